What follows belongs to an exercise in optimizing a design on an open flow for small area; a production flow would make more cautious choices.
RTL that was checked went through simulation tests only; none was proved equivalent to the original.
Order is by start time. A run may have started before the one above it ended, and the first run may already hold edits.
The series may have gaps, and a smaller design here may also do less where the tests do not look.
No functional check of the RTL was part of runs 1 to 3.
Power and IR drop assume default switching activity.

--- flow/constraint.sdc ---
create_clock -name core_clock -period 8.0 [get_ports {clk_i}]
set_input_delay 1.6000 -clock core_clock [delete_from_list [all_inputs] [get_ports {clk_i}]]
set_output_delay 1.6000 -clock core_clock [all_outputs]
set_load 0.01 [all_outputs]
--- flow/design.v ---
module cache_ctrl_fsm #(
  parameter int ADDR_W   = 32,
  parameter int INDEX_W  = 4,
  parameter int OFFSET_W = 4
) (
  input  logic                clk_i,
  input  logic                rst_i,
  input  logic                cpu_req_i,
  input  logic                cpu_we_i,
  input  logic [ADDR_W-1:0]   cpu_addr_i,
  output logic                cpu_ready_o,
  output logic                cpu_hit_o,
  output logic                busy_o,
  input  logic [1:0]          lru_way_i,
  output logic                lru_update_o,
  output logic [INDEX_W-1:0]  lru_set_o,
  output logic [1:0]          lru_access_way_o,
  output logic                mem_req_o,
  output logic                mem_we_o,
  output logic [ADDR_W-1:0]   mem_addr_o,
  input  logic                mem_ack_i,
  output logic                fill_pulse_o,
  output logic [15:0]         hit_count_o,
  output logic [15:0]         miss_count_o
);
  localparam int TAG_W = ADDR_W - INDEX_W - OFFSET_W;
  localparam int SETS  = 1 << INDEX_W;
  localparam int LINES = SETS * 4;
  localparam logic [2:0] S_IDLE = 3'b000;
  localparam logic [2:0] S_CMP  = 3'b001;
  localparam logic [2:0] S_WB   = 3'b011;
  localparam logic [2:0] S_RF   = 3'b010;
  localparam logic [2:0] S_FILL = 3'b110;
  localparam logic [2:0] S_RDYM = 3'b100;
  localparam logic [2:0] S_RDYH = 3'b101;
  logic [2:0]         state_q;
  logic               p_q;
  logic [TAG_W-1:0]   tag_q   [LINES];
  logic [LINES-1:0]   dirty_q;
  logic [2:0]         vcnt_q  [SETS];    
  logic               we_q;
  logic [TAG_W-1:0]   req_tag_q;
  logic [INDEX_W-1:0] idx_q;
  logic [1:0]         way_q;
  logic               st_idle, st_cmp, st_wb, st_rf, st_fill, st_rdym, st_rdyh;
  assign st_idle = (state_q == S_IDLE);
  assign st_cmp  = (state_q == S_CMP);
  assign st_wb   = (state_q == S_WB);
  assign st_rf   = (state_q == S_RF);
  assign st_fill = (state_q == S_FILL);
  assign st_rdym = (state_q == S_RDYM);
  assign st_rdyh = (state_q == S_RDYH);
  logic [TAG_W-1:0]   x_s;             
  logic [TAG_W-1:0]   rd_s [4];
  logic [2:0]         vc_s;
  logic [3:0]         valid_s, match_s, drd_s;
  logic               hit_s, allv_s, victim_dirty_s;
  logic [1:0]         hit_way_s, inv_way_s, victim_way_s;
  assign x_s  = req_tag_q ^ {TAG_W{p_q}};
  assign vc_s = vcnt_q[idx_q];
  assign valid_s = {vc_s[2] & ~vc_s[0], vc_s[2], vc_s[1], vc_s[1] | vc_s[0]};
  assign allv_s  = vc_s[2] & ~vc_s[0];
  assign inv_way_s = {vc_s[1], vc_s[0] & (vc_s[2] | ~vc_s[1])};
  always_comb begin
    for (int w = 0; w < 4; w++) begin
      rd_s[w]    = tag_q[{idx_q, 2'(w)}];
      drd_s[w]   = dirty_q[{idx_q, 2'(w)}];
      match_s[w] = valid_s[w] && (rd_s[w] == x_s);
    end
  end
  assign hit_s = |match_s;
  assign hit_way_s = {match_s[3] | match_s[2], match_s[3] | match_s[1]};
  assign victim_way_s = allv_s ? lru_way_i : inv_way_s;
  assign victim_dirty_s = allv_s & drd_s[lru_way_i];
  always_ff @(posedge clk_i) begin
    if (rst_i) begin
      state_q <= S_IDLE;
    end else begin
      case (state_q)
        S_IDLE:  if (cpu_req_i) state_q <= S_CMP;
        S_CMP:   state_q <= hit_s ? S_RDYH : (victim_dirty_s ? S_WB : S_RF);
        S_WB:    if (mem_ack_i) state_q <= S_RF;
        S_RF:    if (mem_ack_i) state_q <= S_FILL;
        S_FILL:  state_q <= S_RDYM;
        default: state_q <= S_IDLE;
      endcase
    end
  end
  always_ff @(posedge clk_i) begin
    if (rst_i) p_q <= 1'b0;
    else       p_q <= ~p_q;
  end
  always_ff @(posedge clk_i) begin
    if (st_idle && cpu_req_i) begin
      we_q      <= cpu_we_i;
      req_tag_q <= cpu_addr_i[ADDR_W-1 -: TAG_W];
    end
  end
  always_ff @(posedge clk_i) begin
    if (rst_i) begin
      idx_q <= '0;
      way_q <= 2'd0;
    end else begin
      if (st_idle && cpu_req_i) idx_q <= cpu_addr_i[OFFSET_W +: INDEX_W];
      if (st_cmp) way_q <= hit_s ? hit_way_s : victim_way_s;
    end
  end
  always_ff @(posedge clk_i) begin
    for (int s = 0; s < SETS; s++) begin
      if (rst_i) vcnt_q[s] <= 3'b000;
      else if (st_rf && mem_ack_i && idx_q == 4'(s))
        vcnt_q[s] <= {vcnt_q[s][1], vcnt_q[s][1] | vcnt_q[s][0], ~vcnt_q[s][2]};
    end
  end
  always_ff @(posedge clk_i) begin
    if ((st_rdyh && we_q) || st_rdym) dirty_q[{idx_q, way_q}] <= we_q;
  end
  logic wr_s;
  assign wr_s = st_fill | st_rdym;
  genvar gl;
  generate
    for (gl = 0; gl < LINES; gl++) begin : g_line
      logic wl;
      assign wl = wr_s && ({idx_q, way_q} == 6'(gl));
      always_ff @(posedge clk_i) tag_q[gl] <= ~(tag_q[gl] | ({TAG_W{wl}} & x_s));
    end
  endgenerate
  assign cpu_ready_o      = st_rdyh | st_rdym;
  assign cpu_hit_o        = st_rdyh;
  assign busy_o           = ~st_idle;
  assign lru_update_o     = st_rdyh | st_rdym;
  assign lru_set_o        = idx_q;
  assign lru_access_way_o = way_q;
  assign mem_req_o        = st_wb | st_rf;
  assign mem_we_o         = st_wb;
  assign fill_pulse_o     = st_fill;
  assign mem_addr_o       = {({TAG_W{st_wb}} & (rd_s[way_q] ^ {TAG_W{p_q}})) |
                             ({TAG_W{st_rf}} & req_tag_q),
                             idx_q & {INDEX_W{st_wb | st_rf}}, {OFFSET_W{1'b0}}};
  logic unused_s;
  assign unused_s = ^{cpu_addr_i[OFFSET_W-1:0]};
  logic [15:0] hit_cnt_q, miss_cnt_q;
  always_ff @(posedge clk_i) begin
    if (rst_i) begin
      hit_cnt_q  <= 16'd0;
      miss_cnt_q <= 16'd0;
    end else begin
      if (st_rdyh && hit_cnt_q != 16'hFFFF) hit_cnt_q <= hit_cnt_q + 16'd1;
      if (st_rdym && miss_cnt_q != 16'hFFFF) miss_cnt_q <= miss_cnt_q + 16'd1;
    end
  end
  assign hit_count_o  = hit_cnt_q;
  assign miss_count_o = miss_cnt_q;
endmodule
--- flow/config.mk ---
export PLATFORM = sky130hd
export DESIGN_NAME = cache_ctrl_fsm
export DESIGN_NICKNAME = cache_ctrl_fsm
export VERILOG_FILES = /design/flow/design.v
export SDC_FILE = /design/flow/constraint.sdc
export NUM_CORES = 4
export LEC_CHECK = 0
export CAP_MARGIN = 20
export CORE_MARGIN = 2
export CORE_UTILIZATION = 40
export SLEW_MARGIN = 20
--- flow/run.sh ---
#!/bin/bash
# synth_recipe.tcl (not shown) runs the flow's synth.tcl, then flattens the netlist and writes it again
# the make line also repeats each setting of config.mk as NAME=value (left out here)
make -C /OpenROAD-flow-scripts/flow DESIGN_CONFIG=/design/flow/config.mk WORK_HOME=/design/flow/orfs CLKGATE_MAP_FILE= SYNTH_SCRIPT=/design/flow/synth_recipe.tcl finish
==> results_dict.tcl, run 1 <==
set metrics [dict create \
    worstSetupPathType "reg2out" \
    ys_top_cells_by_count "a21oi_1 (1763), dfxtp_1 (1626), clkbuf_1 (412), nor2_1 (368), nand2_1 (220)" \
    grt_pass1_wl_mm 434 \
    power_frac_seq_pct 40.0 \
    wirelength_mm 316 \
    avgSynthCellArea_sq_um 9.71 \
    insertion_delay_ps 880 \
    final_util_pct 46.7 \
    synth_warnings 4 \
    die_h_um 410 \
    p_switching_mw 7.27 \
    area_growth_pct 16.2 \
    cts_resized 0 \
    worstHoldPathType "reg2reg" \
    numCtsBuffers 175 \
    syn_area_sq_mm 0.0660 \
    row_count 149 \
    p_leak_nw 30.8 \
    crit_chain "buf_4 -> and3_1 -> buf_4 -> nand2_1 -> o21ai_0 -> a222oi_1 -> a21oi_1 -> a222oi_1 -> mux2i_1 -> xnor2_1 -> a211oi_1 -> clkdlybuf4s50_1" \
    finalMaxSlewViolations 0 \
    cp-end-kind "primary output" \
    crit_family "compound AO/OA/AOI/OAI gates" \
    vias 60100 \
    hold_slack_ps 399 \
    htree_levels 4 \
    timing.critical_path.buf_inv 3 \
    pre_cts_ws_ps 1050 \
    grt_max_degree 92 \
    finalCriticalPeriod_ps 8090 \
    rsz0062_at_grt "no" \
    relSlewSlack_pct 20.2 \
    worst_slack_ps -91.5 \
    powerDensity_mw_per_mm2 291 \
    post_cts_buffers 0 \
    routedWlPerCell_um 34.8 \
    so_faults "setup timing" \
    io_pins 116 \
    intPower_mw 15.1 \
    clk_pin_slew_ps 60 \
    seq_area_frac_synth_pct 53.3 \
    pwr-share-comb_pct 20.9 \
    dr.pass1.iters 9 \
    worstPathArrival_ps 6490 \
    synthArstFlopShare_pct 0 \
    crit_required_ps 6400 \
    fp.dieW_um 410 \
    fmax_mhz 124 \
    max_cap_viol_count 0 \
    core_sq_mm 0.164 \
    synth_top_area_cell "dfxtp_1" \
    drt-initial-drc-count 9968 \
    cts.sinks 1715 \
    synth_ff_type "dfxtp_1" \
    synth.most_common_cell "a21oi_1" \
    skew_ps 62.0 \
    vdd_drop_max_mv 0.248 \
    dieArea_sq_mm 0.168 \
    overflow 0 \
    final_nets 6796 \
    setup_viol 1 \
    globalplace.congestion 1.02 \
    grt_antenna_before_repair 31 \
    p_clk_share_pct 39.1 \
    yosys_register_bits 1715 \
    synthTopCellsByArea "dfxtp_1 (49%), a21oi_1 (13%), edfxtp_1 (4.0%), mux2i_1 (3.2%), clkbuf_1 (2.3%)" \
    clockRootBuffer "clkbuf_16" \
    crit_slowest_cell "a222oi_1" \
    cpPeakStageDelay_ps 880 \
    status "complete, but fails checks" \
    switching_share_pct 32.5 \
    synth.distinct_cells 102 \
    drive_gt1_share_pct 13.2 \
    syn_inst 6801 \
    yosysTopAreaCellShare_pct 49.3 \
    drc 0 \
    initial_utilization_pct 40.2 \
    io_buffers 107 \
    p_total_mw 22.4 \
    cts_hold_buf 0 \
    route.detailed.vias_per_inst 6.61 \
    period_share_pct 101 \
    path_max_fanout 44 \
    start_kind "flop" \
    grt.total_usage_pct 36.2 \
    grt_pass1_vias 54900 \
    hold_viol_final 0 \
    cts_max_path_buffers 3 \
    tightest_slew_ps 1200 \
    ant_nets 0 \
    dp_hpwl_mm 207 \
    cts_tree "done" \
    synth_edf_count 89 \
]
[per-layer routing]
| layer | part of all wire [%] | track usage [%] | routed length (um) |
|---|---|---|---|
| met3 | 13 | 10.7 | 40700 |
| met4 | 7.9 | 25.0 | 25100 |
| met5 | 0.062 | 0.460 | 197 |
| met1 | 39 | 47.4 | 122000 |
| met2 | 41 | 50.8 | 129000 |
[sequential cells by signal, summed over array words and instances, names as in the netlist]
signal      count
state_q         3
way_q           2
tag_q        1536
dirty_q        64
idx_q           4
hit_cnt_q      16
miss_cnt_q     16
p_q             1
req_tag_q      24
we_q            1
vcnt_q         48
[power groups by stage]
| stage | Sequential [mW] | Combinational (mW) | Clock [mW] |
|---|---|---|---|
| 4_1_cts | 8.93 | 4.42 | 8.76 |
| 6_report | 8.94 | 4.67 | 8.75 |
| 2_1_floorplan | 9.01 | 2.39 | 0 |
| 3_5_place_dp | 9.12 | 4.41 | 0 |
| 3_3_place_gp | 9.11 | 4.39 | 0 |
| 5_1_grt | 8.94 | 4.67 | 9.10 |
[worst register-to-register path: stages, from the launching register on]
cell and delay (ps):
dfxtp_4 930, buf_4 760, and3b_1 1110, a221oi_1 260, a31oi_1 260, a2111oi_0 100, a21oi_1 650, xnor2_1 250
or3_1 400, or4_1 620, and4_4 240, a31o_1 220
[area by class of cell]
| class | count | area (sq um) |
|---|---|---|
| sequential | 1715 | 35200 |
| inverter | 43 | 161 |
| antenna | 16 | 40.0 |
| clock inverter | 63 | 910 |
| timing repair buffer | 420 | 3680 |
| tap | 2189 | 2740 |
| multi-input combinational | 4395 | 28800 |
| clock buffer | 252 | 5230 |
| fill | 15400 | 87700 |
[worst paths after layout]
check,slack (ps),depth (start not counted),endpoint,start
worst max register to register,2100,11,state_q[1],idx_q[1]
worst min-delay path,400,1,tag_q[19][3],tag_q[19][3]
worst max-delay path,-90,12,mem_addr_o[10],idx_q[1]
worst min register to register,400,1,tag_q[19][3],tag_q[19][3]
[through the flow]
stage	instance area, sq um	TNS (ps)	std cells
after floorplan	66000	0	6804
after global placement	70500	0	8758
after detailed placement	70500	0	8761
after CTS	76700	0	9076
after global routing	76700	0	9079
final	76800	-91.5	9093
[placed cells by master, fill, tap and decap left out, types with 27 or more instances in the layout]
cell / n
a211oi_1: 43
a222oi_1: 27
nor2_2: 40
nand3b_1: 85
a21oi_1: 1763
nand2b_1: 33
inv_1: 38
clkbuf_8: 43
clkdlybuf4s50_1: 106
o22ai_1: 96
and3_1: 30
nor2_4: 35
or3b_2: 28
o21ai_0: 125
a22oi_1: 164
mux2_2: 73
buf_4: 291
xnor2_1: 79
nand3_1: 99
o221ai_1: 39
clkbuf_16: 181
a22o_1: 147
edfxtp_1: 89
mux2i_1: 209
dfxtp_1: 1620
xor2_1: 44
clkbuf_1: 28
nand2_1: 216
nor2_1: 294
a221oi_1: 44
nand4_1: 33
a31oi_1: 45
o22a_1: 33
[cell families after synthesis]
logic type,synth area share [%]
buf+inv,4.68
other cells,0.00568
mux,5.34
flops,53.3
compound gates,25.2
simple gates,9.31
xor+xnor,1.95
fa+ha+maj,0.133
==> run 2: changes to the inputs <==
--- a/flow/design.v
+++ b/flow/design.v
@@ -34,10 +34,10 @@
   localparam logic [2:0] S_RDYM = 3'b100;
   localparam logic [2:0] S_RDYH = 3'b101;
   logic [2:0]         state_q;
-  logic               p_q;
-  logic [TAG_W-1:0]   tag_q   [LINES];
-  logic [LINES-1:0]   dirty_q;
-  logic [2:0]         vcnt_q  [SETS];    
+  logic [3:0]         rot_q;
+  logic [TAG_W-1:0]   tag_q   [4][SETS];   
+  logic [SETS-1:0]    dirty_q [4];         
+  logic [2:0]         vcnt_q  [SETS];      
   logic               we_q;
   logic [TAG_W-1:0]   req_tag_q;
   logic [INDEX_W-1:0] idx_q;
@@ -50,22 +50,29 @@
   assign st_fill = (state_q == S_FILL);
   assign st_rdym = (state_q == S_RDYM);
   assign st_rdyh = (state_q == S_RDYH);
-  logic [TAG_W-1:0]   x_s;             
+  logic [3:0]         pos_s, npos_s;
+  logic [SETS-1:0]    sel_s;
+  assign pos_s  = idx_q + rot_q;
+  assign npos_s = pos_s + 4'd1;
   logic [TAG_W-1:0]   rd_s [4];
   logic [2:0]         vc_s;
   logic [3:0]         valid_s, match_s, drd_s;
   logic               hit_s, allv_s, victim_dirty_s;
   logic [1:0]         hit_way_s, inv_way_s, victim_way_s;
-  assign x_s  = req_tag_q ^ {TAG_W{p_q}};
   assign vc_s = vcnt_q[idx_q];
   assign valid_s = {vc_s[2] & ~vc_s[0], vc_s[2], vc_s[1], vc_s[1] | vc_s[0]};
   assign allv_s  = vc_s[2] & ~vc_s[0];
   assign inv_way_s = {vc_s[1], vc_s[0] & (vc_s[2] | ~vc_s[1])};
   always_comb begin
+    for (int j = 0; j < SETS; j++) sel_s[j] = (pos_s == 4'(j));
     for (int w = 0; w < 4; w++) begin
-      rd_s[w]    = tag_q[{idx_q, 2'(w)}];
-      drd_s[w]   = dirty_q[{idx_q, 2'(w)}];
-      match_s[w] = valid_s[w] && (rd_s[w] == x_s);
+      rd_s[w]  = '0;
+      drd_s[w] = 1'b0;
+      for (int j = 0; j < SETS; j++) begin
+        rd_s[w]  = rd_s[w] | (tag_q[w][j] & {TAG_W{sel_s[j]}});
+        drd_s[w] = drd_s[w] | (dirty_q[w][j] & sel_s[j]);
+      end
+      match_s[w] = valid_s[w] && (rd_s[w] == req_tag_q);
     end
   end
   assign hit_s = |match_s;
@@ -87,8 +94,8 @@
     end
   end
   always_ff @(posedge clk_i) begin
-    if (rst_i) p_q <= 1'b0;
-    else       p_q <= ~p_q;
+    if (rst_i) rot_q <= 4'd0;
+    else       rot_q <= rot_q + 4'd1;
   end
   always_ff @(posedge clk_i) begin
     if (st_idle && cpu_req_i) begin
@@ -112,19 +119,23 @@
         vcnt_q[s] <= {vcnt_q[s][1], vcnt_q[s][1] | vcnt_q[s][0], ~vcnt_q[s][2]};
     end
   end
+  logic tag_wr_s, dirty_wr_s;
+  assign tag_wr_s = ~(st_cmp | st_wb);
+  assign dirty_wr_s = st_rf | st_fill | st_rdym | ((st_rdyh | st_idle) & we_q);
   always_ff @(posedge clk_i) begin
-    if ((st_rdyh && we_q) || st_rdym) dirty_q[{idx_q, way_q}] <= we_q;
+    for (int w = 0; w < 4; w++) begin
+      for (int j = 0; j < SETS; j++) begin
+        if (j % 4 == 0 && tag_wr_s && way_q == 2'(w) && npos_s == 4'(j))
+          tag_q[w][j] <= req_tag_q;
+        else
+          tag_q[w][j] <= tag_q[w][(j + SETS - 1) % SETS];
+        if (j % 2 == 0 && dirty_wr_s && way_q == 2'(w) && npos_s == 4'(j))
+          dirty_q[w][j] <= we_q;
+        else
+          dirty_q[w][j] <= dirty_q[w][(j + SETS - 1) % SETS];
+      end
+    end
   end
-  logic wr_s;
-  assign wr_s = st_fill | st_rdym;
-  genvar gl;
-  generate
-    for (gl = 0; gl < LINES; gl++) begin : g_line
-      logic wl;
-      assign wl = wr_s && ({idx_q, way_q} == 6'(gl));
-      always_ff @(posedge clk_i) tag_q[gl] <= ~(tag_q[gl] | ({TAG_W{wl}} & x_s));
-    end
-  endgenerate
   assign cpu_ready_o      = st_rdyh | st_rdym;
   assign cpu_hit_o        = st_rdyh;
   assign busy_o           = ~st_idle;
@@ -134,7 +145,7 @@
   assign mem_req_o        = st_wb | st_rf;
   assign mem_we_o         = st_wb;
   assign fill_pulse_o     = st_fill;
-  assign mem_addr_o       = {({TAG_W{st_wb}} & (rd_s[way_q] ^ {TAG_W{p_q}})) |
+  assign mem_addr_o       = {({TAG_W{st_wb}} & rd_s[way_q]) |
                              ({TAG_W{st_rf}} & req_tag_q),
                              idx_q & {INDEX_W{st_wb | st_rf}}, {OFFSET_W{1'b0}}};
   logic unused_s;
--- a/flow/config.mk
+++ b/flow/config.mk
@@ -7,5 +7,8 @@
 export LEC_CHECK = 0
 export CAP_MARGIN = 20
 export CORE_MARGIN = 2
-export CORE_UTILIZATION = 40
+export CORE_UTILIZATION = 60
+export CTS_CLUSTER_DIAMETER = 80
+export CTS_CLUSTER_SIZE = 30
+export SETUP_SLACK_MARGIN = 0.2
 export SLEW_MARGIN = 20
==> results_dict.tcl, run 2 <==
set metrics [dict create \
    synth_warnings 5 \
    synth.most_common_cell "dfxtp_1" \
    crit_required_ps 6400 \
    clockRootBuffer "clkbuf_16" \
    initial_utilization_pct 60.6 \
    critPathLaunch "idx_q[0]" \
    drive_gt1_share_pct 15.8 \
    fmax_mhz 134 \
    worstPathArrival_ps 5860 \
    vias 40300 \
    layout_commonest_cell "dfxtp_1" \
    seq_area_frac_synth_pct 59.1 \
    dieArea_sq_mm 0.100 \
    n_fill_cell 7720 \
    rsz0062_at_grt "no" \
    pre_cts_ws_ps 1360 \
    overflow 0 \
    row_count 114 \
    status "finished clean" \
    finalCriticalPeriod_ps 7460 \
    globalplace.congestion 0.895 \
    p_total_mw 17.3 \
    dr.pass1.iters 6 \
    insertion_delay_ps 690 \
    htree_levels 3 \
    cts_resized 0 \
    dpl-instance-area_sq_mm 0.0608 \
    worst-r2r-cell-count 13 \
    cts_max_path_buffers 3 \
    avgSynthCellArea_sq_um 11.5 \
    r2r_slack_ps 1690 \
    layout_common_cells "dfxtp_1 (1692), nand2_1 (449), mux2_2 (418)" \
    syn_area_sq_mm 0.0586 \
    io_buffers 107 \
    grt_antenna_before_repair 9 \
    cts.sinks 1718 \
    tns_ps 0 \
    post_cts_buffers 0 \
    yosys_register_bits 1718 \
    tightest_slew_ps 1160 \
    powerDensity_mw_per_mm2 276 \
    grt.total_usage_pct 34.7 \
    regMostFlops "tag_q" \
    hold_viol_final 0 \
    finalMaxSlewViolations 0 \
    final_util_pct 64.9 \
    p_leak_nw 23.2 \
    worstSetupPathType "reg2out" \
    syn_inst 5109 \
    synth_ff_type "dfxtp_1" \
    relSlewSlack_pct 22.3 \
    dp_hpwl_mm 107 \
    route.detailed.vias_per_inst 6.36 \
    largest_reg_flops 1536 \
    cp-end-kind "primary output" \
    core_sq_mm 0.0967 \
    die_h_um 317 \
    yosysTopAreaCellShare_pct 57.8 \
    drt-initial-drc-count 4230 \
    fp.dieW_um 317 \
    crit_path_end "mem_addr_o[23]" \
    ant_nets 0 \
    cts_hold_buf 0 \
    path_max_fanout 31 \
    worst_slack_ps 544 \
    worstHoldPathType "reg2reg" \
    drc 0 \
    design_area_sq_mm 0.0628 \
    reg2reg_from "idx_q[0]" \
    synth_edf_count 25 \
    start_kind "flop" \
    skew_ps 28.7 \
    r2r_end "way_q[0]" \
    final_nets 5083 \
    synth.distinct_cells 88 \
    synth_top_area_cell "dfxtp_1" \
    ys_top_cells_by_count "dfxtp_1 (1693), nand2_1 (458), mux2_2 (418), nand3_1 (291), mux2i_1 (245)" \
    io_pins 116 \
    max_cap_viol_count 0 \
    vdd_drop_max_mv 0.196 \
    period_share_pct 93.2 \
    synthTopCellsByArea "dfxtp_1 (58%), mux2_2 (8.0%), mux2i_1 (4.2%), mux4_2 (3.3%), nand2_1 (2.9%)" \
    grt_pass1_wl_mm 258 \
    cts_tree "done" \
    wirelength_mm 176 \
    grt_max_degree 99 \
    reg_top3 "tag_q (1536), dirty_q (64), vcnt_q (48)" \
    grt_pass1_vias 38200 \
    area_growth_pct 7.10 \
    setup_viol 0 \
    routedWlPerCell_um 27.9 \
    numCtsBuffers 68 \
    synthArstFlopShare_pct 0 \
    clk_pin_slew_ps 110 \
]
run 2: changes by cell type in the layout (fill, tap and decap cells not counted), sizes merged, moves of 61 or more:
cell,previous run,this run
dfxtp,1626,1693
nand3,100,291
a22oi,165,55
a21oi,1763,201
mux2,75,419
nand3b,85,14
buf,314,145
nor2,369,183
nand2,220,460
edfxtp,89,25
mux4,26,87
clkbuf,252,84
a22o,147,26
run 2: cell families after synthesis:
family	share of synthesized area [%]
xor gates and xnor gates	1.74
adders and majority gates	0.162
and+or+nand+nor	9.53
other	0.00640
muxes	15.6
AOI/OAI and AO/OA	10.3
buffers and inverters	3.61
DFF	59.1
run 2: layer usage:
metal / wire (um) / share of wire [%] / track usage, %
met5: 51 / 0.029 / 0
met4: 6680 / 3.8 / 12.2
met3: 14400 / 8.2 / 6.59
met2: 78100 / 44 / 53.5
met1: 77200 / 44 / 49.2
run 2: worst min-delay path by stage:
stage | startpoint | end | slack [ps] | depth (start not counted)
2_1_floorplan | tag_q[25][17] | tag_q[26][17] | 320 | 0
3_5_place_dp | tag_q[5][13] | tag_q[6][13] | 330 | 0
6_report | dirty_q[2][2] | dirty_q[2][3] | 340 | 0
4_1_cts | tag_q[18][0] | tag_q[19][0] | 340 | 0
3_3_place_gp | tag_q[5][13] | tag_q[6][13] | 330 | 0
5_1_grt | dirty_q[2][2] | dirty_q[2][3] | 340 | 0
run 2: power breakdown:
part / internal [mW] / leakage (nW) / switching, mW
Clock: 1.70 / 0.950 / 2.63
Sequential: 9.33 / 13.9 / 0.412
Combinational: 1.08 / 8.28 / 2.19
run 2: cell type report:
| cell class | count | area [sq um] | area share [%] |
|---|---|---|---|
| antenna | 1 | 2.50 | 0.00399 |
| tap | 1276 | 1600 | 2.54 |
| clock inverter | 6 | 60.1 | 0.0957 |
| inverter | 21 | 83.8 | 0.134 |
| sequential | 1718 | 34600 | 55.2 |
| clock buffer | 84 | 1880 | 2.99 |
| timing repair buffer | 251 | 2410 | 3.84 |
| multi-input combinational | 2977 | 22100 | 35.2 |
run 2: worst max-delay path, stage by stage, from the launching register on:
cell and delay [ps]:
dfxtp_1 390, ha_4 190, fa_4 1050, nand2b_2 500, buf_4 750, o22ai_1 190
a2111oi_0 590, o22ai_1 230, mux4_2 550, a22o_1 200, clkdlybuf4s50_1 470
run 2: through the flow:
step | cells | hold WS, ps
after floorplan | 5112 | 323
after global placement | 6243 | 326
after detailed placement | 6243 | 329
after CTS | 6333 | 340
after global routing | 6334 | 342
final | 6334 | 341
==> run 3: changes to the inputs <==
--- a/flow/config.mk
+++ b/flow/config.mk
@@ -8,7 +8,7 @@
 export CAP_MARGIN = 20
 export CORE_MARGIN = 2
 export CORE_UTILIZATION = 60
-export CTS_CLUSTER_DIAMETER = 80
-export CTS_CLUSTER_SIZE = 30
+export CTS_CLUSTER_DIAMETER = 60
+export CTS_CLUSTER_SIZE = 20
 export SETUP_SLACK_MARGIN = 0.2
 export SLEW_MARGIN = 20
==> results_dict.tcl, run 3 <==
set metrics [dict create \
    cts.sinks 1718 \
    synth_warnings 5 \
    clockRootBuffer "clkbuf_16" \
    finalMaxSlewViolations 0 \
    dieArea_sq_mm 0.100 \
    relSlewSlack_pct 24.5 \
    avgSynthCellArea_sq_um 11.5 \
    crit_chain "ha_4 -> fa_4 -> nand2b_2 -> buf_4 -> o22ai_1 -> a2111oi_0 -> o22ai_1 -> mux4_2 -> a22o_1 -> clkdlybuf4s50_1" \
    worstSetupPathType "reg2out" \
    grt_max_degree 99 \
    area_growth_pct 10.3 \
    hold_viol_final 0 \
    cp-end-kind "primary output" \
    route.detailed.vias_per_inst 6.35 \
    instances_no_fill 6437 \
    diodes 0 \
    finalCriticalPeriod_ps 7460 \
    intPower_mw 13.5 \
    vdd_drop_max_mv 0.206 \
    synth_top_area_cell "dfxtp_1" \
    regMostFlops "tag_q" \
    cts_tree "done" \
    start_kind "flop" \
    htree_levels 3 \
    critPathLaunch "idx_q[0]" \
    clk_pin_slew_ps 80 \
    crit_top_cell "o22ai_1" \
    cpPeakStageDelay_ps 1040 \
    numCtsBuffers 114 \
    final_util_pct 66.8 \
    layout_common_cells "dfxtp_1 (1692), nand2_1 (449), mux2_2 (418)" \
    drt-initial-drc-count 4415 \
    hold_slack_ps 340 \
    post_cts_buffers 0 \
    power_frac_seq_pct 50.8 \
    vias 40900 \
    initial_utilization_pct 60.6 \
    yosys_register_bits 1718 \
    path_max_fanout 31 \
    ant_nets 0 \
    io_pins 116 \
    synth.most_common_cell "dfxtp_1" \
    powerDensity_mw_per_mm2 297 \
    skew_ps 25.4 \
    p_total_mw 19.2 \
    synth_edf_count 25 \
    status "finished clean" \
    die_h_um 317 \
    yosysTopAreaCellShare_pct 57.8 \
    crit_slowest_cell "fa_4" \
    synth.distinct_cells 88 \
    grt_pass1_vias 38800 \
    layout_commonest_cell "dfxtp_1" \
    switching_share_pct 29.8 \
    reg_top3 "tag_q (1536), dirty_q (64), vcnt_q (48)" \
    pwr-share-comb_pct 17.1 \
    routedWlPerCell_um 27.7 \
    worstHoldPathType "reg2reg" \
    period_share_pct 93.2 \
    synth_ff_type "dfxtp_1" \
    p_clk_share_pct 32.2 \
    cts_resized 0 \
    max_cap_viol_count 0 \
    cts_hold_buf 0 \
    worst-r2r-cell-count 13 \
    syn_inst 5109 \
    largest_reg_flops 1536 \
    crit_path_end "mem_addr_o[23]" \
    dp_cells 6243 \
    dpl-instance-area_sq_mm 0.0608 \
    row_count 114 \
    grt.total_usage_pct 35.0 \
    worstPathArrival_ps 5860 \
    io_buffers 107 \
    crit_required_ps 6400 \
    worst_slack_ps 542 \
    final_nets 5129 \
    r2r_end "way_q[0]" \
    tightest_slew_ps 1120 \
    synthArstFlopShare_pct 0 \
    overflow 0 \
    globalplace.congestion 0.895 \
    wirelength_mm 178 \
    dr.pass1.iters 5 \
    synthTopCellsByArea "dfxtp_1 (58%), mux2_2 (8.0%), mux2i_1 (4.2%), mux4_2 (3.3%), nand2_1 (2.9%)" \
    fmax_mhz 134 \
    tns_ps 0 \
    p_switching_mw 5.71 \
    syn_area_sq_mm 0.0586 \
    pre_cts_ws_ps 1360 \
    ys_top_cells_by_count "dfxtp_1 (1693), nand2_1 (458), mux2_2 (418), nand3_1 (291), mux2i_1 (245)" \
    insertion_delay_ps 730 \
    dp_hpwl_mm 107 \
    fp.dieW_um 317 \
    drive_gt1_share_pct 17.5 \
    drc 0 \
    design_area_sq_mm 0.0646 \
    p_leak_nw 24.1 \
    reg2reg_from "idx_q[0]" \
    grt_pass1_wl_mm 260 \
    seq_area_frac_synth_pct 59.1 \
    setup_viol 0 \
    core_sq_mm 0.0967 \
    grt_antenna_before_repair 7 \
    rsz0062_at_grt "no" \
    r2r_slack_ps 1620 \
    cts_max_path_buffers 3 \
]
[run 3: worst min path at each step]
stage	depth (start not counted)	start	end	slack, ps
after floorplan	0	tag_q[25][17]	tag_q[26][17]	320
after global placement	0	tag_q[5][13]	tag_q[6][13]	330
after detailed placement	0	tag_q[5][13]	tag_q[6][13]	330
after CTS	0	tag_q[6][15]	tag_q[7][15]	340
after global routing	0	tag_q[0][17]	tag_q[1][17]	340
final	0	tag_q[45][19]	tag_q[46][19]	340
[run 3: layer usage]
metal	wire length, um	up-vias	track usage, %
met5	58	-	0
met4	7430	8	13.2
li1	-	18300	-
met1	77400	20300	49.2
met3	14700	399	6.63
met2	78500	1862	53.7
[run 3: area by class of cell]
type,instances,area (sq um)
Fill cell,7503,32100
Sequential cell,1718,34600
Clock buffer,134,3160
Clock inverter,60,636
Inverter,21,83.8
Timing Repair Buffer,251,2410
Tap cell,1276,1600
Multi-Input combinational cell,2977,22100
[run 3: power groups by stage]
stage               combinational (mW)  sequential [mW]  clock [mW]
floorplan                         2.01             9.76           0
global placement                  3.17             9.89           0
detailed placement                3.18             9.91           0
CTS                               3.20             9.72        6.21
global route                      3.40             9.81        6.52
finish                            3.27             9.74        6.17
[run 3: cell families (layout without fill, tap and decap cells)]
family | count (synthesis) | in the layout | synth area share [%]
DFF | 1718 | 1718 | 59.1
and+or+nand+nor | 1206 | 1206 | 9.53
AOI/OAI and AO/OA | 895 | 895 | 10.3
muxes | 751 | 751 | 15.6
xor gates and xnor gates | 114 | 114 | 1.74
adders and majority gates | 7 | 7 | 0.162
buffers and inverters | 417 | 466 | 3.61
other | 1 | 4 | 0.00640
[run 3: critical path: cells and delay by family (launching register included)]
family          cells  cell delay [ps]
flops               1              380
mux                 1              550
simple gates        1              510
buf+inv             2             1220
fa+ha+maj           2             1240
compound gates      4             1180
==> run 4: changes to the inputs <==
--- a/flow/design.v
+++ b/flow/design.v
@@ -50,10 +50,15 @@
   assign st_fill = (state_q == S_FILL);
   assign st_rdym = (state_q == S_RDYM);
   assign st_rdyh = (state_q == S_RDYH);
-  logic [3:0]         pos_s, npos_s;
-  logic [SETS-1:0]    sel_s;
-  assign pos_s  = idx_q + rot_q;
-  assign npos_s = pos_s + 4'd1;
+  logic [SETS-1:0]    sel_q, nsel_s;
+  logic [3:0]         apos_s;
+  assign nsel_s = {sel_q[SETS-2:0], sel_q[SETS-1]};
+  assign apos_s = cpu_addr_i[OFFSET_W +: INDEX_W] + rot_q + 4'd1;
+  always_ff @(posedge clk_i) begin
+    if (rst_i)                     sel_q <= SETS'(1);
+    else if (st_idle && cpu_req_i) sel_q <= SETS'(1) << apos_s;
+    else                           sel_q <= nsel_s;
+  end
   logic [TAG_W-1:0]   rd_s [4];
   logic [2:0]         vc_s;
   logic [3:0]         valid_s, match_s, drd_s;
@@ -64,13 +69,12 @@
   assign allv_s  = vc_s[2] & ~vc_s[0];
   assign inv_way_s = {vc_s[1], vc_s[0] & (vc_s[2] | ~vc_s[1])};
   always_comb begin
-    for (int j = 0; j < SETS; j++) sel_s[j] = (pos_s == 4'(j));
     for (int w = 0; w < 4; w++) begin
       rd_s[w]  = '0;
       drd_s[w] = 1'b0;
       for (int j = 0; j < SETS; j++) begin
-        rd_s[w]  = rd_s[w] | (tag_q[w][j] & {TAG_W{sel_s[j]}});
-        drd_s[w] = drd_s[w] | (dirty_q[w][j] & sel_s[j]);
+        rd_s[w]  = rd_s[w] | (tag_q[w][j] & {TAG_W{sel_q[j]}});
+        drd_s[w] = drd_s[w] | (dirty_q[w][j] & sel_q[j]);
       end
       match_s[w] = valid_s[w] && (rd_s[w] == req_tag_q);
     end
@@ -125,11 +129,11 @@
   always_ff @(posedge clk_i) begin
     for (int w = 0; w < 4; w++) begin
       for (int j = 0; j < SETS; j++) begin
-        if (j % 4 == 0 && tag_wr_s && way_q == 2'(w) && npos_s == 4'(j))
+        if (j % 4 == 0 && tag_wr_s && way_q == 2'(w) && nsel_s[j])
           tag_q[w][j] <= req_tag_q;
         else
           tag_q[w][j] <= tag_q[w][(j + SETS - 1) % SETS];
-        if (j % 2 == 0 && dirty_wr_s && way_q == 2'(w) && npos_s == 4'(j))
+        if (j % 2 == 0 && dirty_wr_s && way_q == 2'(w) && nsel_s[j])
           dirty_q[w][j] <= we_q;
         else
           dirty_q[w][j] <= dirty_q[w][(j + SETS - 1) % SETS];
--- a/flow/config.mk
+++ b/flow/config.mk
@@ -7,8 +7,7 @@
 export LEC_CHECK = 0
 export CAP_MARGIN = 20
 export CORE_MARGIN = 2
-export CORE_UTILIZATION = 60
-export CTS_CLUSTER_DIAMETER = 60
-export CTS_CLUSTER_SIZE = 20
-export SETUP_SLACK_MARGIN = 0.2
+export CORE_UTILIZATION = 70
+export CTS_CLUSTER_DIAMETER = 70
+export CTS_CLUSTER_SIZE = 25
 export SLEW_MARGIN = 20
==> results_dict.tcl, run 4 <==
set metrics [dict create \
    wirelength_mm 155 \
    pre_cts_ws_ps 2490 \
    synth_ff_type "dfxtp_1" \
    grt_max_degree 112 \
    cts.sinks 1734 \
    syn_inst 4135 \
    row_count 101 \
    routedWlPerCell_um 30.2 \
    synth_top_area_cell "dfxtp_1" \
    cpPeakStageDelay_ps 850 \
    grt.total_usage_pct 38.6 \
    crit_slowest_cell "dfxtp_4" \
    route.detailed.vias_per_inst 7.02 \
    numCtsBuffers 79 \
    crit_chain "buf_4 -> a22o_1 -> a221oi_1 -> and4_1 -> mux4_2 -> o21ai_0 -> clkdlybuf4s50_1" \
    io_buffers 107 \
    ys_top_cells_by_count "dfxtp_1 (1709), mux2_2 (386), a22o_1 (378), a221oi_1 (374), clkbuf_1 (170)" \
    period_share_pct 78.9 \
    grt_pass1_wl_mm 227 \
    vdd_drop_max_mv 0.217 \
    max_cap_viol_count 0 \
    area_growth_pct 6.99 \
    worstHoldPathType "reg2reg" \
    fp.dieW_um 281 \
    insertion_delay_ps 670 \
    layout_common_cells "dfxtp_1 (1690), mux2_2 (386), a22o_1 (378)" \
    dp_hpwl_mm 87.8 \
    synth_edf_count 25 \
    syn_area_sq_mm 0.0537 \
    multi_input_area_sq_mm 0.0173 \
    clk_pin_slew_ps 100 \
    crit_required_ps 6400 \
    io_pins 116 \
    synthArstFlopShare_pct 0 \
    regArea_sq_mm 0.0350 \
    cts_tree "done" \
    grt_pass1_vias 35600 \
    diodes 0 \
    cts_resized 0 \
    drc 0 \
    grt_antenna_before_repair 2 \
    yosysTopAreaCellShare_pct 63.7 \
    final_nets 4118 \
    powerDensity_mw_per_mm2 296 \
    hold_viol_final 0 \
    synthTopCellsByArea "dfxtp_1 (64%), mux2_2 (8.1%), a22o_1 (6.2%), a221oi_1 (6.1%), xnor2_1 (1.6%)" \
    path_max_fanout 50 \
    finalMaxSlewViolations 0 \
    regMostFlops "tag_q" \
    synth.most_common_cell "dfxtp_1" \
    drive_gt1_share_pct 14.8 \
    finalCriticalPeriod_ps 6310 \
    layout_commonest_cell "dfxtp_1" \
    vias 36000 \
    clockRootBuffer "clkbuf_16" \
    worst_slack_ps 1690 \
    p_total_mw 17.0 \
    n_fill_cell 4876 \
    fmax_mhz 158 \
    tns_ps 0 \
    start_kind "flop" \
    reg_top3 "tag_q (1536), dirty_q (64), vcnt_q (48)" \
    globalplace.congestion 0.911 \
    worstPathArrival_ps 4710 \
    dp_cells 5021 \
    core_sq_mm 0.0759 \
    initial_utilization_pct 70.7 \
    seq_area_frac_synth_pct 65.1 \
    synth.distinct_cells 74 \
    rsz0062_at_grt "no" \
    dieArea_sq_mm 0.0789 \
    cts_max_path_buffers 3 \
    cts_hold_buf 0 \
    largest_reg_flops 1536 \
    tightest_slew_ps 1220 \
    cp-end-kind "primary output" \
    r2r_slack_ps 3380 \
    dr.pass1.iters 6 \
    setup_viol 0 \
    yosys_register_bits 1734 \
    skew_ps 27.5 \
    instances_no_fill 5123 \
    status "finished clean" \
    overflow 0 \
    htree_levels 3 \
    drt-initial-drc-count 4273 \
    ant_nets 0 \
    post_cts_buffers 0 \
    worstSetupPathType "reg2out" \
    p_leak_nw 21.3 \
    avgSynthCellArea_sq_um 13.0 \
    relSlewSlack_pct 18.4 \
    die_h_um 281 \
    synth_warnings 5 \
]
-- run 4: cell types whose count changed in the layout (fill, tap and decap cells not counted), sizes merged, moves of 45 or more --
cell,delta
and4,+87
nor3,-49
a21oi,-160
nand3,-252
a22o,+352
a31oi,-66
buf,-85
o21ai,-106
mux2i,-229
nand2,-305
mux4,-63
a221oi,+343
o22ai,-58
xnor2,+45
-- run 4: through the flow --
| step | hold WS [ps] | utilization, % | area [sq um] |
|---|---|---|---|
| after global routing | 341 | 75.6 | 57400 |
| after detailed placement | 336 | 72.8 | 55300 |
| after floorplan | 327 | - | 53700 |
| after CTS | 331 | 75.6 | 57400 |
| after global placement | 332 | 72.8 | 55300 |
| final | 336 | 75.6 | 57400 |
-- run 4: cell type report --
class,count,area share [%]
inverters,17,0.111
well taps,1030,2.24
clock inverters,5,0.109
clock buffers,97,3.63
multi-input cells,2074,30.0
flip-flops and latches,1734,61.0
repair buffers,166,2.86
-- run 4: cell families after synthesis --
| family | Yosys count | share of synthesized area [%] |
|---|---|---|
| flops | 1734 | 65.1 |
| compound gates | 972 | 15.0 |
| simple gates | 533 | 5.28 |
| mux | 429 | 9.47 |
| buf+inv | 330 | 2.83 |
| xor+xnor | 129 | 2.10 |
| fa+ha+maj | 7 | 0.177 |
| other cells | 1 | 0.00699 |
-- run 4: worst max-delay path: cells and delay by family, from the launching register on --
kind,cells,cell delay [ps]
buffers and inverters,2,1520
and+or+nand+nor,1,260
muxes,1,460
DFF,1,850
AOI/OAI and AO/OA,3,870
-- run 4: worst paths after layout --
kind / startpoint / to / cells after the start
worst max-delay path: sel_q[5] / mem_addr_o[18] / 7
worst min register to register: tag_q[46][19] / tag_q[47][19] / 0
worst min-delay path: tag_q[46][19] / tag_q[47][19] / 0
worst max register to register: sel_q[5] / state_q[1] / 10
-- run 4: power by group --
group	switching (mW)	internal [mW]	leakage (nW)
clock network	2.62	1.86	1.05
logic	1.17	0.742	6.24
registers	0.915	9.66	14.1
total	4.70	12.3	21.3
-- run 4: routing by layer --
metal | track usage [%] | vias up | share of wire [%]
met4 | 16.6 | 4 | 4.4
li1 | - | 15200 | -
met3 | 8.16 | 438 | 10
met5 | 0 | - | 0.017
met1 | 51.9 | 18100 | 40
met2 | 60.5 | 2168 | 45
==> run 5: changes to the inputs <==
--- a/flow/config.mk
+++ b/flow/config.mk
@@ -7,7 +7,7 @@
 export LEC_CHECK = 0
 export CAP_MARGIN = 20
 export CORE_MARGIN = 2
-export CORE_UTILIZATION = 70
+export CORE_UTILIZATION = 80
 export CTS_CLUSTER_DIAMETER = 70
 export CTS_CLUSTER_SIZE = 25
 export SLEW_MARGIN = 20
==> results_dict.tcl, run 5 <==
set metrics [dict create \
    crit_slowest_cell "dfxtp_4" \
    largest_reg_flops 1536 \
    final_nets 4126 \
    crit_family "compound AO/OA/AOI/OAI gates" \
    numCtsBuffers 79 \
    min_to "tag_q[55][19]" \
    vias 37000 \
    drc 0 \
    worstPathArrival_ps 4690 \
    finalMaxSlewViolations 0 \
    cts_resized 0 \
    synth.most_common_cell "dfxtp_1" \
    status "finished clean" \
    htree_levels 3 \
    io_buffers 107 \
    initial_utilization_pct 81.2 \
    hold_viol_final 0 \
    synthArstFlopShare_pct 0 \
    ys_top_cells_by_count "dfxtp_1 (1709), mux2_2 (386), a22o_1 (378), a221oi_1 (374), clkbuf_1 (170)" \
    hp-start "tag_q[54][19]" \
    synth_ff_type "dfxtp_1" \
    avgSynthCellArea_sq_um 13.0 \
    reg2reg_from "sel_q[15]" \
    drive_gt1_share_pct 15.1 \
    grt_pass1_wl_mm 233 \
    routedWlPerCell_um 31.9 \
    layout_common_cells "dfxtp_1 (1691), mux2_2 (386), a22o_1 (378)" \
    tightest_slew_ps 1200 \
    synthTopCellsByArea "dfxtp_1 (64%), mux2_2 (8.1%), a22o_1 (6.2%), a221oi_1 (6.1%), xnor2_1 (1.6%)" \
    path_max_fanout 45 \
    cpPeakStageDelay_ps 970 \
    setup_viol 0 \
    io_pins 116 \
    grt_max_degree 112 \
    grt_pass1_vias 37100 \
    n_fill_cell 3120 \
    core_sq_mm 0.0661 \
    rsz0062_at_grt "no" \
    post_cts_buffers 0 \
    dpl-instance-area_sq_mm 0.0551 \
    drt-initial-drc-count 5611 \
    route.detailed.vias_per_inst 7.45 \
    finalCriticalPeriod_ps 6290 \
    synth.distinct_cells 74 \
    fp.dieW_um 263 \
    row_count 94 \
    syn_area_sq_mm 0.0537 \
    max_cap_viol_count 0 \
    dieArea_sq_mm 0.0692 \
    crit_chain "buf_12 -> a22o_1 -> a221oi_1 -> and4_1 -> mux4_2 -> o21ai_0 -> clkdlybuf4s50_1" \
    grt.total_usage_pct 44.6 \
    p_leak_nw 21.4 \
    fmax_mhz 159 \
    whs_path_depth 0 \
    ant_nets 0 \
    design_area_sq_mm 0.0573 \
    cp-end-kind "primary output" \
    cts_hold_buf 0 \
    synth_warnings 5 \
    skew_ps 32.2 \
    timing.critical_path.buf_inv 2 \
    tns_ps 0 \
    worstSetupPathType "reg2out" \
    overflow 0 \
    powerDensity_mw_per_mm2 297 \
    worstHoldPathType "reg2reg" \
    die_h_um 263 \
    syn_inst 4135 \
    worst-r2r-cell-count 10 \
    relSlewSlack_pct 19.1 \
    start_kind "flop" \
    cts.sinks 1734 \
    wirelength_mm 159 \
    insertion_delay_ps 680 \
    grt_antenna_before_repair 0 \
    seq_area_frac_synth_pct 65.1 \
    vdd_drop_max_mv 0.222 \
    r2r_slack_ps 3290 \
    r2r_end "state_q[0]" \
    clk_pin_slew_ps 100 \
    cts_tree "done" \
    dp_hpwl_mm 90.7 \
    yosys_register_bits 1734 \
    globalplace.congestion 0.928 \
    clockRootBuffer "clkbuf_16" \
    dr.pass1.iters 6 \
    synth_edf_count 25 \
    yosysTopAreaCellShare_pct 63.7 \
    synth_top_area_cell "dfxtp_1" \
    regMostFlops "tag_q" \
    crit_required_ps 6400 \
    layout_commonest_cell "dfxtp_1" \
    p_total_mw 17.0 \
    diodes 0 \
    reg_top3 "tag_q (1536), dirty_q (64), vcnt_q (48)" \
    area_growth_pct 6.71 \
    cts_max_path_buffers 3 \
    period_share_pct 78.7 \
]
==> run 5: cell type report <==
type / instances / area, sq um / share of cell area, %
clock buffer: 94 / 2060 / 3.60
inverter: 17 / 63.8 / 0.111
tap: 864 / 1080 / 1.89
clock inverter: 8 / 104 / 0.181
sequential: 1734 / 35000 / 61.2
multi-input combinational: 2074 / 17200 / 30.1
timing repair buffer: 174 / 1690 / 2.95
==> run 5: logic make-up (layout without fill, tap and decap cells) <==
group	Yosys count	after routing	synth area share, %
simple gates	533	533	5.28
flops	1734	1734	65.1
xor+xnor	129	129	2.10
buf+inv	330	293	2.83
mux	429	429	9.47
other cells	1	4	0.00699
compound gates	972	972	15.0
fa+ha+maj	7	7	0.177
==> run 5: worst max-delay path by stage <==
stage                           endpoint  cells after the start  startpoint
after global placement    mem_addr_o[13]                      7   sel_q[14]
after detailed placement  mem_addr_o[13]                      7   sel_q[12]
final                     mem_addr_o[13]                      7   sel_q[12]
after floorplan           mem_addr_o[13]                      4    way_q[1]
after CTS                 mem_addr_o[14]                      7   sel_q[15]
after global routing      mem_addr_o[28]                      7   sel_q[15]
==> run 5: worst register-to-register path: cells and delay by family, from the launching register on <==
family / cells / cell delay [ps]
buf+inv: 1 / 680
simple gates: 3 / 1660
compound gates: 5 / 1060
xor+xnor: 1 / 200
flops: 1 / 1000
==> run 5: routing by layer <==
layer  track usage, %  part of all wire, %
met4             27.9                  7.1
met5                0                    0
met2             68.9                   45
met1             56.7                   36
met3             11.3                   12
==> run 5: power breakdown <==
group | switching (mW) | total, mW | internal (mW) | leakage [nW]
Clock | 2.63 | 4.49 | 1.86 | 1.06
Sequential | 0.978 | 10.6 | 9.66 | 14.1
Combinational | 1.14 | 1.88 | 0.744 | 6.27
==> run 5: stage by stage <==
| step | std cells | worst slack (ps) | hold slack (ps) | utilization, % |
|---|---|---|---|---|
| 5_1_grt | 4965 | 1800 | 345 | 86.7 |
| 2_1_floorplan | 4138 | 4150 | 327 | - |
| 4_1_cts | 4965 | 1940 | 341 | 86.6 |
| 6_report | 4965 | 1710 | 343 | 86.7 |
| 3_3_place_gp | 4863 | 2680 | 332 | 83.4 |
| 3_5_place_dp | 4863 | 2680 | 336 | 83.4 |
==> run 6: changes to the inputs <==
--- a/flow/design.v
+++ b/flow/design.v
@@ -51,38 +51,68 @@
   assign st_rdym = (state_q == S_RDYM);
   assign st_rdyh = (state_q == S_RDYH);
   logic [SETS-1:0]    sel_q, nsel_s;
-  logic [3:0]         apos_s;
+  logic [3:0]         cpos_s;
+  logic               odd_s;
   assign nsel_s = {sel_q[SETS-2:0], sel_q[SETS-1]};
-  assign apos_s = cpu_addr_i[OFFSET_W +: INDEX_W] + rot_q + 4'd1;
+  assign cpos_s = cpu_addr_i[OFFSET_W +: INDEX_W] + rot_q;
   always_ff @(posedge clk_i) begin
     if (rst_i)                     sel_q <= SETS'(1);
-    else if (st_idle && cpu_req_i) sel_q <= SETS'(1) << apos_s;
+    else if (st_idle && cpu_req_i) sel_q <= SETS'(1) << (cpos_s + 4'd1);
     else                           sel_q <= nsel_s;
   end
+  always_comb begin
+    odd_s = 1'b0;
+    for (int j = 1; j < SETS; j += 2) odd_s = odd_s | sel_q[j];
+  end
+  logic [SETS/2-1:0]  rsel_s;
+  logic [TAG_W-1:0]   ctag_s;
   logic [TAG_W-1:0]   rd_s [4];
+  logic [3:0]         eq_s, drd_s, eq_q, drd_q, eqe_s, drde_s;
+  always_comb begin
+    for (int k = 0; k < SETS/2; k++)
+      rsel_s[k] = st_idle ? (cpos_s == 4'(2*k)) : sel_q[2*k];
+  end
+  assign ctag_s = st_idle ? cpu_addr_i[ADDR_W-1 -: TAG_W] : req_tag_q;
+  genvar gw, gk;
+  generate
+    for (gw = 0; gw < 4; gw++) begin : g_rd
+      logic [SETS/2*(TAG_W+1)-1:0] din;
+      for (gk = 0; gk < SETS/2; gk++) begin : g_din
+        assign din[gk*(TAG_W+1) +: TAG_W+1] = {dirty_q[gw][2*gk], tag_q[gw][2*gk]};
+      end
+      logic [TAG_W:0] dout;
+      cache_ctrl_fsm_rdmux #(.N(SETS/2), .W(TAG_W+1)) u_rd (
+        .sel_i(rsel_s), .d_i(din), .q_o(dout)
+      );
+      assign rd_s[gw]  = dout[TAG_W-1:0];
+      assign drd_s[gw] = dout[TAG_W];
+      assign eq_s[gw] = (rd_s[gw] == ctag_s);
+    end
+  endgenerate
+  always_ff @(posedge clk_i) begin
+    eq_q  <= eq_s;
+    drd_q <= drd_s;
+  end
+  assign eqe_s  = odd_s ? eq_q : eq_s;
+  assign drde_s = odd_s ? drd_q : drd_s;
   logic [2:0]         vc_s;
-  logic [3:0]         valid_s, match_s, drd_s;
+  logic [3:0]         valid_s, match_s;
   logic               hit_s, allv_s, victim_dirty_s;
   logic [1:0]         hit_way_s, inv_way_s, victim_way_s;
   assign vc_s = vcnt_q[idx_q];
   assign valid_s = {vc_s[2] & ~vc_s[0], vc_s[2], vc_s[1], vc_s[1] | vc_s[0]};
   assign allv_s  = vc_s[2] & ~vc_s[0];
   assign inv_way_s = {vc_s[1], vc_s[0] & (vc_s[2] | ~vc_s[1])};
-  always_comb begin
-    for (int w = 0; w < 4; w++) begin
-      rd_s[w]  = '0;
-      drd_s[w] = 1'b0;
-      for (int j = 0; j < SETS; j++) begin
-        rd_s[w]  = rd_s[w] | (tag_q[w][j] & {TAG_W{sel_q[j]}});
-        drd_s[w] = drd_s[w] | (dirty_q[w][j] & sel_q[j]);
-      end
-      match_s[w] = valid_s[w] && (rd_s[w] == req_tag_q);
-    end
-  end
+  assign match_s = valid_s & eqe_s;
   assign hit_s = |match_s;
   assign hit_way_s = {match_s[3] | match_s[2], match_s[3] | match_s[1]};
   assign victim_way_s = allv_s ? lru_way_i : inv_way_s;
-  assign victim_dirty_s = allv_s & drd_s[lru_way_i];
+  assign victim_dirty_s = allv_s & drde_s[lru_way_i];
+  logic [1:0]         cway_s;
+  logic [TAG_W-1:0]   rdw_s, wbtag_q;
+  assign cway_s = st_cmp ? victim_way_s : way_q;
+  assign rdw_s  = rd_s[cway_s];
+  always_ff @(posedge clk_i) wbtag_q <= rdw_s;
   always_ff @(posedge clk_i) begin
     if (rst_i) begin
       state_q <= S_IDLE;
@@ -149,7 +179,7 @@
   assign mem_req_o        = st_wb | st_rf;
   assign mem_we_o         = st_wb;
   assign fill_pulse_o     = st_fill;
-  assign mem_addr_o       = {({TAG_W{st_wb}} & rd_s[way_q]) |
+  assign mem_addr_o       = {({TAG_W{st_wb}} & (odd_s ? wbtag_q : rdw_s)) |
                              ({TAG_W{st_rf}} & req_tag_q),
                              idx_q & {INDEX_W{st_wb | st_rf}}, {OFFSET_W{1'b0}}};
   logic unused_s;
@@ -167,3 +197,16 @@
   assign hit_count_o  = hit_cnt_q;
   assign miss_count_o = miss_cnt_q;
 endmodule
+module cache_ctrl_fsm_rdmux #(
+  parameter int N = 8,
+  parameter int W = 25
+) (
+  input  logic [N-1:0]   sel_i,
+  input  logic [N*W-1:0] d_i,
+  output logic [W-1:0]   q_o
+);
+  always_comb begin
+    q_o = '0;
+    for (int k = 0; k < N; k++) q_o = q_o | (d_i[k*W +: W] & {W{sel_i[k]}});
+  end
+endmodule
--- a/flow/config.mk
+++ b/flow/config.mk
@@ -7,7 +7,8 @@
 export LEC_CHECK = 0
 export CAP_MARGIN = 20
 export CORE_MARGIN = 2
-export CORE_UTILIZATION = 80
+export CORE_UTILIZATION = 70
 export CTS_CLUSTER_DIAMETER = 70
 export CTS_CLUSTER_SIZE = 25
 export SLEW_MARGIN = 20
+export SYNTH_HIERARCHICAL = 1
==> results_dict.tcl, run 6 <==
set metrics [dict create \
    status "finished clean" \
    synth_edf_count 25 \
    worstPathArrival_ps 5980 \
    max_cap_viol_count 0 \
    skew_ps 32.5 \
    final_nets 4252 \
    final_util_pct 76.2 \
    area_growth_pct 7.36 \
    synth_top_area_cell "dfxtp_1" \
    largest_reg_flops 1536 \
    tightest_slew_ps 1090 \
    cts_tree "done" \
    powerDensity_mw_per_mm2 322 \
    syn_area_sq_mm 0.0519 \
    synth_warnings 12 \
    fp.dieW_um 276 \
    vdd_drop_max_mv 0.221 \
    synthTopCellsByArea "dfxtp_1 (67%), a22oi_1 (5.9%), mux2_2 (4.9%), nand2_1 (2.8%), o21ai_0 (2.1%)" \
    finalCriticalPeriod_ps 7580 \
    globalplace.congestion 0.972 \
    grt_antenna_before_repair 1 \
    pre_cts_ws_ps 516 \
    synthMuxAreaShare_pct 5.66 \
    io_pins 116 \
    drive_gt1_share_pct 11.6 \
    critPathLaunch "cpu_addr_i[5]" \
    dr.pass1.iters 6 \
    grt_max_degree 84 \
    grt_pass1_wl_mm 194 \
    worstHoldPathType "reg2reg" \
    met3_usage_pct 4.28 \
    yosys_register_bits 1766 \
    rsz0062_at_grt "no" \
    cts_resized 0 \
    start_kind "input port" \
    worst_slack_ps 419 \
    synth_comb_area_leader "compound AO/OA/AOI/OAI gates" \
    clockRootBuffer "clkbuf_16" \
    clk_pin_slew_ps 90 \
    hold_viol_final 0 \
    wirelength_mm 130 \
    insertion_delay_ps 680 \
    overflow 0 \
    instances_no_fill 5185 \
    grt.total_usage_pct 33.4 \
    synthXorXnorAreaFrac_pct 2.19 \
    fmax_mhz 132 \
    synth.distinct_cells 84 \
    synthArstFlopShare_pct 0 \
    synthSimpleGateAreaFrac_pct 7.43 \
    synth.most_common_cell "dfxtp_1" \
    synth_ff_type "dfxtp_1" \
    vias 32300 \
    r2r_end "state_q[2]" \
    die_h_um 276 \
    grt_pass1_vias 31000 \
    io_buffers 107 \
    gr-usage-met1_pct 48.7 \
    layout_commonest_cell "dfxtp_1" \
    avgSynthCellArea_sq_um 12.4 \
    drc 0 \
    tns_ps 0 \
    syn_inst 4204 \
    worst-r2r-cell-count 20 \
    use_met2_pct 51.7 \
    r2r_slack_ps 2250 \
    yosys.area_share.adder_pct 0.183 \
    seq_area_frac_synth_pct 68.6 \
    htree_levels 3 \
    p_total_mw 17.9 \
    yosysTopAreaCellShare_pct 67.1 \
    cts.sinks 1766 \
    crit_path_end "mem_addr_o[23]" \
    row_count 99 \
    reg2reg_from "rot_q[1]" \
    initial_utilization_pct 70.9 \
    cp-end-kind "primary output" \
    numCtsBuffers 82 \
    grt.busiest_layer "met2" \
    synth_compound_area_share_pct 12.1 \
    path_max_fanout 22 \
    dieArea_sq_mm 0.0764 \
    crit_required_ps 6400 \
    dp_hpwl_mm 79.9 \
    relSlewSlack_pct 27.3 \
    setup_viol 0 \
    reg_top3 "tag_q (1536), dirty_q (64), vcnt_q (48)" \
    regMostFlops "tag_q" \
    layout_common_cells "dfxtp_1 (1741), a22oi_1 (408), nand2_1 (367)" \
    worstSetupPathType "in2out" \
    cts_hold_buf 0 \
    post_cts_buffers 0 \
    routedWlPerCell_um 25.1 \
    finalMaxSlewViolations 0 \
    drt-initial-drc-count 3099 \
    ys_top_cells_by_count "dfxtp_1 (1741), a22oi_1 (408), nand2_1 (386), mux2_2 (227), o21ai_0 (223)" \
    ant_nets 0 \
    cts_max_path_buffers 3 \
    route.detailed.vias_per_inst 6.23 \
    period_share_pct 94.8 \
    core_sq_mm 0.0732 \
    p_leak_nw 20.9 \
    dp_cells 5080 \
]
run 6: cell count changes in the layout (fill, tap and decap cells not counted), sizes merged, moves of 158 or more:
cell    change
a221oi    -376
a22o      -377
a22oi     +351
mux2      -162
nand2     +231
o21ai     +158
run 6: per-layer routing:
| layer | vias to the layer above | part of all wire, % |
|---|---|---|
| met5 | - | 0.0085 |
| met4 | 2 | 3.5 |
| met3 | 268 | 7.4 |
| met2 | 1361 | 44 |
| met1 | 15900 | 45 |
| li1 | 14800 | - |
run 6: worst max-delay path, cell delays in order:
cell and delay (ps):
clkdlybuf4s50_1 500, ha_1 330, a21o_1 180, a21oi_1 250
xnor2_1 160, nor2_1 330, nand3_1 180, nand2_4 410
buf_12 260, buf_4 180, a22oi_1 90, nand4_1 240
nand2_1 100, a32oi_2 240, a31o_2 270, clkdlybuf4s50_1 600
run 6: per-stage QoR:
stage                     instance area (sq um)  hold WS (ps)
after floorplan                           51900           310
after global placement                    53400           310
after detailed placement                  53400           312
after CTS                                 55700           324
after global routing                      55800           328
final                                     55800           318
run 6: cell families (layout without fill, tap and decap cells):
kind of cell,count (synthesis),count (layout)
AOI/OAI and AO/OA,900,900
xor gates and xnor gates,130,130
adders and majority gates,7,7
buffers and inverters,319,336
DFF,1766,1766
muxes,263,263
other,1,6
and+or+nand+nor,818,818
run 6: how the worst min path moves through the flow:
stage                        startpoint  depth (start not counted)  slack (ps)             to
after global placement    tag_q[37][22]                          0         310  tag_q[38][22]
after detailed placement   tag_q[17][5]                          0         310   tag_q[18][5]
after CTS                  tag_q[13][1]                          0         320   tag_q[14][1]
final                      tag_q[13][1]                          0         320   tag_q[14][1]
after global routing      tag_q[61][17]                          0         330  tag_q[62][17]
after floorplan             tag_q[9][0]                          0         310   tag_q[10][0]
run 6: power by group:
group          total (mW)  internal [mW]  switching, mW
combinational        2.91          0.974           1.93
sequential           10.4           9.85          0.564
clock                4.61           1.93           2.68
run 6: area by class of cell:
| class | instances | area (sq um) |
|---|---|---|
| clock inverter | 15 | 191 |
| tap | 959 | 1200 |
| sequential | 1766 | 35600 |
| fill | 4825 | 17400 |
| multi-input combinational | 2122 | 14500 |
| clock buffer | 87 | 2100 |
| inverter | 49 | 184 |
| timing repair buffer | 185 | 1990 |
| antenna | 2 | 5.00 |
==> run 7: changes to the inputs <==
--- a/flow/design.v
+++ b/flow/design.v
@@ -185,14 +185,18 @@
   logic unused_s;
   assign unused_s = ^{cpu_addr_i[OFFSET_W-1:0]};
   logic [15:0] hit_cnt_q, miss_cnt_q;
-  always_ff @(posedge clk_i) begin
-    if (rst_i) begin
-      hit_cnt_q  <= 16'd0;
-      miss_cnt_q <= 16'd0;
-    end else begin
-      if (st_rdyh && hit_cnt_q != 16'hFFFF) hit_cnt_q <= hit_cnt_q + 16'd1;
-      if (st_rdym && miss_cnt_q != 16'hFFFF) miss_cnt_q <= miss_cnt_q + 16'd1;
-    end
+  logic [16:0] hc_s, mc_s;
+  always_comb begin
+    hc_s[0] = st_rdyh & ~(&hit_cnt_q);
+    mc_s[0] = st_rdym & ~(&miss_cnt_q);
+    for (int i = 0; i < 16; i++) begin
+      hc_s[i+1] = hc_s[i] & hit_cnt_q[i];
+      mc_s[i+1] = mc_s[i] & miss_cnt_q[i];
+    end
+  end
+  always_ff @(posedge clk_i) begin
+    hit_cnt_q  <= {16{~rst_i}} & (hit_cnt_q ^ hc_s[15:0]);
+    miss_cnt_q <= {16{~rst_i}} & (miss_cnt_q ^ mc_s[15:0]);
   end
   assign hit_count_o  = hit_cnt_q;
   assign miss_count_o = miss_cnt_q;
--- a/flow/config.mk
+++ b/flow/config.mk
@@ -9,6 +9,7 @@
 export CORE_MARGIN = 2
 export CORE_UTILIZATION = 70
 export CTS_CLUSTER_DIAMETER = 70
-export CTS_CLUSTER_SIZE = 25
+export CTS_CLUSTER_SIZE = 28
+export PLACE_DENSITY = 0.85
 export SLEW_MARGIN = 20
 export SYNTH_HIERARCHICAL = 1
==> results_dict.tcl, run 7 <==
set metrics [dict create \
    cts_tree "done" \
    regMostFlops "tag_q" \
    htree_levels 3 \
    crit_chain "clkdlybuf4s50_1 -> ha_1 -> a21o_1 -> a21oi_1 -> xor2_1 -> nor2_1 -> nand2_1 -> o21ai_4 -> buf_4 -> a22oi_1 -> nand4_1 -> mux4_2 -> nand2_1 -> nand2_1 -> clkdlybuf4s50_1" \
    final_util_pct 75.6 \
    vias 31800 \
    tightest_slew_ps 1210 \
    drc 0 \
    synth_warnings 12 \
    timing.critical_path.buf_inv 3 \
    post_cts_buffers 0 \
    rsz0062_at_grt "no" \
    clk_pin_slew_ps 100 \
    worstPathArrival_ps 5960 \
    hold_viol_final 0 \
    io_pins 116 \
    cpPeakStageDelay_ps 590 \
    n_fill_cell 4456 \
    dp_hpwl_mm 76.9 \
    initial_utilization_pct 70.8 \
    die_h_um 276 \
    cp-end-kind "primary output" \
    synth.most_common_cell "dfxtp_1" \
    setup_viol 0 \
    insertion_delay_ps 660 \
    yosys_register_bits 1766 \
    reg_top3 "tag_q (1536), dirty_q (64), vcnt_q (48)" \
    yosysTopAreaCellShare_pct 67.4 \
    synth_edf_count 25 \
    vdd_drop_max_mv 0.266 \
    fmax_mhz 132 \
    grt_max_degree 68 \
    start_kind "input port" \
    max_cap_viol_count 0 \
    crit_slowest_cell "clkdlybuf4s50_1" \
    final_nets 4100 \
    powerDensity_mw_per_mm2 324 \
    p_leak_nw 21.3 \
    globalplace.congestion 0.988 \
    tns_ps 0 \
    wirelength_mm 128 \
    row_count 99 \
    multi_input_area_sq_mm 0.0143 \
    synth_ff_type "dfxtp_1" \
    finalCriticalPeriod_ps 7560 \
    synth_top_area_cell "dfxtp_1" \
    worstSetupPathType "in2out" \
    fp.dieW_um 276 \
    crit_required_ps 6400 \
    numCtsBuffers 75 \
    synthTopCellsByArea "dfxtp_1 (67%), mux2_2 (6.0%), a22oi_1 (6.0%), nand2_1 (2.2%), buf_6 (2.0%)" \
    grt_pass1_wl_mm 190 \
    period_share_pct 94.5 \
    layout_commonest_cell "dfxtp_1" \
    core_sq_mm 0.0731 \
    status "finished clean" \
    ys_top_cells_by_count "dfxtp_1 (1741), a22oi_1 (412), nand2_1 (305), mux2_2 (275), o21ai_0 (166)" \
    crit_top_cell "nand2_1" \
    skew_ps 46.3 \
    dieArea_sq_mm 0.0761 \
    cts.sinks 1766 \
    largest_reg_flops 1536 \
    seq_area_frac_synth_pct 68.8 \
    area_growth_pct 6.79 \
    cts_hold_buf 0 \
    avgSynthCellArea_sq_um 12.8 \
    dr.pass1.iters 17 \
    path_max_fanout 16 \
    io_buffers 107 \
    drt-initial-drc-count 3314 \
    synthArstFlopShare_pct 0 \
    worstHoldPathType "reg2reg" \
    routedWlPerCell_um 25.5 \
    grt_antenna_before_repair 5 \
    route.detailed.vias_per_inst 6.34 \
    layout_common_cells "dfxtp_1 (1740), a22oi_1 (412), nand2_1 (285)" \
    grt.total_usage_pct 33.2 \
    r2r_slack_ps 2160 \
    relSlewSlack_pct 19.0 \
    cts_resized 0 \
    grt_pass1_vias 31200 \
    regArea_sq_mm 0.0356 \
    syn_inst 4041 \
    finalMaxSlewViolations 0 \
    drive_gt1_share_pct 12.4 \
    clockRootBuffer "clkbuf_16" \
    ant_nets 0 \
    syn_area_sq_mm 0.0517 \
    cts_max_path_buffers 3 \
    synth.distinct_cells 87 \
    crit_family "buffers and inverters" \
    overflow 0 \
]
-- run 7: changes by cell type after synthesis, moves of 15 or more --
cell and change:
a21oi_1 -29, a31o_2 -16, a32o_1 -22, a32oi_1 +20
a32oi_2 -20, ha_1 +28, mux2_2 +48, mux4_2 +24
nand2_1 -81, nand3_1 -15, nor2_1 -20, nor2b_1 +32
o21ai_0 -57, xor2_1 -33
-- run 7: report_power, final --
| part | total [mW] | switching (mW) | internal [mW] |
|---|---|---|---|
| Combinational | 2.85 | 1.90 | 0.953 |
| Clock | 4.44 | 2.62 | 1.81 |
| Sequential | 10.6 | 0.673 | 9.93 |
-- run 7: cells by family after synthesis --
family	synth area share, %
compound gates	10.5
xor+xnor	1.63
fa+ha+maj	0.861
buf+inv	3.76
flops	68.8
mux	7.64
other cells	0.00725
simple gates	6.84
-- run 7: per-layer routing --
metal  track usage (%)  vias to the layer above  routed length [um]
met5                 0                        -                  25
met4              15.8                        4                6190
met3              5.11                      381               10000
met2              52.7                     1489               58800
met1              44.9                    15700               52900
li1                  -                    14200                   -
-- run 7: path summary, 6_finish.rpt --
kind,startpoint,endpoint,cells after the start
min reg2reg,tag_q[57][5],tag_q[58][5],0
max,cpu_addr_i[5],mem_addr_o[17],15
min,tag_q[57][5],tag_q[58][5],0
max reg2reg,state_q[2],state_q[0],17
-- run 7: final cells by class --
type	count	share of cell area, %
Sequential cell	1766	64.4
Multi-Input combinational cell	1963	25.9
Clock buffer	88	3.60
Timing Repair Buffer	166	3.17
Tap cell	959	2.17
Inverter	54	0.367
Clock inverter	14	0.276
Antenna cell	6	0.0272
-- run 7: worst register-to-register path, stage by stage (launching register included) --
cell and delay (ps):
dfxtp_1 600, buf_4 430, nor3_4 100, inv_2 680, nand2_1 230, nand2_4 360
buf_12 370, a22oi_1 200, nand4_1 300, nand2b_1 210, a41oi_1 190, nor3_1 240
or4b_2 660, nor4_4 360, mux2i_1 210, o22ai_2 240, nor2_2 90, o32ai_1 270
-- run 7: per-stage QoR --
stage	area, sq um	hold slack, ps	setup WS (ps)	instances	total power, mW
final	55200	313	439	5016	17.9
after global routing	55200	330	337	5012	18.4
after CTS	55200	321	557	5010	17.8
after detailed placement	53100	312	598	4908	13.5
after global placement	53100	310	654	4908	13.4
after floorplan	51700	310	2200	4044	12.4
==> run 8: changes to the inputs <==
--- a/flow/design.v
+++ b/flow/design.v
@@ -38,6 +38,7 @@
   logic [TAG_W-1:0]   tag_q   [4][SETS];   
   logic [SETS-1:0]    dirty_q [4];         
   logic [2:0]         vcnt_q  [SETS];      
+  logic               vinc_q;
   logic               we_q;
   logic [TAG_W-1:0]   req_tag_q;
   logic [INDEX_W-1:0] idx_q;
@@ -95,11 +96,20 @@
   end
   assign eqe_s  = odd_s ? eq_q : eq_s;
   assign drde_s = odd_s ? drd_q : drd_s;
+  logic [2:0]          vrd_s, vrd_q;
+  logic [SETS/2*3-1:0] vdin_s;
+  always_comb begin
+    for (int k = 0; k < SETS/2; k++) vdin_s[k*3 +: 3] = vcnt_q[2*k];
+  end
+  cache_ctrl_fsm_rdmux #(.N(SETS/2), .W(3)) u_vrd (
+    .sel_i(rsel_s), .d_i(vdin_s), .q_o(vrd_s)
+  );
+  always_ff @(posedge clk_i) vrd_q <= vrd_s;
   logic [2:0]         vc_s;
   logic [3:0]         valid_s, match_s;
   logic               hit_s, allv_s, victim_dirty_s;
   logic [1:0]         hit_way_s, inv_way_s, victim_way_s;
-  assign vc_s = vcnt_q[idx_q];
+  assign vc_s = odd_s ? vrd_q : vrd_s;
   assign valid_s = {vc_s[2] & ~vc_s[0], vc_s[2], vc_s[1], vc_s[1] | vc_s[0]};
   assign allv_s  = vc_s[2] & ~vc_s[0];
   assign inv_way_s = {vc_s[1], vc_s[0] & (vc_s[2] | ~vc_s[1])};
@@ -110,7 +120,7 @@
   assign victim_dirty_s = allv_s & drde_s[lru_way_i];
   logic [1:0]         cway_s;
   logic [TAG_W-1:0]   rdw_s, wbtag_q;
-  assign cway_s = st_cmp ? victim_way_s : way_q;
+  assign cway_s = st_cmp ? lru_way_i : way_q;
   assign rdw_s  = rd_s[cway_s];
   always_ff @(posedge clk_i) wbtag_q <= rdw_s;
   always_ff @(posedge clk_i) begin
@@ -146,11 +156,19 @@
       if (st_cmp) way_q <= hit_s ? hit_way_s : victim_way_s;
     end
   end
-  always_ff @(posedge clk_i) begin
-    for (int s = 0; s < SETS; s++) begin
-      if (rst_i) vcnt_q[s] <= 3'b000;
-      else if (st_rf && mem_ack_i && idx_q == 4'(s))
-        vcnt_q[s] <= {vcnt_q[s][1], vcnt_q[s][1] | vcnt_q[s][0], ~vcnt_q[s][2]};
+  logic [2:0] vnew_s;
+  logic       vwr_s;
+  always_ff @(posedge clk_i) if (st_cmp) vinc_q <= ~hit_s & ~allv_s;
+  assign vwr_s  = (st_rf | st_fill | st_rdym) & vinc_q;
+  assign vnew_s = {way_q[1], way_q[1] | way_q[0], ~(way_q[1] & way_q[0])};
+  always_ff @(posedge clk_i) begin
+    for (int j = 0; j < SETS; j++) begin
+      if (j % 2 == 1)
+        vcnt_q[j] <= ~vcnt_q[j - 1] | {3{rst_i}};
+      else if (vwr_s && nsel_s[j])
+        vcnt_q[j] <= vnew_s & {3{~rst_i}};
+      else
+        vcnt_q[j] <= ~vcnt_q[(j + SETS - 1) % SETS] & {3{~rst_i}};
     end
   end
   logic tag_wr_s, dirty_wr_s;
==> results_dict.tcl, run 8 <==
set metrics [dict create \
    wl_met1_mm 53.6 \
    worstPathArrival_ps 6120 \
    hold_viol_final 0 \
    tns_ps 0 \
    initial_utilization_pct 71.0 \
    period_share_pct 96.5 \
    cts_resized 0 \
    htree_levels 3 \
    grt_antenna_before_repair 9 \
    grt_pass1_vias 31900 \
    worstHoldPathType "reg2reg" \
    cp-end-kind "primary output" \
    max_cap_viol_count 0 \
    min_to "tag_q[38][16]" \
    skew_ps 24.6 \
    seq_area_frac_synth_pct 70.1 \
    synth.distinct_cells 69 \
    drt-initial-drc-count 3804 \
    worst-r2r-cell-count 20 \
    start_kind "input port" \
    highest_layer "met5" \
    clk_pin_slew_ps 100 \
    ys_top_cells_by_count "dfxtp_1 (1744), a22oi_1 (429), nand2_1 (378), o21ai_0 (285), mux2_2 (177)" \
    layout_common_cells "dfxtp_1 (1744), a22oi_1 (429), nand2_1 (360)" \
    design_area_sq_mm 0.0550 \
    dpl-instance-area_sq_mm 0.0529 \
    setup_viol 0 \
    worst_slack_ps 278 \
    tightest_slew_ps 1120 \
    wirelength_mm 133 \
    status "finished clean" \
    ant_nets 0 \
    path_max_fanout 22 \
    rsz0062_at_grt "no" \
    worstSetupPathType "in2out" \
    io_buffers 107 \
    r2r_end "way_q[0]" \
    overflow 0 \
    synth_warnings 13 \
    route.met3.wl_mm 12.7 \
    layout_commonest_cell "dfxtp_1" \
    final_nets 4176 \
    route.detailed.vias_per_inst 6.36 \
    r2r_slack_ps 2220 \
    io_pins 116 \
    numCtsBuffers 75 \
    synth_edf_count 26 \
    area_growth_pct 8.16 \
    synth_ff_type "dfxtp_1" \
    yosys_register_bits 1770 \
    clockRootBuffer "clkbuf_16" \
    yosysTopAreaCellShare_pct 68.6 \
    avgSynthCellArea_sq_um 12.6 \
    whs_path_depth 0 \
    dieArea_sq_mm 0.0749 \
    core_sq_mm 0.0717 \
    reg_top3 "tag_q (1536), dirty_q (64), vcnt_q (48)" \
    drc 0 \
    vdd_drop_max_mv 0.301 \
    routedWlPerCell_um 26.2 \
    cts_max_path_buffers 3 \
    synth.most_common_cell "dfxtp_1" \
    dp_hpwl_mm 80.9 \
    met2WireLength_mm 60.2 \
    fmax_mhz 129 \
    hp-start "tag_q[37][16]" \
    grt.total_usage_pct 35.0 \
    regMostFlops "tag_q" \
    finalCriticalPeriod_ps 7720 \
    reg2reg_from "rot_q[1]" \
    insertion_delay_ps 660 \
    grt_max_degree 69 \
    drive_gt1_share_pct 11.1 \
    crit_required_ps 6400 \
    cts.sinks 1770 \
    vias 32300 \
    powerDensity_mw_per_mm2 317 \
    grt_pass1_wl_mm 197 \
    relSlewSlack_pct 25.6 \
    pre_cts_ws_ps 178 \
    fp.dieW_um 274 \
    syn_area_sq_mm 0.0509 \
    synthTopCellsByArea "dfxtp_1 (69%), a22oi_1 (6.3%), mux2_2 (3.9%), o21ai_0 (2.8%), nand2_1 (2.8%)" \
    synth_top_area_cell "dfxtp_1" \
    globalplace.congestion 1.03 \
    die_h_um 274 \
    largest_reg_flops 1536 \
    cts_tree "done" \
    finalMaxSlewViolations 0 \
    dr.pass1.iters 6 \
    synthArstFlopShare_pct 0 \
    syn_inst 4024 \
    row_count 98 \
    p_leak_nw 21.1 \
]
run 8: cell types whose count changed after synthesis, moves of 15 or more:
cell,delta
nand2b_1,+24
nand2_1,+73
o21ai_0,+119
a21oi_1,-43
nand3_1,-18
xnor2_1,-26
buf_2,-15
mux2_2,-98
a32oi_1,-25
nor2_1,-22
a22oi_1,+17
run 8: how the worst max path moves through the flow:
stage,start,to,slack (ps),cells past startpoint
6_report,cpu_addr_i[5],mem_addr_o[31],280,16
5_1_grt,cpu_addr_i[5],mem_addr_o[24],140,15
3_5_place_dp,cpu_addr_i[5],mem_addr_o[20],180,17
4_1_cts,cpu_addr_i[4],mem_addr_o[24],140,14
2_1_floorplan,cpu_addr_i[5],way_q[0],1900,20
3_3_place_gp,cpu_addr_i[5],mem_addr_o[20],240,17
run 8: routing by layer:
layer  vias to the layer above  global-route usage [%]
li1                      14200                       -
met1                     15900                    48.2
met2                      1765                    54.4
met3                       407                    5.75
met4                        12                    16.5
met5                         -                       0
run 8: kinds of logic after synthesis:
kind of cell / share of synthesized area, %
DFF: 70.1
AOI/OAI and AO/OA: 11.4
and+or+nand+nor: 6.60
buffers and inverters: 3.74
muxes: 5.85
xor gates and xnor gates: 1.43
adders and majority gates: 0.875
other: 0.00737
run 8: stage by stage:
| step | util, % | power [mW] | std cells | hold slack [ps] |
|---|---|---|---|---|
| 2_1_floorplan | - | 12.0 | 4027 | 310 |
| 3_3_place_gp | 73.7 | 13.0 | 4970 | 310 |
| 3_5_place_dp | 73.7 | 13.1 | 4970 | 312 |
| 4_1_cts | 76.7 | 17.3 | 5068 | 315 |
| 5_1_grt | 76.7 | 17.9 | 5074 | 334 |
| 6_report | 76.7 | 17.4 | 5074 | 328 |
run 8: final cells by class:
type | count | area (sq um)
antenna | 1 | 2.50
clock buffer | 84 | 1950
clock inverter | 14 | 161
fill | 4344 | 16700
inverter | 69 | 259
multi-input combinational | 1953 | 13500
sequential | 1770 | 35700
tap | 950 | 1190
timing repair buffer | 233 | 2320
run 8: critical path: stages:
cell and delay [ps]:
clkdlybuf4s50_1 480, ha_1 320, a21o_1 160, a21oi_1 240, xnor2_1 200, nor2_1 150
nand3_1 160, nand2_4 230, buf_12 260, a22oi_1 220, nand4_1 480, mux4_2 640
mux2i_1 170, o21ai_0 110, buf_4 190, clkdlybuf4s50_1 470
run 8: what timing repair did:
action	in CTS	in global routing
setup endpoints to repair	0	2
hold buffers	0	0
setup buffers	0	5
run 8: power by group:
group / leakage (nW) / switching, mW / internal, mW / total, mW
clock: 1.03 / 2.62 / 1.79 / 4.42
combinational: 5.77 / 1.71 / 0.846 / 2.55
sequential: 14.3 / 0.588 / 9.89 / 10.5
==> run 9: changes to the inputs <==
--- a/flow/config.mk
+++ b/flow/config.mk
@@ -10,6 +10,7 @@
 export CORE_UTILIZATION = 70
 export CTS_CLUSTER_DIAMETER = 70
 export CTS_CLUSTER_SIZE = 28
+export GPL_ROUTABILITY_DRIVEN = 0
 export PLACE_DENSITY = 0.85
 export SLEW_MARGIN = 20
 export SYNTH_HIERARCHICAL = 1
==> results_dict.tcl, run 9 <==
set metrics [dict create \
    wirelength_mm 131 \
    p_leak_nw 21.1 \
    drive_gt1_share_pct 10.7 \
    synth.most_common_cell "dfxtp_1" \
    overflow 0 \
    final_nets 4163 \
    hold_viol_final 0 \
    skew_ps 32.0 \
    dieArea_sq_mm 0.0749 \
    dr.pass1.iters 11 \
    multi_input_area_sq_mm 0.0135 \
    crit_path_end "mem_addr_o[31]" \
    yosysTopAreaCellShare_pct 68.6 \
    synth.distinct_cells 69 \
    synth_warnings 13 \
    synth_compound_area_share_pct 11.4 \
    start_kind "input port" \
    regArea_sq_mm 0.0357 \
    avgSynthCellArea_sq_um 12.6 \
    routedWlPerCell_um 25.9 \
    htree_levels 3 \
    synthTopCellsByArea "dfxtp_1 (69%), a22oi_1 (6.3%), mux2_2 (3.9%), o21ai_0 (2.8%), nand2_1 (2.8%)" \
    finalCriticalPeriod_ps 7790 \
    status "finished clean" \
    max_cap_viol_count 0 \
    fmax_mhz 128 \
    yosys.area_share.adder_pct 0.875 \
    cts.sinks 1770 \
    io_pins 116 \
    synth_top_area_cell "dfxtp_1" \
    route.detailed.vias_per_inst 6.38 \
    powerDensity_mw_per_mm2 318 \
    ant_nets 0 \
    fp.dieW_um 274 \
    cts_resized 0 \
    r2r_slack_ps 2190 \
    die_h_um 274 \
    ys_top_cells_by_count "dfxtp_1 (1744), a22oi_1 (429), nand2_1 (378), o21ai_0 (285), mux2_2 (177)" \
    synth_comb_area_leader "compound AO/OA/AOI/OAI gates" \
    hold_slack_ps 323 \
    rsz0062_at_grt "no" \
    initial_utilization_pct 71.0 \
    regMostFlops "tag_q" \
    reg_top3 "tag_q (1536), dirty_q (64), vcnt_q (48)" \
    vdd_drop_max_mv 0.292 \
    drt-initial-drc-count 3910 \
    layout_commonest_cell "dfxtp_1" \
    cts_hold_buf 0 \
    worst-r2r-cell-count 17 \
    worstHoldPathType "reg2reg" \
    period_share_pct 97.4 \
    grt_pass1_wl_mm 195 \
    synthMuxAreaShare_pct 5.85 \
    synth_ff_type "dfxtp_1" \
    critPathLaunch "cpu_addr_i[5]" \
    io_buffers 107 \
    clockRootBuffer "clkbuf_16" \
    synth_edf_count 26 \
    n_fill_cell 4245 \
    insertion_delay_ps 680 \
    grt_antenna_before_repair 7 \
    cts_tree "done" \
    pre_cts_ws_ps 362 \
    reg2reg_from "state_q[2]" \
    dp_hpwl_mm 79.3 \
    finalMaxSlewViolations 0 \
    worstSetupPathType "in2out" \
    yosys_register_bits 1770 \
    layout_common_cells "dfxtp_1 (1744), a22oi_1 (429), nand2_1 (360)" \
    relSlewSlack_pct 25.3 \
    setup_viol 0 \
    grt.total_usage_pct 34.6 \
    vias 32300 \
    clk_pin_slew_ps 100 \
    row_count 98 \
    grt_pass1_vias 32300 \
    core_sq_mm 0.0717 \
    synthXorXnorAreaFrac_pct 1.43 \
    synthArstFlopShare_pct 0 \
    syn_inst 4024 \
    crit_required_ps 6400 \
    cp-end-kind "primary output" \
    tightest_slew_ps 1120 \
    seq_area_frac_synth_pct 70.1 \
    largest_reg_flops 1536 \
    numCtsBuffers 75 \
    cts_max_path_buffers 3 \
    post_cts_buffers 0 \
    tns_ps 0 \
    syn_area_sq_mm 0.0509 \
    worst_slack_ps 208 \
    area_growth_pct 7.90 \
    path_max_fanout 15 \
    drc 0 \
    worstPathArrival_ps 6190 \
    grt_max_degree 63 \
    r2r_end "way_q[0]" \
    synthSimpleGateAreaFrac_pct 6.60 \
]
-- run 9: cells by family (layout without fill, tap and decap cells) --
family | after synthesis | count (layout)
buffers and inverters | 304 | 384
other | 1 | 7
flip-flops | 1770 | 1770
AO/OA/AOI/OAI | 866 | 866
XOR/XNOR | 83 | 83
AND/OR/NAND/NOR | 722 | 722
multiplexers | 243 | 243
adder cells (fa/ha/maj) | 35 | 35
-- run 9: power breakdown --
part / switching (mW) / internal, mW
combinational: 1.69 / 0.832
sequential: 0.592 / 9.89
clock: 2.64 / 1.81
total: 4.92 / 12.5
-- run 9: worst max-delay path: stages --
cell	delay, ps
clkdlybuf4s50_1	480
ha_1	320
a21o_1	150
a21oi_1	240
xor2_1	260
nor2_1	150
nand3_1	150
nand2_4	220
buf_4	270
a22oi_1	170
nand4_1	450
mux4_2	640
mux2i_1	150
o21ai_0	210
buf_4	230
clkdlybuf4s50_1	470
-- run 9: cell type report --
type                    count  area share [%]
clock buffers              85            3.60
inverters                  69           0.472
repair buffers            220            3.96
clock inverters            10           0.269
well taps                 950            2.16
multi-input cells        1953            24.5
diodes                      3          0.0137
flip-flops and latches   1770            65.0
-- run 9: metal layers --
layer | global-route usage [%] | up-vias | part of all wire, %
met3 | 7.02 | 471 | 10
met5 | 0 | - | 0.034
li1 | - | 14200 | -
met1 | 47.5 | 15700 | 40
met4 | 15.8 | 8 | 5.0
met2 | 53.4 | 1871 | 44
-- run 9: per-stage QoR --
step	total power, mW	instances	cell area [sq um]	utilization, %
3_3_place_gp	12.9	4962	52800	73.6
2_1_floorplan	12.0	4027	50900	-
3_5_place_dp	13.0	4962	52800	73.6
4_1_cts	17.3	5057	54900	76.5
6_report	17.5	5060	54900	76.6
5_1_grt	17.9	5058	54900	76.6
-- run 9: worst min-delay path by stage --
stage,to,depth (start not counted),slack [ps],from
floorplan,tag_q[10][0],0,310,tag_q[9][0]
global placement,tag_q[62][7],0,310,tag_q[61][7]
detailed placement,tag_q[10][3],0,310,tag_q[9][3]
CTS,tag_q[2][20],0,320,tag_q[1][20]
global route,tag_q[46][18],0,320,tag_q[45][18]
finish,tag_q[30][17],0,320,tag_q[29][17]
==> run 10: changes to the inputs <==
--- a/flow/config.mk
+++ b/flow/config.mk
@@ -5,12 +5,11 @@
 export SDC_FILE = /design/flow/constraint.sdc
 export NUM_CORES = 4
 export LEC_CHECK = 0
+export ABC_AREA = 1
 export CAP_MARGIN = 20
 export CORE_MARGIN = 2
 export CORE_UTILIZATION = 70
 export CTS_CLUSTER_DIAMETER = 70
 export CTS_CLUSTER_SIZE = 28
-export GPL_ROUTABILITY_DRIVEN = 0
 export PLACE_DENSITY = 0.85
 export SLEW_MARGIN = 20
-export SYNTH_HIERARCHICAL = 1
==> results_dict.tcl, run 10 <==
set metrics [dict create \
    synthTopCellsByArea "dfxtp_1 (67%), nand2_1 (15%), o21ai_0 (4.8%), nor2_1 (2.6%), edfxtp_1 (1.5%)" \
    layout_commonest_cell "nand2_1" \
    grt_antenna_before_repair 4 \
    largest_reg_flops 1536 \
    cts_tree "done" \
    drt-initial-drc-count 4031 \
    tightest_slew_ps 1080 \
    cp-end-kind "primary output" \
    cts_resized 0 \
    start_kind "input port" \
    area_growth_pct 7.89 \
    n_fill_cell 4782 \
    synth.distinct_cells 42 \
    highest_layer "met5" \
    hp-start "tag_q[37][18]" \
    crit_required_ps 6400 \
    route.detailed.vias_per_inst 5.67 \
    cts_hold_buf 0 \
    wl_met1_mm 53.7 \
    insertion_delay_ps 680 \
    synthXorXnorAreaFrac_pct 0.183 \
    synth_ff_type "dfxtp_1" \
    cts.sinks 1770 \
    synth.most_common_cell "nand2_1" \
    synth_top_area_cell "dfxtp_1" \
    min_to "tag_q[38][18]" \
    multi_input_area_sq_mm 0.0145 \
    path_max_fanout 65 \
    yosys.area_share.adder_pct 0.908 \
    vias 37000 \
    cts_max_path_buffers 3 \
    post_cts_buffers 0 \
    clockRootBuffer "clkbuf_16" \
    fmax_mhz 132 \
    r2r_slack_ps 3130 \
    critPathLaunch "cpu_addr_i[4]" \
    tns_ps 0 \
    met2WireLength_mm 58.6 \
    finalCriticalPeriod_ps 7580 \
    fp.dieW_um 276 \
    dr.pass1.iters 19 \
    numCtsBuffers 74 \
    r2r_end "state_q[1]" \
    whs_path_depth 0 \
    design_area_sq_mm 0.0559 \
    dieArea_sq_mm 0.0762 \
    syn_inst 5524 \
    clk_pin_slew_ps 100 \
    drc 0 \
    reg_top3 "tag_q (1536), dirty_q (64), vcnt_q (48)" \
    finalMaxSlewViolations 0 \
    yosys_register_bits 1770 \
    ant_nets 0 \
    synthMuxAreaShare_pct 0.0435 \
    row_count 99 \
    reg2reg_from "rot_q[0]" \
    synth_warnings 7 \
    regMostFlops "tag_q" \
    relSlewSlack_pct 28.2 \
    core_sq_mm 0.0731 \
    status "finished clean" \
    synthSimpleGateAreaFrac_pct 20.1 \
    rsz0062_at_grt "no" \
    grt_pass1_wl_mm 202 \
    layout_common_cells "nand2_1 (2132), dfxtp_1 (1744), o21ai_0 (498)" \
    powerDensity_mw_per_mm2 320 \
    seq_area_frac_synth_pct 68.9 \
    initial_utilization_pct 70.9 \
    io_pins 116 \
    route.met3.wl_mm 13.3 \
    final_nets 5614 \
    die_h_um 276 \
    period_share_pct 94.8 \
    drive_gt1_share_pct 3.66 \
    yosysTopAreaCellShare_pct 67.4 \
    routedWlPerCell_um 20.3 \
    grt_pass1_vias 36000 \
    wirelength_mm 132 \
    hold_viol_final 0 \
    synth_edf_count 26 \
    grt_max_degree 82 \
    ys_top_cells_by_count "nand2_1 (2135), dfxtp_1 (1744), o21ai_0 (498), nor2_1 (358), inv_1 (148)" \
    io_buffers 107 \
    setup_viol 0 \
    dp_hpwl_mm 78.6 \
    worstPathArrival_ps 5980 \
    regArea_sq_mm 0.0357 \
    worstHoldPathType "reg2reg" \
    htree_levels 3 \
    synth_compound_area_share_pct 6.34 \
    worst-r2r-cell-count 24 \
    synth_comb_area_leader "simple AND/OR/NAND/NOR gates" \
    p_leak_nw 24.0 \
    vdd_drop_max_mv 0.515 \
    syn_area_sq_mm 0.0518 \
    max_cap_viol_count 0 \
    skew_ps 21.1 \
    globalplace.congestion 0.879 \
    synthArstFlopShare_pct 0 \
    worstSetupPathType "in2out" \
    avgSynthCellArea_sq_um 9.38 \
    dpl-instance-area_sq_mm 0.0538 \
    grt.total_usage_pct 34.3 \
    overflow 0 \
]
[run 10: cell count changes after synthesis, sizes merged, moves of 37 or more]
cell / previous run / this run
a22oi: 429 / 0
inv: 66 / 150
mux2: 177 / 0
mux2i: 40 / 1
nand2: 378 / 2143
nand2b: 37 / 0
nand3: 7 / 131
nand4: 122 / 41
nor2: 87 / 360
nor2b: 41 / 0
o21ai: 298 / 504
xor2: 49 / 7
[run 10: how the worst max path moves through the flow]
stage,slack [ps],endpoint
finish,420,mem_addr_o[14]
global route,220,mem_addr_o[8]
CTS,550,mem_addr_o[9]
detailed placement,590,mem_addr_o[9]
global placement,690,mem_addr_o[25]
floorplan,2660,mem_addr_o[11]
[run 10: routing by layer]
| metal | track usage (%) | up-vias |
|---|---|---|
| met5 | 0 | - |
| met1 | 46.3 | 17400 |
| met2 | 54.4 | 1816 |
| met3 | 6.07 | 436 |
| li1 | - | 17300 |
| met4 | 16.0 | 4 |
[run 10: worst max-delay path: stages]
cell and delay (ps):
clkdlybuf4s50_1 430, ha_1 240, fa_1 480, inv_1 90
nand2_1 100, nor2_1 260, nand3_1 230, nand2_8 590
buf_12 310, nand2_1 110, nand2_1 110, nor2_1 60
nand2_1 70, nand2_1 50, nand4_1 120, nor2_1 60
o22ai_1 370, clkdlybuf4s50_1 640
[run 10: power breakdown]
| group | internal, mW | switching (mW) | leakage (nW) |
|---|---|---|---|
| Sequential | 9.77 | 0.382 | 14.3 |
| Clock | 1.87 | 2.62 | 1.04 |
| Combinational | 0.842 | 2.44 | 8.62 |
| Total | 12.5 | 5.44 | 24.0 |
[run 10: cell families (layout without fill, tap and decap cells)]
kind of cell             count (synthesis)  after routing
AO/OA/AOI/OAI                          623            623
XOR/XNOR                                10             10
adder cells (fa/ha/maj)                 37             37
buffers and inverters                  396            436
flip-flops                            1770           1770
multiplexers                             1              1
other                                    1              5
AND/OR/NAND/NOR                       2686           2686
[run 10: metrics by stage]
stage | setup slack (ps) | hold slack [ps] | std cells | power, mW | utilization [%]
6_report | 419 | 317 | 6527 | 17.9 | 76.5
3_5_place_dp | 588 | 312 | 6421 | 13.5 | 73.6
5_1_grt | 218 | 324 | 6527 | 18.5 | 76.5
2_1_floorplan | 2660 | 310 | 5527 | 12.1 | -
3_3_place_gp | 691 | 310 | 6421 | 13.4 | 73.6
4_1_cts | 552 | 325 | 6526 | 17.8 | 76.5
[run 10: layout make-up]
class / count / area share, %
Clock buffer: 99 / 3.69
Tap cell: 959 / 2.15
Sequential cell: 1770 / 63.8
Antenna cell: 1 / 0.00448
Inverter: 152 / 1.02
Timing Repair Buffer: 179 / 3.19
Multi-Input combinational cell: 3361 / 25.9
Clock inverter: 6 / 0.163
==> run 11: changes to the inputs <==
==> flow/config.mk (replaced) <==
export PLATFORM = sky130hd
export DESIGN_NAME = cache_ctrl_fsm
export DESIGN_NICKNAME = cache_ctrl_fsm
export VERILOG_FILES = /design/flow/design.v
export SDC_FILE = /design/flow/constraint.sdc
export NUM_CORES = 4
export LEC_CHECK = 0
export CAP_MARGIN = 20
export CORE_MARGIN = 2
export CORE_UTILIZATION = 80
export CTS_CLUSTER_DIAMETER = 70
export CTS_CLUSTER_SIZE = 28
export PLACE_DENSITY = 0.95
export SLEW_MARGIN = 20
export SYNTH_HIERARCHICAL = 1
==> results_dict.tcl, run 11 <==
set metrics [dict create \
    status "complete, but fails checks" \
    so_faults "setup timing" \
    avgSynthCellArea_sq_um 12.6 \
    reg_top3 "tag_q (1536), dirty_q (64), vcnt_q (48)" \
    dr.pass1.iters 9 \
    p_leak_nw 21.2 \
    syn_inst 4024 \
    row_count 92 \
    finalCriticalPeriod_ps 8100 \
    tightest_slew_ps 1140 \
    numCtsBuffers 74 \
    clk_pin_slew_ps 100 \
    synthTopCellsByArea "dfxtp_1 (69%), a22oi_1 (6.3%), mux2_2 (3.9%), o21ai_0 (2.8%), nand2_1 (2.8%)" \
    largest_reg_flops 1536 \
    wirelength_mm 153 \
    cts.sinks 1770 \
    cp-end-kind "primary output" \
    dieArea_sq_mm 0.0657 \
    grt_pass1_wl_mm 225 \
    cts_tree "done" \
    powerDensity_mw_per_mm2 322 \
    relSlewSlack_pct 24.0 \
    hold_slack_ps 326 \
    area_growth_pct 7.86 \
    final_nets 4184 \
    routedWlPerCell_um 30.6 \
    overflow 0 \
    dp_hpwl_mm 86.1 \
    cts_hold_buf 0 \
    initial_utilization_pct 80.8 \
    seq_area_frac_synth_pct 70.1 \
    tns_ps -114 \
    io_pins 116 \
    synth.most_common_cell "dfxtp_1" \
    globalplace.congestion 1.04 \
    multi_input_area_sq_mm 0.0135 \
    grt_antenna_before_repair 4 \
    ant_nets 0 \
    grt.total_usage_pct 45.7 \
    worstHoldPathType "reg2reg" \
    synth_top_area_cell "dfxtp_1" \
    syn_area_sq_mm 0.0509 \
    yosysTopAreaCellShare_pct 68.6 \
    start_kind "input port" \
    final_util_pct 87.2 \
    layout_common_cells "dfxtp_1 (1744), a22oi_1 (429), nand2_1 (360)" \
    layout_commonest_cell "dfxtp_1" \
    route.detailed.vias_per_inst 7.02 \
    skew_ps 28.6 \
    setup_viol 2 \
    io_buffers 107 \
    die_h_um 256 \
    regArea_sq_mm 0.0357 \
    synth_edf_count 26 \
    worstSetupPathType "in2out" \
    drt-initial-drc-count 5145 \
    worstPathArrival_ps 6500 \
    grt_max_degree 113 \
    grt_pass1_vias 36500 \
    synth_warnings 13 \
    vdd_drop_max_mv 0.296 \
    p_total_mw 17.7 \
    synth_ff_type "dfxtp_1" \
    cts_max_path_buffers 3 \
    path_max_fanout 17 \
    drive_gt1_share_pct 11.2 \
    synth.distinct_cells 69 \
    insertion_delay_ps 690 \
    n_fill_cell 2521 \
    finalMaxSlewViolations 0 \
    period_share_pct 101 \
    clockRootBuffer "clkbuf_16" \
    max_cap_viol_count 0 \
    drc 0 \
    crit_required_ps 6400 \
    hold_viol_final 0 \
    ys_top_cells_by_count "dfxtp_1 (1744), a22oi_1 (429), nand2_1 (378), o21ai_0 (285), mux2_2 (177)" \
    synthArstFlopShare_pct 0 \
    yosys_register_bits 1770 \
    fp.dieW_um 256 \
    htree_levels 3 \
    core_sq_mm 0.0630 \
    fmax_mhz 124 \
    worst_slack_ps -95.9 \
    vias 34900 \
    regMostFlops "tag_q" \
]
[run 11: cell count changes in the layout (fill, tap and decap cells not counted), moves of 83 or more]
cell	previous run	this run
mux2_2	0	177
a22oi_1	0	429
nand4_1	39	122
nand2_1	2132	360
inv_1	148	62
nor2_1	353	86
nand3_1	114	7
o21ai_0	498	279
[run 11: worst max-delay path: stages]
cell and delay [ps]:
clkdlybuf4s50_1 490, ha_1 350, a21o_1 180, a21oi_2 200, xnor2_1 190, nor2_1 360
nand2_1 200, o21ai_4 590, buf_4 430, a22oi_1 150, nand4_1 270, mux4_2 320
mux2i_1 80, o21ai_0 340, buf_4 200, clkdlybuf4s50_1 530
[run 11: power breakdown]
part           switching, mW  total [mW]  internal (mW)  leakage [nW]
Clock                   2.68        4.47           1.79          1.02
Combinational           1.77        2.62          0.847          5.84
Sequential             0.684        10.6           9.89          14.3
Total                   5.13        17.7           12.5          21.2
[run 11: worst paths after layout]
path	from	to	slack, ps	cells after the start
hold / removal	tag_q[5][15]	tag_q[6][15]	330	0
hold reg to reg	tag_q[5][15]	tag_q[6][15]	330	0
setup / recovery	cpu_addr_i[5]	mem_addr_o[23]	-100	16
setup reg to reg	state_q[2]	way_q[0]	1820	20
[run 11: metal layers]
metal | vias up | track usage, % | share of wire (%)
li1 | 14200 | - | -
met1 | 16900 | 55.1 | 34
met2 | 2937 | 71.9 | 45
met3 | 934 | 12.4 | 12
met4 | 4 | 31.3 | 7.8
met5 | - | 0 | 0.018
[run 11: final cells by class]
type                            instances  area share (%)
Sequential cell                      1770            65.0
Multi-Input combinational cell       1953            24.5
Timing Repair Buffer                  242            4.22
Clock buffer                           85            3.58
Tap cell                              846            1.93
Inverter                               69           0.472
Clock inverter                         10           0.217
Antenna cell                            4          0.0182
[run 11: what timing repair did]
item	4_1_cts	5_1_grt
resized for setup	0	1
setup buffers	0	7
setup endpoints to repair	0	10
endpoints found under the hold margin	0	0
[run 11: cell families (layout without fill, tap and decap cells)]
family                     count (synthesis)  after routing  share of synthesized area [%]
AOI/OAI and AO/OA                        866            866                           11.4
muxes                                    243            243                           5.85
adders and majority gates                 35             35                          0.875
other                                      1              8                        0.00737
xor gates and xnor gates                  83             83                           1.43
buffers and inverters                    304            406                           3.74
DFF                                     1770           1770                           70.1
and+or+nand+nor                          722            722                           6.60
[run 11: metrics by stage]
step / area, sq um / setup WS (ps) / cells
final: 54900 / -95.9 / 4979
after global routing: 54900 / -94.1 / 4976
after CTS: 54800 / 139 / 4968
after detailed placement: 52700 / 276 / 4873
after global placement: 52700 / 387 / 4873
after floorplan: 50900 / 1900 / 4027
==> run 12: changes to the inputs <==
--- a/flow/config.mk
+++ b/flow/config.mk
@@ -7,9 +7,9 @@
 export LEC_CHECK = 0
 export CAP_MARGIN = 20
 export CORE_MARGIN = 2
-export CORE_UTILIZATION = 80
+export CORE_UTILIZATION = 75
 export CTS_CLUSTER_DIAMETER = 70
 export CTS_CLUSTER_SIZE = 28
-export PLACE_DENSITY = 0.95
+export PLACE_DENSITY = 0.9
 export SLEW_MARGIN = 20
 export SYNTH_HIERARCHICAL = 1
==> results_dict.tcl, run 12 <==
set metrics [dict create \
    path_max_fanout 19 \
    dr.pass1.iters 7 \
    yosys.area_share.adder_pct 0.875 \
    layout_commonest_cell "dfxtp_1" \
    cp-end-kind "primary output" \
    worstSetupPathType "in2out" \
    crit_slowest_cell "clkdlybuf4s50_1" \
    gr-usage-met1_pct 49.9 \
    cts_resized 0 \
    initial_utilization_pct 75.8 \
    finalMaxSlewViolations 0 \
    routedWlPerCell_um 27.9 \
    grt_max_degree 113 \
    yosysTopAreaCellShare_pct 68.6 \
    synth_edf_count 26 \
    largest_reg_flops 1536 \
    clk_pin_slew_ps 100 \
    clockRootBuffer "clkbuf_16" \
    design_area_sq_mm 0.0545 \
    relSlewSlack_pct 26.0 \
    worstHoldPathType "reg2reg" \
    io_pins 116 \
    wirelength_mm 139 \
    drt-initial-drc-count 4104 \
    final_nets 4138 \
    die_h_um 265 \
    synth_compound_area_share_pct 11.4 \
    io_buffers 107 \
    synth_comb_area_leader "compound AO/OA/AOI/OAI gates" \
    dp_hpwl_mm 82.0 \
    cts_tree "done" \
    htree_levels 3 \
    synthMuxAreaShare_pct 5.85 \
    max_cap_viol_count 0 \
    globalplace.congestion 0.978 \
    synthSimpleGateAreaFrac_pct 6.60 \
    drc 0 \
    grt_pass1_wl_mm 207 \
    multi_input_area_sq_mm 0.0135 \
    grt.busiest_layer "met2" \
    status "finished clean" \
    cts_max_path_buffers 3 \
    start_kind "input port" \
    worstPathArrival_ps 6160 \
    met3_usage_pct 8.93 \
    avgSynthCellArea_sq_um 12.6 \
    pre_cts_ws_ps 428 \
    n_fill_cell 3337 \
    cpPeakStageDelay_ps 660 \
    p_leak_nw 20.9 \
    route.detailed.vias_per_inst 6.60 \
    drive_gt1_share_pct 10.3 \
    synth_warnings 13 \
    rsz0062_at_grt "no" \
    synth.most_common_cell "dfxtp_1" \
    syn_inst 4024 \
    post_cts_buffers 0 \
    ant_nets 0 \
    use_met2_pct 62.4 \
    powerDensity_mw_per_mm2 320 \
    hold_viol_final 0 \
    row_count 95 \
    dpl-instance-area_sq_mm 0.0524 \
    regArea_sq_mm 0.0357 \
    crit_required_ps 6400 \
    dp_cells 4861 \
    layout_common_cells "dfxtp_1 (1744), a22oi_1 (429), nand2_1 (360)" \
    area_growth_pct 7.18 \
    finalCriticalPeriod_ps 7760 \
    crit_chain "clkdlybuf4s50_1 -> ha_1 -> a21o_1 -> a21oi_1 -> xor2_1 -> nor2_1 -> nand2_1 -> o21ai_4 -> buf_4 -> a22oi_1 -> nand4_1 -> mux4_2 -> mux2i_1 -> o21ai_0 -> clkdlybuf4s50_1" \
    fmax_mhz 129 \
    seq_area_frac_synth_pct 70.1 \
    tns_ps 0 \
    numCtsBuffers 74 \
    final_util_pct 81.2 \
    synthXorXnorAreaFrac_pct 1.43 \
    regMostFlops "tag_q" \
    dieArea_sq_mm 0.0700 \
    synth_top_area_cell "dfxtp_1" \
    reg_top3 "tag_q (1536), dirty_q (64), vcnt_q (48)" \
    grt_pass1_vias 33700 \
    instances_no_fill 4961 \
    skew_ps 20.7 \
    vias 32800 \
    crit_top_cell "clkdlybuf4s50_1" \
    worst_slack_ps 240 \
    grt.total_usage_pct 39.2 \
    tightest_slew_ps 1110 \
    hold_slack_ps 320 \
    cts.sinks 1770 \
    grt_antenna_before_repair 9 \
    vdd_drop_max_mv 0.280 \
    synthTopCellsByArea "dfxtp_1 (69%), a22oi_1 (6.3%), mux2_2 (3.9%), o21ai_0 (2.8%), nand2_1 (2.8%)" \
    period_share_pct 97.0 \
    yosys_register_bits 1770 \
    ys_top_cells_by_count "dfxtp_1 (1744), a22oi_1 (429), nand2_1 (378), o21ai_0 (285), mux2_2 (177)" \
    fp.dieW_um 265 \
    core_sq_mm 0.0672 \
    synth_ff_type "dfxtp_1" \
    setup_viol 0 \
    synth.distinct_cells 69 \
    overflow 0 \
    cts_hold_buf 0 \
    insertion_delay_ps 670 \
    synthArstFlopShare_pct 0 \
    syn_area_sq_mm 0.0509 \
    p_total_mw 17.4 \
]
==> run 12: cell count changes in the layout (fill, tap and decap cells not counted), sizes merged <==
cell / before / now
inv: 72 / 69
buf: 136 / 90
diode: 4 / 3
clkbuf: 85 / 84
clkinv: 6 / 12
==> run 12: worst paths after layout <==
kind                                     from              to  slack (ps)  cells after the start
worst max-delay path            cpu_addr_i[5]  mem_addr_o[31]         240                     15
worst max register to register       rot_q[1]        way_q[0]        2140                     21
worst min-delay path              tag_q[1][0]     tag_q[2][0]         320                      0
worst min register to register    tag_q[1][0]     tag_q[2][0]         320                      0
==> run 12: critical path, delay by kind of cell <==
| kind | cells | cell delay [ps] |
|---|---|---|
| AO/OA/AOI/OAI | 5 | 1340 |
| XOR/XNOR | 1 | 150 |
| adder cells (fa/ha/maj) | 1 | 330 |
| buffers and inverters | 3 | 1510 |
| multiplexers | 2 | 410 |
| AND/OR/NAND/NOR | 3 | 790 |
==> run 12: layer usage <==
metal | share of wire (%) | vias up
met4 | 5.9 | 8
met1 | 37 | 16000
met2 | 46 | 2074
li1 | - | 14100
met5 | 0.037 | -
met3 | 10 | 551
==> run 12: area by class of cell <==
class / instances / area share (%)
Clock inverter: 13 / 0.234
Sequential cell: 1770 / 65.4
Tap cell: 873 / 2.00
Clock buffer: 84 / 3.62
Timing Repair Buffer: 196 / 3.55
Antenna cell: 3 / 0.0138
Multi-Input combinational cell: 1953 / 24.7
Inverter: 69 / 0.475
==> run 12: logic make-up after synthesis <==
kind of cell,Yosys count
DFF,1770
AOI/OAI and AO/OA,866
and+or+nand+nor,722
buffers and inverters,304
muxes,243
xor gates and xnor gates,83
adders and majority gates,35
other,1
==> run 12: where the power goes <==
part	total, mW	switching (mW)	internal (mW)	leakage (nW)
Combinational	2.48	1.68	0.804	5.55
Clock	4.43	2.63	1.80	1.03
Sequential	10.5	0.627	9.89	14.3
Total	17.4	4.94	12.5	20.9

[re-timing with driven ports]
The flow's constraints put no driver on any port. The routed layouts listed below were extracted and timed again, unchanged, in two steps.
Step 1: set_driving_cell puts a clkbuf_16 on clk_i and a buf_2 on each other input, an assumption about the parent block.
Step 2, shift: input delay + t, output delay - t, t = (earliest + latest rising clock arrival at the registers) / 2. This alone moves slack from input paths to output paths.
a / b / c = no drivers / after step 1 / after step 2; a / b = the first two.
run	t (ns)	slack for setup (ns)	worst setup path at the end	clock arrival spread, ns
run 1	0.931	-0.092 / -0.175 / 0.757	register to output	0.063 / 0.063
run 2	0.748	0.544 / 0.474 / 1.221	register to output	0.031 / 0.031
run 3	0.782	0.542 / 0.473 / 1.255	register to output	0.025 / 0.026
run 4	0.726	1.689 / 1.622 / 2.348	register to output	0.033 / 0.033
run 5	0.741	1.706 / 1.633 / 2.374	register to output	0.040 / 0.040
run 6	0.740	0.419 / 0.391 / 0.391	input to output	0.033 / 0.033
run 7	0.711	0.439 / 0.405 / 0.405	input to output	0.055 / 0.055
run 8	0.722	0.278 / 0.252 / 0.252	input to output	0.034 / 0.034
run 9	0.730	0.208 / 0.177 / 0.177	input to output	0.038 / 0.039
run 10	0.728	0.419 / 0.398 / 0.398	input to output	0.024 / 0.025
run 11	0.742	-0.096 / -0.125 / -0.125	input to output	0.034 / 0.033
run 12	0.737	0.240 / 0.209 / 0.209	input to output	0.026 / 0.026
The setup slack of run 7, which loses most, moves by -0.034 ns with the drivers and by -0.034 ns with both steps.
